This design comes from an exercise in tuning for small area on the open sky130 flow, not from production work. In this exercise RTL edits were held to simulation tests only and were not proved equivalent to the original. The runs stand in the order in which they began. Some may have run side by side, so a run need not build on the results above it, and the first need not be the original design. Some runs may be left out. An edit can pass the tests and still lose a function that they never use. Power figures rest on the tool's default switching activity, not on a simulated workload.

### design/flow/design.v
module name_field_slot #(
    parameter int DATA_W = 160
) (
    input  logic              clk,
    input  logic              rst,
    input  logic              wr,
    input  logic [DATA_W-1:0] wdata,
    input  logic              grant,
    output logic [DATA_W-1:0] hold_data,
    output logic              pend,
    output logic              ovf
);
    logic [DATA_W-1:0] data_q, data_d;
    logic              pend_q, pend_d;
    logic              ovf_q, ovf_d;
    always_comb begin
        data_d = wr ? wdata : data_q;
        pend_d = wr | (pend_q & ~grant);
        ovf_d  = ovf_q | (wr & pend_q & ~grant);
    end
    always_ff @(posedge clk or posedge rst) begin
        if (rst) begin
            data_q <= '0;
            pend_q <= 1'b0;
            ovf_q  <= 1'b0;
        end else begin
            data_q <= data_d;
            pend_q <= pend_d;
            ovf_q  <= ovf_d;
        end
    end
    assign hold_data = data_q;
    assign pend      = pend_q;
    assign ovf       = ovf_q;
endmodule
module name_field_arbiter #(
    parameter int NUM_FIELDS = 10,
    parameter int DATA_W     = 160,
    parameter int IDX_W      = 4
) (
    input  logic                         clk,
    input  logic                         rst,
    input  logic [NUM_FIELDS*DATA_W-1:0] field_data,
    input  logic [NUM_FIELDS-1:0]        field_w,
    output logic [DATA_W-1:0]            out_data,
    output logic [IDX_W-1:0]             out_field,
    output logic                         out_last,
    output logic                         out_valid,
    input  logic                         out_ready,
    output logic [NUM_FIELDS-1:0]        overflow
);
    logic [NUM_FIELDS-1:0][DATA_W-1:0] hold_data;
    logic [NUM_FIELDS-1:0]             pend;
    logic [NUM_FIELDS-1:0]             grant_vec;
    logic [DATA_W-1:0]     out_data_q, out_data_d;
    logic [IDX_W-1:0]      out_field_q, out_field_d;
    logic                  out_last_q, out_last_d;
    logic                  out_valid_q, out_valid_d;
    logic [IDX_W-1:0]      rr_q, rr_d;
    logic [NUM_FIELDS-1:0] seen_q, seen_d;
    logic                  slot_free;
    logic                  grant_vld;
    logic [IDX_W-1:0]      grant_idx;
    logic [NUM_FIELDS-1:0] seen_set;
    for (genvar i = 0; i < NUM_FIELDS; i++) begin : g_slot
        name_field_slot #(.DATA_W(DATA_W)) u_slot (
            .clk       (clk),
            .rst       (rst),
            .wr        (field_w[i]),
            .wdata     (field_data[i*DATA_W +: DATA_W]),
            .grant     (grant_vec[i]),
            .hold_data (hold_data[i]),
            .pend      (pend[i]),
            .ovf       (overflow[i])
        );
    end
    assign slot_free = ~out_valid_q | out_ready;
    always_comb begin
        grant_vld = 1'b0;
        grant_idx = '0;
        for (int k = 0; k < NUM_FIELDS; k++) begin
            if (slot_free && !grant_vld && pend[(int'(rr_q) + k) % NUM_FIELDS]) begin
                grant_vld = 1'b1;
                grant_idx = IDX_W'((int'(rr_q) + k) % NUM_FIELDS);
            end
        end
        grant_vec = grant_vld ? (NUM_FIELDS'(1) << grant_idx) : '0;
    end
    always_comb begin
        out_data_d  = out_data_q;
        out_field_d = out_field_q;
        out_last_d  = out_last_q;
        out_valid_d = out_valid_q;
        rr_d        = rr_q;
        seen_d      = seen_q;
        seen_set    = seen_q | grant_vec;
        if (grant_vld) begin
            out_data_d  = hold_data[grant_idx];
            out_field_d = grant_idx;
            out_valid_d = 1'b1;
            rr_d        = (grant_idx == IDX_W'(NUM_FIELDS - 1)) ? '0 : grant_idx + 1'b1;
            if (&seen_set) begin
                out_last_d = 1'b1;
                seen_d     = '0;
            end else begin
                out_last_d = 1'b0;
                seen_d     = seen_set;
            end
        end else if (slot_free) begin
            out_valid_d = 1'b0;
            out_last_d  = 1'b0;
        end
    end
    always_ff @(posedge clk or posedge rst) begin
        if (rst) begin
            out_data_q  <= '0;
            out_field_q <= '0;
            out_last_q  <= 1'b0;
            out_valid_q <= 1'b0;
            rr_q        <= '0;
            seen_q      <= '0;
        end else begin
            out_data_q  <= out_data_d;
            out_field_q <= out_field_d;
            out_last_q  <= out_last_d;
            out_valid_q <= out_valid_d;
            rr_q        <= rr_d;
            seen_q      <= seen_d;
        end
    end
    assign out_data  = out_data_q;
    assign out_field = out_field_q;
    assign out_last  = out_last_q;
    assign out_valid = out_valid_q;
endmodule
### design/flow/run.sh
#!/bin/bash
# synth_recipe.tcl (not shown) runs the flow's synth.tcl, then flattens the netlist and writes it again
# the make line also repeats each setting of config.mk as NAME=value (left out here)
make -C /OpenROAD-flow-scripts/flow DESIGN_CONFIG=/design/flow/config.mk WORK_HOME=/design/flow/orfs CLKGATE_MAP_FILE= SYNTH_SCRIPT=/design/flow/synth_recipe.tcl finish
### design/flow/constraint.sdc
create_clock -name core_clock -period 7.0 [get_ports {clk}]
set_input_delay 1.4000 -clock core_clock [delete_from_list [all_inputs] [get_ports {clk}]]
set_output_delay 1.4000 -clock core_clock [all_outputs]
set_load 0.01 [all_outputs]
### design/flow/config.mk
export PLATFORM = sky130hd
export DESIGN_NAME = name_field_arbiter
export DESIGN_NICKNAME = name_field_arbiter
export VERILOG_FILES = /design/flow/design.v
export SDC_FILE = /design/flow/constraint.sdc
export NUM_CORES = 4
export LEC_CHECK = 0
export CAP_MARGIN = 20
export CORE_AREA = 5 5 635 635
export DIE_AREA = 0 0 640 640
export SLEW_MARGIN = 20
==> results of run 1 <==
-- logic make-up (layout without fill, tap and decap cells) --
group,count (synthesis),in the layout
multiplexers,2283,2283
flip-flops,1800,1800
AO/OA/AOI/OAI,780,780
AND/OR/NAND/NOR,600,600
buffers and inverters,460,2530
adder cells (fa/ha/maj),38,38
XOR/XNOR,28,28
other,0,159
-- worst max path at each step --
stage / to / slack (ns) / from / cells past startpoint
floorplan: g_slot[0].u_slot.data_q[0]$_DFFE_PP0P_ / -19.37 / rst / 1
global placement: out_data_q[129]$_DFFE_PP0P_ / 0.11 / rr_q[0]$_DFFE_PP0P_ / 21
detailed placement: out_data_q[129]$_DFFE_PP0P_ / 0.22 / rr_q[0]$_DFFE_PP0P_ / 20
CTS: out_data_q[129]$_DFFE_PP0P_ / 0.21 / rr_q[0]$_DFFE_PP0P_ / 20
global route: out_data_q[90]$_DFFE_PP0P_ / 0.003 / rr_q[2]$_DFFE_PP0P_ / 21
finish: out_data_q[129]$_DFFE_PP0P_ / 0.20 / rr_q[2]$_DFFE_PP0P_ / 23
-- through the flow --
| stage | cells | cell area, um2 | hold slack, ns | util [%] |
|---|---|---|---|---|
| after floorplan | 5989 | 82800 | 0.443 | - |
| after detailed placement | 12900 | 109000 | 0.467 | 27.5 |
| after CTS | 13300 | 116000 | 0.480 | 29.4 |
| after global routing | 13400 | 117000 | 0.501 | 29.5 |
| after global placement | 12900 | 109000 | 0.454 | 27.5 |
| final | 13500 | 117000 | 0.481 | 29.5 |
-- what timing repair did --
item | in CTS | in global routing
endpoints found under the setup margin | 0 | 4
resized for setup | 0 | 3
hold buffers | 0 | 0
-- routing by layer --
layer  wire (um)  up-vias
li1            -    26200
met1      185000    33900
met2      217000     3095
met3       41500      827
met4       25900       94
met5         625        -
-- registers in the layout, indices dropped and copies added (netlist names) --
name / cells
g_slot.u_slot.data_q: 1600
out_valid_q: 1
out_field_q: 4
rr_q: 4
g_slot.u_slot.ovf_q: 10
out_last_q: 1
seen_q: 10
out_data_q: 160
g_slot.u_slot.pend_q: 10
-- placed cells by master, fill, tap and decap left out, types with 159 or more instances in the layout --
master / count
mux2_2: 1610
nor2_1: 364
o22ai_1: 166
diode_2: 159
dfrtp_1: 1800
clkbuf_16: 217
buf_4: 234
mux2i_1: 505
clkdlybuf4s50_1: 1778
mux4_2: 167
o21ai_0: 203
a211oi_1: 173
-- final cells by class --
| class | instances | area, um2 |
|---|---|---|
| Tap cell | 5242 | 6560 |
| Clock buffer | 302 | 6250 |
| Antenna cell | 159 | 398 |
| Fill cell | 40000 | 279000 |
| Clock inverter | 91 | 1110 |
| Sequential cell | 1800 | 45000 |
| Inverter | 23 | 90.1 |
| Timing Repair Buffer | 2114 | 21500 |
| Multi-Input combinational cell | 3729 | 35700 |
-- worst register-to-register path, cell delays in order, from the launching register on --
cell and delay (ns):
dfrtp_1 0.45, inv_2 0.21, ha_1 0.34, nand2b_1 0.14, xnor2_1 0.44, nand2_1 0.12
ha_1 0.35, nor2b_1 0.24, a21oi_1 0.14, a2111oi_0 0.66, o211ai_1 0.15, a22oi_1 0.26
a21o_1 0.27, a21boi_0 0.19, o311ai_0 0.38, a31oi_1 0.23, o21ai_4 0.26, buf_12 0.25
buf_12 0.29, buf_4 0.23, mux2i_1 0.24, o22ai_1 0.21, a211oi_2 0.51, nor2_1 0.11
==> impl_metrics.env, run 1 <==
export IMPL_htree_num_levels=4
export IMPL_whs_endpoint="g_slot[2].u_slot.ovf_q$_DFF_PP0_"
export IMPL_cts_tree="built"
export IMPL_synth_top_area_cell="dfrtp_1"
export IMPL_die_x_um=640
export IMPL_synthTopCellsByCount="dfrtp_1, mux2_2, mux2i_1"
export IMPL_die_h_um=640
export IMPL_start_util_pct=20.9
export IMPL_hp_start="g_slot[2].u_slot.ovf_q$_DFF_PP0_"
export IMPL_r2r_slack_ns=0.20
export IMPL_coreArea_mm2=0.396
export IMPL_slowest_stage="a2111oi_0"
export IMPL_reg2reg_depth=23
export IMPL_synthAdderAreaFrac_pct=0.562
export IMPL_fin_ws_ns=0.197
export IMPL_worst_slew_pin_slew_ns=1.14
export IMPL_yosysSeqAreaShare_pct=54.4
export IMPL_path_class="flop to flop"
export IMPL_grt_pass1_wl_mm=614
export IMPL_use_met1_pct=27.2
export IMPL_clkLatencyLatePin_ns=0.92
export IMPL_grt_use_total_pct=21.9
export IMPL_wl_per_cell_um=34.9
export IMPL_ys_async_sr_fraction_pct=100
export IMPL_synth_xor_area_share_pct=0.337
export IMPL_max_clock_freq_ghz=0.147
export IMPL_grtUsageMet2_pct=34.4
export IMPL_cts_inserted_buffers=216
export IMPL_ant_nets=0
export IMPL_grt_max_degree=164
export IMPL_cts_setup_buffers=0
export IMPL_syn_nets=7636
export IMPL_drc_errors=0
export IMPL_syn_inst=5989
export IMPL_rsz0062_at_grt="false"
export IMPL_ys_flop_type="dfrtp_1"
export IMPL_ys_ff_latch=1800
export IMPL_cp_end_kind="flop"
export IMPL_period_minus_slack_ns=6.80
export IMPL_cap_violations=0
export IMPL_cts_sinks=1800
export IMPL_grt_antenna_before_repair=257
export IMPL_rows=231
export IMPL_slew_violations=0
export IMPL_period_share_pct=97.2
export IMPL_crit_chain="inv_2 -> ha_1 -> nand2b_1 -> xnor2_1 -> nand2_1 -> ha_1 -> nor2b_1 -> a21oi_1 -> a2111oi_0 -> o211ai_1 -> a22oi_1 -> a21o_1 -> a21boi_0 -> o311ai_0 -> a31oi_1 -> o21ai_4 -> buf_12 -> buf_12 -> buf_4 -> mux2i_1 -> o22ai_1 -> a211oi_2 -> nor2_1"
export IMPL_yosysMostFrequentCell="dfrtp_1"
export IMPL_area_growth_pct=41.1
export IMPL_whs_path_depth=1
export IMPL_critical_path_arrival_ns=7.51
export IMPL_dr_first_iter_drc_count=5502
export IMPL_port_buffers=1788
export IMPL_synth_comb_area_leader="multiplexers"
export IMPL_crit_reg2reg_launch="rr_q[2]$_DFFE_PP0P_"
export IMPL_synthDistinctLibCells=102
export IMPL_avgSynthCellArea_um2=13.8
export IMPL_synth_edff_count=0
export IMPL_place_ws_ns=0.217
export IMPL_grt_overflow_total=0
export IMPL_max_stage_delay_ns=0.66
export IMPL_skew_ns=0.0997
export IMPL_yosys_area_share_simple_pct=3.26
export IMPL_busiest_layer="met2"
export IMPL_io_pins=1789
export IMPL_die_area_mm2=0.410
export IMPL_syn_area_mm2=0.0827
export IMPL_clk_pin_slew_ns=0.06
export IMPL_dp_hpwl_mm=371
export IMPL_use_met3_pct=6.39
export IMPL_slew_headroom_pct=24.3
export IMPL_critical_path_buf_inv_count=4
export IMPL_tns_ns=0
export IMPL_required_ns=7.71
export IMPL_crit_fanout=18
export IMPL_status="complete, no violations"
export IMPL_hold_class="flop to flop"
export IMPL_drive_above_1_share_pct=31.4
export IMPL_synth_compound_area_share_pct=6.30
export IMPL_clock_path_buffers=4
export IMPL_num_vias=64100
export IMPL_cpLargestDelayFamily="compound AO/OA/AOI/OAI gates"
export IMPL_cts_root_buffer="clkbuf_16"
export IMPL_start_kind="flop"
export IMPL_drt_first_pass_iters=12
export IMPL_hold_viol=0
export IMPL_grt_pass1_vias=66200
export IMPL_synthMuxAreaShare_pct=32.6
export IMPL_yosysWarnings=2
export IMPL_synth_top_area_share_pct=54.4
export IMPL_finalSetupViolCount=0
export IMPL_fin_nets=9531
export IMPL_synth_area_leaders="dfrtp_1, mux2_2, mux2i_1"
export IMPL_regToRegEndpoint="out_data_q[129]$_DFFE_PP0P_"
export IMPL_via_per_inst=4.76
export IMPL_wirelength_mm=469
export IMPL_globalplace_congestion=0.961
Power of run 1 is not shown: default switching activity piles up to over one toggle a cycle in this logic, so the estimate is an artifact.
==> run 2, diff against run 1 <==
==> design/flow/design.v (replaced) <==
module name_field_aoi222 (
    input  logic [2:0] s,
    input  logic [2:0] d,
    output logic       y
);
    assign y = ~|(s & d);
endmodule
module name_field_aoi22 (
    input  logic [1:0] s,
    input  logic [1:0] d,
    output logic       y
);
    assign y = ~|(s & d);
endmodule
module name_field_nand4 (
    input  logic [3:0] a,
    output logic       y
);
    assign y = ~&a;
endmodule
module name_field_arbiter #(
    parameter int NUM_FIELDS = 10,
    parameter int DATA_W     = 160,
    parameter int IDX_W      = 4
) (
    input  logic                         clk,
    input  logic                         rst,
    input  logic [NUM_FIELDS*DATA_W-1:0] field_data,
    input  logic [NUM_FIELDS-1:0]        field_w,
    output logic [DATA_W-1:0]            out_data,
    output logic [IDX_W-1:0]             out_field,
    output logic                         out_last,
    output logic                         out_valid,
    input  logic                         out_ready,
    output logic [NUM_FIELDS-1:0]        overflow
);
    logic [NUM_FIELDS-1:0][DATA_W-1:0] hold_q;
    logic [NUM_FIELDS-1:0]             pend_q;
    logic [NUM_FIELDS-1:0]             ovf_q;
    logic [NUM_FIELDS-1:0]             seen_q;
    logic [NUM_FIELDS-1:0]             mask_q;
    logic                              valid_q;
    logic [DATA_W-1:0]                 data_q;
    logic [IDX_W-1:0]                  field_q;
    logic                              last_q;
    logic                  slot_free;
    logic                  grant_vld;
    logic [NUM_FIELDS-1:0] req_hi;
    logic [NUM_FIELDS-1:0] req;
    logic [NUM_FIELDS-1:0] req_before;
    logic [NUM_FIELDS-1:0] grant_vec;
    logic [NUM_FIELDS-1:0] seen_set;
    logic [IDX_W-1:0]      grant_idx;
    logic [DATA_W-1:0]     data_d;
    for (genvar i = 0; i < NUM_FIELDS; i++) begin : g_hold
        always_ff @(posedge clk) begin
            if (field_w[i]) hold_q[i] <= field_data[i*DATA_W +: DATA_W];
        end
    end
    assign slot_free = ~valid_q | out_ready;
    always_comb begin
        req_hi = pend_q & mask_q;
        req    = (|req_hi) ? req_hi : pend_q;
        req_before[0] = 1'b0;
        for (int i = 1; i < NUM_FIELDS; i++)
            req_before[i] = req_before[i-1] | req[i-1];
        grant_vld = slot_free & (|pend_q);
        grant_vec = {NUM_FIELDS{slot_free}} & req & ~req_before;
        grant_idx = '0;
        for (int i = 0; i < NUM_FIELDS; i++)
            if (grant_vec[i]) grant_idx = grant_idx | IDX_W'(i);
    end
    logic [10:0] sel;
    assign sel = {~slot_free, grant_vec};
    for (genvar b = 0; b < DATA_W; b++) begin : g_sel
        logic [10:0] col;
        logic [3:0]  part_n;
        for (genvar i = 0; i < NUM_FIELDS; i++) begin : g_col
            assign col[i] = hold_q[i][b];
        end
        assign col[10] = data_q[b];
        name_field_aoi222 u_p0 (.s(sel[2:0]),  .d(col[2:0]),  .y(part_n[0]));
        name_field_aoi222 u_p1 (.s(sel[5:3]),  .d(col[5:3]),  .y(part_n[1]));
        name_field_aoi222 u_p2 (.s(sel[8:6]),  .d(col[8:6]),  .y(part_n[2]));
        name_field_aoi22  u_p3 (.s(sel[10:9]), .d(col[10:9]), .y(part_n[3]));
        name_field_nand4  u_or (.a(part_n), .y(data_d[b]));
    end
    assign seen_set = seen_q | grant_vec;
    always_ff @(posedge clk) begin
        data_q <= data_d;
        if (grant_vld) begin
            field_q <= grant_idx;
            last_q  <= &seen_set;
        end
    end
    always_ff @(posedge clk or posedge rst) begin
        if (rst) begin
            pend_q  <= '0;
            ovf_q   <= '0;
            seen_q  <= '0;
            mask_q  <= '0;
            valid_q <= 1'b0;
        end else begin
            pend_q  <= field_w | (pend_q & ~grant_vec);
            ovf_q   <= ovf_q | (field_w & pend_q & ~grant_vec);
            valid_q <= grant_vld | ~slot_free;
            if (grant_vld) mask_q <= req_before;
            seen_q  <= (&seen_set) ? '0 : seen_set;
        end
    end
    assign out_data  = data_q;
    assign out_field = field_q;
    assign out_last  = last_q;
    assign out_valid = valid_q;
    assign overflow  = ovf_q;
endmodule
--- a/design/flow/config.mk
+++ b/design/flow/config.mk
@@ -11 +11,3 @@
 export SLEW_MARGIN = 20
+export SYNTH_HIERARCHICAL = 1
+export SYNTH_MINIMUM_KEEP_SIZE = 0
==> impl_metrics.env, run 2 <==
export IMPL_status="complete, no violations"
export IMPL_synth_top_area_cell="edfxtp_1"
export IMPL_grt_pass1_vias=44700
export IMPL_die_h_um=640
export IMPL_globalplace_congestion=0.989
export IMPL_rsz0062_at_grt="false"
export IMPL_period_share_pct=66.3
export IMPL_drive_above_1_share_pct=12.4
export IMPL_grt_use_total_pct=20.1
export IMPL_largestRegisters="hold_q x1600, data_q x160"
export IMPL_start_util_pct=15.8
export IMPL_synthAdderAreaFrac_pct=0
export IMPL_coreArea_mm2=0.396
export IMPL_synth_comb_area_leader="compound AO/OA/AOI/OAI gates"
export IMPL_finalPower_mw=29.1
export IMPL_synth_edff_count=1605
export IMPL_finalSetupViolCount=0
export IMPL_grt_max_degree=85
export IMPL_syn_inst=2922
export IMPL_dp_hpwl_mm=337
export IMPL_ant_nets=0
export IMPL_cp_end_kind="flop"
export IMPL_required_ns=7.71
export IMPL_synth_xor_area_share_pct=0
export IMPL_syn_nets=4535
export IMPL_area_growth_pct=51.4
export IMPL_worst_slew_pin_slew_ns=1.27
export IMPL_rows=231
export IMPL_clk_pin_slew_ns=0.06
export IMPL_slew_violations=0
export IMPL_die_x_um=640
export IMPL_yosys_area_share_simple_pct=2.12
export IMPL_skew_ns=0.0582
export IMPL_cap_violations=0
export IMPL_dp_cells=9863
export IMPL_mostFrequentLayoutCells="clkdlybuf4s50_1, edfxtp_1, a222oi_1"
export IMPL_cts_root_buffer="clkbuf_16"
export IMPL_cts_sinks=1805
export IMPL_syn_area_mm2=0.0624
export IMPL_p_leak_nw=30.6
export IMPL_synthTopCellsByCount="edfxtp_1, a222oi_1, nand4_1"
export IMPL_wl_per_cell_um=41.8
export IMPL_synthDistinctLibCells=52
export IMPL_htree_num_levels=4
export IMPL_die_area_mm2=0.410
export IMPL_yosysSeqAreaShare_pct=84.0
export IMPL_synth_compound_area_share_pct=11.8
export IMPL_critical_path_arrival_ns=5.35
export IMPL_num_vias=45300
export IMPL_top_register="hold_q"
export IMPL_layoutNonFillerInstCount=10400
export IMPL_synthMuxAreaShare_pct=0
export IMPL_ys_async_sr_fraction_pct=2.22
export IMPL_via_per_inst=4.37
export IMPL_max_clock_freq_ghz=0.215
export IMPL_fin_nets=6453
export IMPL_hold_viol=0
export IMPL_ys_ff_latch=1805
export IMPL_cts_tree="built"
export IMPL_yosysMostFrequentCell="edfxtp_1"
export IMPL_cts_inserted_buffers=214
export IMPL_avgSynthCellArea_um2=21.4
export IMPL_wirelength_mm=434
export IMPL_grt_overflow_total=0
export IMPL_irDropWorstVdd_v=0.000240
export IMPL_drt_first_pass_iters=10
export IMPL_dr_first_iter_drc_count=7663
export IMPL_grt_antenna_before_repair=289
export IMPL_synth_top_area_share_pct=77.2
export IMPL_cts_resized=0
export IMPL_hold_class="flop to flop"
export IMPL_p_per_area_mw_per_mm2=308
export IMPL_ys_flop_type="edfxtp_1"
export IMPL_yosysWarnings=7
export IMPL_cts_setup_buffers=0
export IMPL_synth_area_leaders="edfxtp_1, a222oi_1, dfxtp_1"
export IMPL_slew_headroom_pct=15.3
export IMPL_hold_buffers=0
export IMPL_largest_reg_flops=1600
export IMPL_path_class="flop to flop"
export IMPL_crit_fanout=84
export IMPL_clock_path_buffers=4
export IMPL_grt_pass1_wl_mm=531
export IMPL_drc_errors=0
export IMPL_period_minus_slack_ns=4.64
export IMPL_clkLatencyLatePin_ns=0.94
export IMPL_start_kind="flop"
export IMPL_layout_commonest_cell="clkdlybuf4s50_1"
export IMPL_io_pins=1789
export IMPL_port_buffers=1788
-- run 2: layer usage --
| layer | track usage, % | wire length (um) | vias up |
|---|---|---|---|
| li1 | - | - | 17200 |
| met1 | 23.4 | 157000 | 23400 |
| met2 | 32.9 | 201000 | 3760 |
| met3 | 9.03 | 55700 | 865 |
| met4 | 6.58 | 18900 | 158 |
| met5 | 0 | 1030 | - |
-- run 2: per-module statistics from Yosys, one instance, submodules excluded --
module,cells,copies in the design
name_field_nand4,1,160
name_field_aoi222,1,480
name_field_arbiter,2122,1
name_field_aoi22,1,160
-- run 2: final cells by class --
class / count / area (um2)
fillers: 40600 / 301000
flip-flops and latches: 1805 / 52400
repair buffers: 1870 / 18900
multi-input cells: 930 / 8690
well taps: 5242 / 6560
clock buffers: 260 / 5640
clock inverters: 140 / 1830
diodes: 99 / 248
inverters: 19 / 170
-- run 2: worst paths after layout --
kind / end / cells after the start / slack [ns] / startpoint
worst max-delay path: data_q[158]$_DFF_P_ / 9 / 2.36 / pend_q[2]$_DFF_PP0_
worst min-delay path: ovf_q[0]$_DFF_PP0_ / 1 / 0.47 / ovf_q[0]$_DFF_PP0_
worst max register to register: data_q[158]$_DFF_P_ / 9 / 2.36 / pend_q[2]$_DFF_PP0_
worst min register to register: ovf_q[0]$_DFF_PP0_ / 1 / 0.47 / ovf_q[0]$_DFF_PP0_
max in group asynchronous: pend_q[1]$_DFF_PP0_ / 3 / 5.23 / rst
min in group asynchronous: ovf_q[3]$_DFF_PP0_ / 2 / 0.95 / rst
-- run 2: where the power goes --
group	total (mW)	internal, mW	switching, mW
combinational	3.37	1.51	1.86
sequential	13.6	12.9	0.773
clock	12.1	6.97	5.10
-- run 2: through the flow --
| step | setup WS (ns) | util [%] | TNS [ns] | instance area [um2] | hold WS [ns] |
|---|---|---|---|---|---|
| after global placement | 1.59 | 21.9 | 0 | 86700 | 0.459 |
| final | 2.36 | 23.9 | 0 | 94500 | 0.469 |
| after detailed placement | 1.81 | 21.9 | 0 | 86700 | 0.457 |
| after floorplan | -2.25 | - | -362.13 | 62400 | 0.443 |
| after global routing | 2.38 | 23.9 | 0 | 94400 | 0.471 |
| after CTS | 2.47 | 23.8 | 0 | 94200 | 0.428 |
-- run 2: cells by family (layout without fill, tap and decap cells) --
| family | after synthesis | count (layout) |
|---|---|---|
| compound gates | 710 | 710 |
| buf+inv | 187 | 2289 |
| simple gates | 220 | 220 |
| flops | 1805 | 1805 |
| other cells | 0 | 99 |
-- run 2: worst max-delay path, cell delays in order (launching register included) --
cell	delay, ns
dfrtp_1	0.47
a22oi_1	0.43
and4_4	0.45
a21oi_1	0.12
o21ai_1	0.41
or3_4	0.29
clkinv_8	0.41
buf_4	0.49
a222oi_1	0.92
nand4_1	0.17
==> run 3, diff against run 2 <==
--- a/design/flow/design.v
+++ b/design/flow/design.v
@@ -13,2 +13,10 @@
     assign y = ~|(s & d);
+endmodule
+module name_field_fin (
+    input  logic [2:0] p,
+    input  logic [1:0] s,
+    input  logic [1:0] d,
+    output logic       y
+);
+    assign y = ~&p | (|(s & d));
 endmodule
@@ -84,4 +92,3 @@
         name_field_aoi222 u_p2 (.s(sel[8:6]),  .d(col[8:6]),  .y(part_n[2]));
-        name_field_aoi22  u_p3 (.s(sel[10:9]), .d(col[10:9]), .y(part_n[3]));
-        name_field_nand4  u_or (.a(part_n), .y(data_d[b]));
+        name_field_fin    u_or (.p(part_n[2:0]), .s(sel[10:9]), .d(col[10:9]), .y(data_d[b]));
     end
==> design/flow/flow/run.sh (new file) <==
#!/bin/bash
# The standard layout (standard.sh, unchanged synthesis) with three
# changes made through ORFS's own variables:
#   - port buffers use the smallest buffer instead of a delay cell;
#   - CTS uses clkbuf_8 leaf clusters of up to 20 sinks and no dummy loads;
#   - after global routing, non-critical cells are sized down.
# All output of the tools goes to standard.log here (and ORFS's own logs
# under orfs/logs).
set -uo pipefail
export BUFFER_PORTS_ARGS="-buffer_cell sky130_fd_sc_hd__buf_1"
export CTS_ARGS="-sink_clustering_enable -repair_clock_nets -dont_use_dummy_load -buf_list sky130_fd_sc_hd__clkbuf_8 -sink_clustering_size 20 -sink_clustering_max_diameter 60"
export RECOVER_POWER=100
bash standard.sh > standard.log 2>&1
==> design/flow/standard.sh (new file) <==
#!/bin/bash
# synth_recipe.tcl (not shown) runs the flow's synth.tcl, then flattens the netlist and writes it again
# the make line also repeats each setting of config.mk as NAME=value (left out here)
make -C /OpenROAD-flow-scripts/flow DESIGN_CONFIG=/design/flow/config.mk WORK_HOME=/design/flow/orfs CLKGATE_MAP_FILE= SYNTH_SCRIPT=/design/flow/synth_recipe.tcl "${@:-finish}"
--- a/design/flow/config.mk
+++ b/design/flow/config.mk
@@ -8,4 +8,4 @@
 export CAP_MARGIN = 20
-export CORE_AREA = 5 5 635 635
-export DIE_AREA = 0 0 640 640
+export CORE_AREA = 5 5 395 395
+export DIE_AREA = 0 0 400 400
 export SLEW_MARGIN = 20
removed: design/flow/run.sh
==> impl_metrics.env, run 3 <==
export IMPL_status="aborted with a tool error"
export IMPL_stop_stage="I/O pin placement"
export IMPL_firstError="[ERROR PPL-0024] Number of IO pins (1789) exceeds maximum number of available positions (1446). Increase the die perimeter from 1600.00um to 2433.04um."
export IMPL_synth_area_leaders="edfxtp_1, a222oi_1, dfxtp_1"
export IMPL_yosysWarnings=7
export IMPL_synthDistinctLibCells=52
export IMPL_syn_nets=4535
export IMPL_synth_top_area_share_pct=78.2
export IMPL_ys_async_sr_fraction_pct=2.22
export IMPL_ys_ff_latch=1805
export IMPL_syn_inst=2922
export IMPL_synth_edff_count=1605
export IMPL_start_util_pct=40.6
export IMPL_die_x_um=400
export IMPL_syn_area_mm2=0.0616
export IMPL_yosysMostFrequentCell="edfxtp_1"
export IMPL_rows=143
export IMPL_avgSynthCellArea_um2=21.1
export IMPL_die_h_um=400
export IMPL_synthTopCellsByCount="edfxtp_1, a222oi_1, nand4_1"
export IMPL_yosysSeqAreaShare_pct=85.1
export IMPL_synth_top_area_cell="edfxtp_1"
export IMPL_ys_flop_type="edfxtp_1"
-- run 3: Yosys stat by module (local to each module, per instance) --
module              times used  cells inside  flip-flops and latches  cell area (um2)
name_field_arbiter           1          2122                    1805            54600
name_field_aoi222          480             1                       0             10.0
name_field_fin             160             2                       0             13.8
-- run 3: cells by family after synthesis --
kind of cell | share of synthesized area [%]
flops | 85.1
compound gates | 10.6
simple gates | 2.14
buf+inv | 2.17
==> run 4, diff against run 3 <==
--- a/design/flow/flow/run.sh
+++ b/design/flow/flow/run.sh
@@ -1,3 +1,3 @@
 #!/bin/bash
-# The standard layout (standard.sh, unchanged synthesis) with three
+# The standard layout (standard.sh, unchanged synthesis) with four
 # changes made through ORFS's own variables:
@@ -5,3 +5,4 @@
 #   - CTS uses clkbuf_8 leaf clusters of up to 20 sinks and no dummy loads;
-#   - after global routing, non-critical cells are sized down.
+#   - after global routing, non-critical cells are sized down;
+#   - IO pins may sit on adjacent tracks, so the die can be smaller.
 # All output of the tools goes to standard.log here (and ORFS's own logs
@@ -12,2 +13,3 @@
 export RECOVER_POWER=100
+export PLACE_PINS_ARGS="-min_distance 1 -min_distance_in_tracks"
 bash standard.sh > standard.log 2>&1
==> impl_metrics.env, run 4 <==
export IMPL_grt_pass1_vias=44900
export IMPL_syn_inst=2922
export IMPL_synth_top_area_share_pct=78.2
export IMPL_yosysMostFrequentCell="edfxtp_1"
export IMPL_yosysSeqAreaShare_pct=85.1
export IMPL_grt_pass1_wl_mm=355
export IMPL_cts_resized=0
export IMPL_synth_area_leaders="edfxtp_1, a222oi_1, dfxtp_1"
export IMPL_die_x_um=400
export IMPL_start_util_pct=40.6
export IMPL_synth_xor_area_share_pct=0
export IMPL_io_pins=1789
export IMPL_hold_buffers=0
export IMPL_synthTopCellsByCount="edfxtp_1, a222oi_1, nand4_1"
export IMPL_firstError="[ERROR GRT-0116] Global routing finished with congestion. Check the congestion regions in the DRC Viewer."
export IMPL_syn_nets=4535
export IMPL_stop_stage="global routing"
export IMPL_ys_async_sr_fraction_pct=2.22
export IMPL_grt_overflow_total=12
export IMPL_status="aborted with a tool error"
export IMPL_ys_flop_type="edfxtp_1"
export IMPL_synth_top_area_cell="edfxtp_1"
export IMPL_yosysWarnings=7
export IMPL_place_ws_ns=2.05
export IMPL_rows=143
export IMPL_grt_use_total_pct=32.6
export IMPL_grt_max_degree=108
export IMPL_die_h_um=400
export IMPL_syn_area_mm2=0.0616
export IMPL_synthDistinctLibCells=52
export IMPL_avgSynthCellArea_um2=21.1
export IMPL_htree_num_levels=4
export IMPL_synth_compound_area_share_pct=10.6
export IMPL_synth_comb_area_leader="compound AO/OA/AOI/OAI gates"
export IMPL_yosys_area_share_simple_pct=2.14
export IMPL_port_buffers=1788
export IMPL_synthAdderAreaFrac_pct=0
export IMPL_synth_edff_count=1605
export IMPL_cts_sinks=1805
export IMPL_cts_setup_buffers=0
export IMPL_ys_ff_latch=1805
export IMPL_clock_path_buffers=3
export IMPL_cts_root_buffer="clkbuf_8"
export IMPL_dp_hpwl_mm=177
export IMPL_cts_inserted_buffers=133
export IMPL_synthMuxAreaShare_pct=0
export IMPL_globalplace_congestion=0.966
[run 4: cell counts after synthesis]
No cell type changed its count.
[run 4: per-stage QoR]
step                      instances  instance area, um2  util (%)
after global placement         6625               70400      46.4
after detailed placement       6625               70400      46.4
after CTS                      6758               72200      47.6
after floorplan                2922               61600         -
[run 4: per-layer routing]
layer	overflow	GRT usage (%)
met1	0	37.2
met2	8	46.7
met3	0	14.3
met4	4	27.7
met5	0	2.06
[run 4: cell families after synthesis]
family | after synthesis
flip-flops | 1805
buffers and inverters | 187
AO/OA/AOI/OAI | 710
AND/OR/NAND/NOR | 220
[run 4: how the worst min path moves through the flow]
stage | from | end | slack [ns] | cells after the start
floorplan | hold_q[640]$_DFFE_PP_ | data_q[0]$_DFF_P_ | 0.44 | 2
global placement | hold_q[667]$_DFFE_PP_ | data_q[27]$_DFF_P_ | 0.45 | 2
detailed placement | hold_q[721]$_DFFE_PP_ | data_q[81]$_DFF_P_ | 0.45 | 2
CTS | hold_q[751]$_DFFE_PP_ | data_q[111]$_DFF_P_ | 0.41 | 2
[run 4: per-module statistics from Yosys, one instance, submodules excluded]
module	cells	flops+latches	times used
name_field_arbiter	2122	1805	1
name_field_fin	2	0	160
name_field_aoi222	1	0	480
==> run 5, diff against run 4 <==
--- a/design/flow/config.mk
+++ b/design/flow/config.mk
@@ -8,4 +8,4 @@
 export CAP_MARGIN = 20
-export CORE_AREA = 5 5 395 395
-export DIE_AREA = 0 0 400 400
+export CORE_AREA = 5 5 635 635
+export DIE_AREA = 0 0 640 640
 export SLEW_MARGIN = 20
==> impl_metrics.env, run 5 <==
export IMPL_status="aborted with a tool error"
export IMPL_stop_stage="global routing"
export IMPL_firstError="[ERROR GRT-0116] Global routing finished with congestion. Check the congestion regions in the DRC Viewer."
export IMPL_die_h_um=640
export IMPL_yosysWarnings=7
export IMPL_cts_inserted_buffers=173
export IMPL_yosysMostFrequentCell="edfxtp_1"
export IMPL_cts_resized=0
export IMPL_die_x_um=640
export IMPL_ys_async_sr_fraction_pct=2.22
export IMPL_cts_setup_buffers=0
export IMPL_syn_area_mm2=0.0616
export IMPL_dp_hpwl_mm=219
export IMPL_rows=231
export IMPL_synth_top_area_cell="edfxtp_1"
export IMPL_clock_path_buffers=4
export IMPL_start_util_pct=15.6
export IMPL_avgSynthCellArea_um2=21.1
export IMPL_synthTopCellsByCount="edfxtp_1, a222oi_1, nand4_1"
export IMPL_grt_max_degree=86
export IMPL_grt_pass1_vias=45300
export IMPL_synth_area_leaders="edfxtp_1, a222oi_1, dfxtp_1"
export IMPL_ys_flop_type="edfxtp_1"
export IMPL_cts_root_buffer="clkbuf_8"
export IMPL_place_area_mm2=0.0746
export IMPL_syn_inst=2922
export IMPL_syn_nets=4535
export IMPL_grt_pass1_wl_mm=409
export IMPL_grt_overflow_total=6
export IMPL_synth_top_area_share_pct=78.2
export IMPL_ys_ff_latch=1805
export IMPL_io_pins=1789
export IMPL_hold_buffers=0
export IMPL_grt_use_total_pct=14.8
export IMPL_htree_num_levels=4
export IMPL_synthDistinctLibCells=52
export IMPL_globalplace_congestion=0.928
export IMPL_cts_sinks=1805
export IMPL_port_buffers=1788
export IMPL_synth_edff_count=1605
export IMPL_yosysSeqAreaShare_pct=85.1
==> run 5: cell counts after synthesis <==
Identical to the previous run, type by type.
==> run 5: per-module statistics from Yosys (local to each module, per instance) <==
module | cells | times used
name_field_arbiter | 2122 | 1
name_field_fin | 2 | 160
name_field_aoi222 | 1 | 480
==> run 5: how the worst min path moves through the flow <==
stage	from	end	slack, ns	depth (start not counted)
3_5_place_dp	ovf_q[9]$_DFF_PP0_	ovf_q[9]$_DFF_PP0_	0.45	1
2_1_floorplan	hold_q[640]$_DFFE_PP_	data_q[0]$_DFF_P_	0.44	2
4_1_cts	field_data[952]	hold_q[952]$_DFFE_PP_	0.32	1
3_3_place_gp	ovf_q[9]$_DFF_PP0_	ovf_q[9]$_DFF_PP0_	0.45	1
==> run 5: logic make-up after synthesis <==
logic type	Yosys count	synth area share (%)
flip-flops	1805	85.1
AO/OA/AOI/OAI	710	10.6
AND/OR/NAND/NOR	220	2.14
buffers and inverters	187	2.17
==> run 5: per-stage QoR <==
stage / setup slack [ns] / std cells / util [%]
4_1_cts: 2.72 / 10000 / 19.5
2_1_floorplan: 0.0695 / 2922 / -
3_5_place_dp: 1.82 / 9858 / 18.9
3_3_place_gp: 1.78 / 9856 / 18.9
==> run 5: layer usage <==
metal  overflow  GRT usage (%)
met1          0           16.3
met2          4           21.9
met3          0           7.13
met4          2           11.4
met5          0          0.815
==> run 6, diff against run 5 <==
--- a/design/flow/flow/run.sh
+++ b/design/flow/flow/run.sh
@@ -6,3 +6,4 @@
 #   - after global routing, non-critical cells are sized down;
-#   - IO pins may sit on adjacent tracks, so the die can be smaller.
+#   - IO pins may sit on adjacent tracks, so the die can be smaller, and global
+#     routing keeps less spare capacity on each layer (10% instead of 20%).
 # All output of the tools goes to standard.log here (and ORFS's own logs
@@ -14,2 +15,3 @@
 export PLACE_PINS_ARGS="-min_distance 1 -min_distance_in_tracks"
+export ROUTING_LAYER_ADJUSTMENT=0.10
 bash standard.sh > standard.log 2>&1
--- a/design/flow/config.mk
+++ b/design/flow/config.mk
@@ -8,4 +8,4 @@
 export CAP_MARGIN = 20
-export CORE_AREA = 5 5 635 635
-export DIE_AREA = 0 0 640 640
+export CORE_AREA = 5 5 395 395
+export DIE_AREA = 0 0 400 400
 export SLEW_MARGIN = 20
==> impl_metrics.env, run 6 <==
export IMPL_avgSynthCellArea_um2=21.1
export IMPL_io_pins=1789
export IMPL_die_x_um=400
export IMPL_rows=143
export IMPL_grt_pass1_wl_mm=355
export IMPL_yosysMostFrequentCell="edfxtp_1"
export IMPL_clock_path_buffers=3
export IMPL_ys_async_sr_fraction_pct=2.22
export IMPL_die_h_um=400
export IMPL_grt_overflow_total=12
export IMPL_yosysSeqAreaShare_pct=85.1
export IMPL_synthTopCellsByCount="edfxtp_1, a222oi_1, nand4_1"
export IMPL_synth_area_leaders="edfxtp_1, a222oi_1, dfxtp_1"
export IMPL_cts_root_buffer="clkbuf_8"
export IMPL_grt_max_degree=108
export IMPL_synth_top_area_share_pct=78.2
export IMPL_dp_hpwl_mm=177
export IMPL_start_util_pct=40.6
export IMPL_firstError="[ERROR GRT-0116] Global routing finished with congestion. Check the congestion regions in the DRC Viewer."
export IMPL_grt_use_total_pct=32.6
export IMPL_synthDistinctLibCells=52
export IMPL_syn_nets=4535
export IMPL_place_ws_ns=2.05
export IMPL_htree_num_levels=4
export IMPL_cts_sinks=1805
export IMPL_hold_buffers=0
export IMPL_cts_resized=0
export IMPL_globalplace_congestion=0.966
export IMPL_synth_top_area_cell="edfxtp_1"
export IMPL_syn_area_mm2=0.0616
export IMPL_grt_pass1_vias=44900
export IMPL_yosysWarnings=7
export IMPL_stop_stage="global routing"
export IMPL_cts_inserted_buffers=133
export IMPL_status="aborted with a tool error"
export IMPL_cts_setup_buffers=0
export IMPL_ys_ff_latch=1805
export IMPL_ys_flop_type="edfxtp_1"
export IMPL_synth_edff_count=1605
export IMPL_syn_inst=2922
export IMPL_port_buffers=1788
==> run 6: worst max path at each step <==
stage / startpoint / to / slack, ns / cells past startpoint
floorplan: out_ready / data_q[0]$_DFF_P_ / 0.07 / 5
global placement: out_ready / data_q[137]$_DFF_P_ / 2.12 / 8
detailed placement: out_ready / data_q[137]$_DFF_P_ / 2.05 / 8
CTS: pend_q[3]$_DFF_PP0_ / data_q[137]$_DFF_P_ / 2.69 / 8
==> run 6: kinds of logic after synthesis <==
group / share of synthesized area (%)
AOI/OAI and AO/OA: 10.6
DFF: 85.1
buffers and inverters: 2.17
and+or+nand+nor: 2.14
==> run 6: per-stage QoR <==
step	instances	cell area, um2	hold WS (ns)
after floorplan	2922	61600	0.443
after CTS	6758	72200	0.406
after detailed placement	6625	70400	0.453
after global placement	6625	70400	0.451
==> run 6: per-layer routing <==
layer	global-route usage, %	GRT overflow
met5	2.06	0
met4	27.7	4
met3	14.3	0
met2	46.7	8
met1	37.2	0
==> run 6: per-module statistics from Yosys (local to each module, per instance) <==
| module | cell area, um2 | flip-flops and latches | times used | cells |
|---|---|---|---|---|
| name_field_aoi222 | 10.0 | 0 | 480 | 1 |
| name_field_fin | 13.8 | 0 | 160 | 2 |
| name_field_arbiter | 54600 | 1805 | 1 | 2122 |
==> run 7, diff against run 6 <==
--- a/design/flow/design.v
+++ b/design/flow/design.v
@@ -52,3 +52,2 @@
     logic [IDX_W-1:0]                  field_q;
-    logic                              last_q;
     logic                  slot_free;
@@ -97,6 +96,3 @@
         data_q <= data_d;
-        if (grant_vld) begin
-            field_q <= grant_idx;
-            last_q  <= &seen_set;
-        end
+        if (grant_vld) field_q <= grant_idx;
     end
@@ -119,3 +115,3 @@
     assign out_field = field_q;
-    assign out_last  = last_q;
+    assign out_last  = ~|seen_q;
     assign out_valid = valid_q;
==> design/flow/flow/run.sh (replaced) <==
#!/bin/bash
# The standard layout (standard.sh, unchanged synthesis) with these
# changes made through ORFS's own variables:
#   - port buffers use the smallest buffer instead of a delay cell;
#   - CTS uses clkbuf_8 leaf clusters of up to 16 sinks and no dummy loads;
#   - IO pins may sit on adjacent tracks, so the die can be smaller;
#   - global routing holds back 10% of each layer instead of 20%
#     (flow/fastroute.tcl).
# All output of the tools goes to standard.log here (and ORFS's own logs
# under orfs/logs).
set -uo pipefail
export BUFFER_PORTS_ARGS="-buffer_cell sky130_fd_sc_hd__buf_1"
export CTS_ARGS="-sink_clustering_enable -repair_clock_nets -dont_use_dummy_load -buf_list sky130_fd_sc_hd__clkbuf_8 -sink_clustering_size 16 -sink_clustering_max_diameter 60"
export PLACE_PINS_ARGS="-min_distance 1 -min_distance_in_tracks"
export FASTROUTE_TCL="$PWD/flow/fastroute.tcl"
bash standard.sh > standard.log 2>&1
==> design/flow/flow/fastroute.tcl (new file) <==
# Global routing layers as the platform sets them, with 10% of each layer's
# capacity held back instead of 20%.
set_global_routing_layer_adjustment $::env(MIN_ROUTING_LAYER)-$::env(MAX_ROUTING_LAYER) 0.1

set_routing_layers -clock $::env(MIN_CLK_ROUTING_LAYER)-$::env(MAX_ROUTING_LAYER)
set_routing_layers -signal $::env(MIN_ROUTING_LAYER)-$::env(MAX_ROUTING_LAYER)
==> impl_metrics.env, run 7 <==
export IMPL_area_growth_pct=18.8
export IMPL_ys_async_sr_fraction_pct=2.22
export IMPL_path_class="flop to flop"
export IMPL_clkLatencyLatePin_ns=0.87
export IMPL_grt_antenna_before_repair=316
export IMPL_ys_ff_latch=1804
export IMPL_start_kind="flop"
export IMPL_top_register="hold_q"
export IMPL_synth_top_area_cell="edfxtp_1"
export IMPL_cts_sinks=1804
export IMPL_yosysSeqAreaShare_pct=85.2
export IMPL_slowest_stage="and4_1"
export IMPL_cts_setup_buffers=0
export IMPL_wl_per_cell_um=36.5
export IMPL_drive_above_1_share_pct=5.10
export IMPL_dp_cells=6612
export IMPL_finalSetupViolCount=0
export IMPL_status="complete, no violations"
export IMPL_syn_nets=4519
export IMPL_hold_viol=0
export IMPL_drc_errors=0
export IMPL_required_ns=7.74
export IMPL_ys_flop_type="edfxtp_1"
export IMPL_largestRegisters="hold_q x1600, data_q x160"
export IMPL_grt_max_degree=112
export IMPL_worst_slew_pin_slew_ns=1.27
export IMPL_fin_ws_ns=2.71
export IMPL_cpLargestDelayFamily="compound AO/OA/AOI/OAI gates"
export IMPL_place_ws_ns=2.40
export IMPL_die_x_um=400
export IMPL_synth_area_leaders="edfxtp_1, a222oi_1, dfxtp_1"
export IMPL_cap_violations=0
export IMPL_globalplace_congestion=0.939
export IMPL_max_clock_freq_ghz=0.233
export IMPL_die_area_mm2=0.160
export IMPL_dp_hpwl_mm=177
export IMPL_coreArea_mm2=0.152
export IMPL_grt_pass1_wl_mm=332
export IMPL_max_stage_delay_ns=0.62
export IMPL_wirelength_mm=258
export IMPL_irDropWorstVdd_v=0.000182
export IMPL_slew_violations=0
export IMPL_crit_chain="a222oi_1 -> and4_1 -> a21oi_1 -> nand2_1 -> clkinvlp_4 -> buf_12 -> a222oi_1 -> nand4_1"
export IMPL_rsz0062_at_grt="false"
export IMPL_whs_path_depth=2
export IMPL_fillers=13300
export IMPL_grt_pass1_vias=41500
export IMPL_p_leak_nw=22.9
export IMPL_num_vias=43300
export IMPL_dr_first_iter_drc_count=8000
export IMPL_clock_path_buffers=3
export IMPL_layoutNonFillerInstCount=7056
export IMPL_cts_root_buffer="clkbuf_8"
export IMPL_period_share_pct=61.3
export IMPL_skew_ns=0.0978
export IMPL_avgSynthCellArea_um2=21.2
export IMPL_crit_reg2reg_launch="pend_q[6]$_DFF_PP0_"
export IMPL_drt_first_pass_iters=12
export IMPL_tns_ns=0
export IMPL_reg2reg_depth=8
export IMPL_slew_headroom_pct=15.6
export IMPL_rows=143
export IMPL_layout_commonest_cell="buf_1"
export IMPL_htree_num_levels=4
export IMPL_hold_slack_ns=0.416
export IMPL_yosysWarnings=7
export IMPL_yosysMostFrequentCell="edfxtp_1"
export IMPL_die_h_um=400
export IMPL_synthTopCellsByCount="edfxtp_1, a222oi_1, a22oi_1, nand4_1"
export IMPL_p_per_area_mw_per_mm2=277
export IMPL_synthDistinctLibCells=42
export IMPL_period_minus_slack_ns=4.29
export IMPL_hold_class="flop to flop"
export IMPL_cp_common_cell="a222oi_1"
export IMPL_grt_overflow_total=0
export IMPL_grt_use_total_pct=27.0
export IMPL_largest_reg_flops=1600
export IMPL_regToRegEndpoint="data_q[36]$_DFF_P_"
export IMPL_critical_path_buf_inv_count=2
export IMPL_port_buffers=1788
export IMPL_ant_nets=0
export IMPL_cts_tree="built"
export IMPL_cts_resized=0
export IMPL_start_util_pct=40.6
export IMPL_syn_area_mm2=0.0615
export IMPL_mostFrequentLayoutCells="buf_1, edfxtp_1, a222oi_1"
export IMPL_io_pins=1789
export IMPL_critical_path_arrival_ns=5.03
export IMPL_crit_fanout=87
export IMPL_via_per_inst=6.13
export IMPL_synth_top_area_share_pct=78.4
export IMPL_hp_start="hold_q[647]$_DFFE_PP_"
export IMPL_syn_inst=2906
export IMPL_clk_pin_slew_ns=0.09
export IMPL_cts_inserted_buffers=148
export IMPL_whs_endpoint="data_q[7]$_DFF_P_"
export IMPL_synth_edff_count=1604
export IMPL_cp_end_kind="flop"
export IMPL_r2r_slack_ns=2.71
export IMPL_fin_nets=6345
export IMPL_hold_buffers=0
-- run 7: cell types whose count changed after synthesis, moves of 3 or more --
cell	delta
inv_1	-4
nand4_1	-5
o21ai_0	+4
o21a_1	+4
a22oi_1	-4
o21ai_1	-3
nand3_1	+3
-- run 7: modules after synthesis, one instance, submodules excluded --
module | flops+latches | cells
name_field_arbiter | 1804 | 2106
name_field_aoi222 | 0 | 1
name_field_fin | 0 | 2
-- run 7: kinds of logic (layout without fill, tap and decap cells) --
| kind of cell | count (synthesis) | after routing | share of synthesized area, % |
|---|---|---|---|
| AND/OR/NAND/NOR | 216 | 216 | 2.12 |
| flip-flops | 1804 | 1804 | 85.2 |
| buffers and inverters | 178 | 2002 | 2.08 |
| AO/OA/AOI/OAI | 708 | 708 | 10.6 |
| other | 0 | 296 | 0 |
-- run 7: stage by stage --
step | instance area (um2) | total power, mW | util (%)
after global placement | 70300 | 15.2 | 46.4
after global routing | 72900 | 20.8 | 48.1
after CTS | 72300 | 20.3 | 47.7
after floorplan | 61500 | 14.2 | -
final | 73100 | 20.2 | 48.2
after detailed placement | 70300 | 15.2 | 46.4
-- run 7: final cells by class --
cell class	instances	area (um2)	share of cell area [%]
tap	2030	2540	3.48
inverter	13	97.6	0.134
multi-input combinational	924	7840	10.7
antenna	296	741	1.01
clock buffer	148	2040	2.79
sequential	1804	52400	71.7
timing repair buffer	1841	7430	10.2
-- run 7: report_power, final --
group,internal [mW],switching [mW],total [mW]
combinational,0.584,1.23,1.82
clock,1.89,3.30,5.19
sequential,12.8,0.412,13.2
total,15.3,4.95,20.2
-- run 7: worst max path at each step --
stage,start,endpoint,cells after the start
final,pend_q[6]$_DFF_PP0_,data_q[36]$_DFF_P_,8
after global placement,out_ready,data_q[52]$_DFF_P_,10
after floorplan,out_ready,data_q[0]$_DFF_P_,7
after CTS,seen_q[3]$_DFF_PP0_,out_last,4
after global routing,pend_q[5]$_DFF_PP0_,data_q[73]$_DFF_P_,10
after detailed placement,out_ready,data_q[73]$_DFF_P_,10
-- run 7: per-layer routing --
metal	vias to the layer above	global-route usage, %	wire length [um]
met5	-	0	709
met2	3994	40.0	114000
met1	21200	31.3	84800
li1	16900	-	-
met4	106	23.4	25600
met3	1068	9.51	32500
-- run 7: worst register-to-register path, delay by kind of cell (launching register included) --
kind | cells | cell delay, ns
compound gates | 3 | 1.77
buf+inv | 2 | 1.00
flops | 1 | 0.42
simple gates | 3 | 0.99
==> run 8, diff against run 7 <==
--- a/design/flow/flow/run.sh
+++ b/design/flow/flow/run.sh
@@ -2,4 +2,6 @@
 # The standard layout (standard.sh, unchanged synthesis) with these
-# changes made through ORFS's own variables:
+# changes made through ORFS's own variables and step hooks:
 #   - port buffers use the smallest buffer instead of a delay cell;
+#   - after global placement, each input port's buffer is moved next to
+#     its pin (flow/port_buffers.tcl), so pin wires need no antenna diodes;
 #   - CTS uses clkbuf_8 leaf clusters of up to 16 sinks and no dummy loads;
@@ -12,2 +14,3 @@
 export BUFFER_PORTS_ARGS="-buffer_cell sky130_fd_sc_hd__buf_1"
+export POST_GLOBAL_PLACE_TCL="$PWD/flow/port_buffers.tcl"
 export CTS_ARGS="-sink_clustering_enable -repair_clock_nets -dont_use_dummy_load -buf_list sky130_fd_sc_hd__clkbuf_8 -sink_clustering_size 16 -sink_clustering_max_diameter 60"
==> design/flow/flow/port_buffers.tcl (new file) <==
# Put each input port's buffer at the core edge next to its pin, so the wire
# from the pin to the buffer's input is short (the long wire is then driven
# by the buffer's output, which needs no antenna diode). Detailed placement
# legalizes the moved buffers afterwards.
proc move_input_buffers_to_pins { } {
  set block [ord::get_db_block]
  set core [$block getCoreArea]
  set cx0 [$core xMin]
  set cy0 [$core yMin]
  set cx1 [$core xMax]
  set cy1 [$core yMax]
  set moved 0
  foreach bt [$block getBTerms] {
    if { [$bt getIoType] ne "INPUT" } { continue }
    set net [$bt getNet]
    if { $net eq "NULL" } { continue }
    set iterms [$net getITerms]
    if { [llength $iterms] != 1 } { continue }
    set inst [[lindex $iterms 0] getInst]
    set master [$inst getMaster]
    if { ![string match "sky130_fd_sc_hd__buf_*" [$master getName]] } { continue }
    set bb [$bt getBBox]
    set px [expr { ([$bb xMin] + [$bb xMax]) / 2 }]
    set py [expr { ([$bb yMin] + [$bb yMax]) / 2 }]
    set w [$master getWidth]
    set h [$master getHeight]
    set x [expr { min(max($px - $w / 2, $cx0), $cx1 - $w) }]
    set y [expr { min(max($py - $h / 2, $cy0), $cy1 - $h) }]
    $inst setLocation $x $y
    $inst setPlacementStatus PLACED
    incr moved
  }
  puts "Moved $moved input port buffers next to their pins"
}
move_input_buffers_to_pins
==> impl_metrics.env, run 8 <==
export IMPL_required_ns=7.72
export IMPL_dp_cells=6612
export IMPL_syn_nets=4519
export IMPL_cts_sinks=1804
export IMPL_coreArea_mm2=0.152
export IMPL_die_h_um=400
export IMPL_regArea_mm2=0.0524
export IMPL_p_comb_share_pct=10.1
export IMPL_tns_ns=0
export IMPL_slew_headroom_pct=26.2
export IMPL_top_register="hold_q"
export IMPL_cts_inserted_buffers=149
export IMPL_ant_nets=0
export IMPL_power_share_clock_pct=25.3
export IMPL_syn_inst=2906
export IMPL_fillers=12600
export IMPL_slowest_stage="and4_1"
export IMPL_critical_path_arrival_ns=5.02
export IMPL_avgSynthCellArea_um2=21.2
export IMPL_p_int_mw=15.3
export IMPL_drt_first_pass_iters=12
export IMPL_worst_slew_pin_slew_ns=1.11
export IMPL_grt_max_degree=112
export IMPL_max_stage_delay_ns=0.62
export IMPL_drive_above_1_share_pct=5.12
export IMPL_power_frac_seq_pct=64.6
export IMPL_startpoint="pend_q[6]$_DFF_PP0_"
export IMPL_htree_num_levels=4
export IMPL_skew_ns=0.108
export IMPL_synthDistinctLibCells=42
export IMPL_area_growth_pct=17.7
export IMPL_syn_area_mm2=0.0615
export IMPL_layoutNonFillerInstCount=6776
export IMPL_layout_commonest_cell="buf_1"
export IMPL_p_leak_nw=22.9
export IMPL_status="complete, no violations"
export IMPL_synth_edff_count=1604
export IMPL_via_per_inst=6.47
export IMPL_finalSetupViolCount=0
export IMPL_wl_per_cell_um=37.6
export IMPL_start_kind="flop"
export IMPL_io_pins=1789
export IMPL_num_vias=43800
export IMPL_start_util_pct=40.6
export IMPL_grt_antenna_before_repair=22
export IMPL_cts_setup_buffers=0
export IMPL_synth_area_leaders="edfxtp_1, a222oi_1, dfxtp_1"
export IMPL_synth_top_area_cell="edfxtp_1"
export IMPL_mostFrequentLayoutCells="buf_1, edfxtp_1, a222oi_1"
export IMPL_die_x_um=400
export IMPL_dr_first_iter_drc_count=8683
export IMPL_port_buffers=1788
export IMPL_fin_nets=6346
export IMPL_period_minus_slack_ns=4.31
export IMPL_multi_input_area_mm2=0.00784
export IMPL_grt_pass1_wl_mm=330
export IMPL_largest_reg_flops=1600
export IMPL_clkLatencyLatePin_ns=0.88
export IMPL_rsz0062_at_grt="false"
export IMPL_synthTopCellsByCount="edfxtp_1, a222oi_1, a22oi_1, nand4_1"
export IMPL_hold_buffers=0
export IMPL_die_area_mm2=0.160
export IMPL_grt_pass1_vias=42100
export IMPL_rows=143
export IMPL_ys_ff_latch=1804
export IMPL_slew_violations=0
export IMPL_wirelength_mm=255
export IMPL_yosysWarnings=7
export IMPL_power_switching_mw=5.15
export IMPL_cap_violations=0
export IMPL_yosysMostFrequentCell="edfxtp_1"
export IMPL_cp_common_cell="a222oi_1"
export IMPL_cp_end_kind="flop"
export IMPL_max_clock_freq_ghz=0.232
export IMPL_period_share_pct=61.5
export IMPL_hold_class="flop to flop"
export IMPL_hp_start="hold_q[741]$_DFFE_PP_"
export IMPL_dp_hpwl_mm=176
export IMPL_grt_overflow_total=0
export IMPL_clock_path_buffers=3
export IMPL_path_class="flop to flop"
export IMPL_crit_chain="a222oi_1 -> and4_1 -> a21oi_1 -> nand2_1 -> clkinvlp_4 -> buf_12 -> a222oi_1 -> nand4_1"
export IMPL_hold_viol=0
export IMPL_irDropWorstVdd_v=0.000182
export IMPL_cts_tree="built"
export IMPL_cts_resized=0
export IMPL_ys_async_sr_fraction_pct=2.22
export IMPL_grt_use_total_pct=26.8
export IMPL_yosysSeqAreaShare_pct=85.2
export IMPL_synth_top_area_share_pct=78.4
export IMPL_sw_frac_of_total_pct=25.2
export IMPL_crit_reg2reg_launch="pend_q[6]$_DFF_PP0_"
export IMPL_clk_pin_slew_ns=0.10
export IMPL_drc_errors=0
export IMPL_ys_flop_type="edfxtp_1"
export IMPL_crit_fanout=87
export IMPL_p_per_area_mw_per_mm2=282
export IMPL_finish_utilization_pct=47.8
export IMPL_cts_root_buffer="clkbuf_8"
export IMPL_largestRegisters="hold_q x1600, data_q x160"
-- run 8: cell counts after synthesis --
No cell type changed its count.
-- run 8: path summary, 6_finish.rpt --
path                                  endpoint  slack [ns]  cells after the start
setup / recovery            data_q[36]$_DFF_P_        2.69                      8
hold / removal             data_q[101]$_DFF_P_        0.39                      2
setup reg to reg            data_q[36]$_DFF_P_        2.69                      8
hold reg to reg            data_q[101]$_DFF_P_        0.39                      2
max in group asynchronous  pend_q[1]$_DFF_PP0_        5.85                      3
min in group asynchronous    valid_q$_DFF_PP0_        0.71                      3
-- run 8: power groups by stage --
stage | clock (mW) | combinational [mW] | sequential, mW
finish | 5.16 | 2.07 | 13.2
global route | 5.63 | 2.10 | 13.3
CTS | 5.25 | 2.02 | 13.2
detailed placement | 0 | 2.02 | 13.4
global placement | 0 | 1.76 | 13.4
floorplan | 0 | 0.902 | 13.3
-- run 8: cells by family (layout without fill, tap and decap cells) --
group,count (synthesis),after routing,share of synthesized area (%)
AO/OA/AOI/OAI,708,708,10.6
other,0,15,0
buffers and inverters,178,2003,2.08
flip-flops,1804,1804,85.2
AND/OR/NAND/NOR,216,216,2.12
-- run 8: final cells by class --
class                           instances  share of cell area (%)
Sequential cell                      1804                    72.4
Clock buffer                          149                    2.83
Multi-Input combinational cell        924                    10.8
Timing Repair Buffer                 1841                    10.3
Inverter                               13                   0.135
Tap cell                             2030                    3.51
Antenna cell                           15                  0.0519
-- run 8: critical path, delay by kind of cell (launching register included) --
family / cells / cell delay (ns)
AOI/OAI and AO/OA: 3 / 1.49
buffers and inverters: 2 / 1.03
DFF: 1 / 0.43
and+or+nand+nor: 3 / 0.99
-- run 8: stage by stage --
step / setup slack [ns] / hold WS, ns / instance area [um2] / total power, mW
after floorplan: 0.0699 / 0.443 / 61500 / 14.2
after global placement: 2.47 / 0.451 / 70300 / 15.2
after detailed placement: 2.37 / 0.454 / 70300 / 15.5
after CTS: 2.75 / 0.399 / 72300 / 20.5
after global routing: 2.45 / 0.413 / 72300 / 21.0
final: 2.69 / 0.386 / 72400 / 20.4
-- run 8: routing by layer --
layer | routed length, um | global-route usage [%] | vias up
li1 | - | - | 16600
met1 | 83800 | 33.0 | 21300
met2 | 111000 | 40.8 | 4723
met3 | 32900 | 6.35 | 1211
met4 | 27000 | 21.8 | 6
met5 | 40 | 0 | -
-- run 8: Yosys stat by module (local to each module, per instance) --
module	copies in the design	cells inside	cell area (um2)	flip-flops and latches
name_field_fin	160	2	13.8	0
name_field_aoi222	480	1	10.0	0
name_field_arbiter	1	2106	54500	1804
==> run 9, diff against run 8 <==
--- a/design/flow/flow/run.sh
+++ b/design/flow/flow/run.sh
@@ -2,6 +2,4 @@
 # The standard layout (standard.sh, unchanged synthesis) with these
-# changes made through ORFS's own variables and step hooks:
+# changes made through ORFS's own variables:
 #   - port buffers use the smallest buffer instead of a delay cell;
-#   - after global placement, each input port's buffer is moved next to
-#     its pin (flow/port_buffers.tcl), so pin wires need no antenna diodes;
 #   - CTS uses clkbuf_8 leaf clusters of up to 16 sinks and no dummy loads;
@@ -14,3 +12,3 @@
 export BUFFER_PORTS_ARGS="-buffer_cell sky130_fd_sc_hd__buf_1"
-export POST_GLOBAL_PLACE_TCL="$PWD/flow/port_buffers.tcl"
+export PRE_GLOBAL_PLACE_TCL="$PWD/flow/pre_gp.tcl"
 export CTS_ARGS="-sink_clustering_enable -repair_clock_nets -dont_use_dummy_load -buf_list sky130_fd_sc_hd__clkbuf_8 -sink_clustering_size 16 -sink_clustering_max_diameter 60"
==> design/flow/flow/pre_gp.tcl (new file) <==
# Remove synthesis buffers before port buffering, as the timing-driven
# global placement of the standard flow does.
remove_buffers
--- a/design/flow/config.mk
+++ b/design/flow/config.mk
@@ -10,2 +10,3 @@
 export DIE_AREA = 0 0 400 400
+export GPL_TIMING_DRIVEN = 0
 export SLEW_MARGIN = 20
removed: design/flow/flow/port_buffers.tcl
==> impl_metrics.env, run 9 <==
export IMPL_status="complete, no violations"
export IMPL_start_util_pct=40.6
export IMPL_port_buffers=1788
export IMPL_ys_ff_latch=1804
export IMPL_clkLatencyLatePin_ns=0.89
export IMPL_io_pins=1789
export IMPL_fin_ws_ns=2.16
export IMPL_area_growth_pct=22.8
export IMPL_die_x_um=400
export IMPL_synthTopCellsByCount="edfxtp_1, a222oi_1, a22oi_1, nand4_1"
export IMPL_finish_utilization_pct=49.8
export IMPL_hold_buffers=0
export IMPL_rows=143
export IMPL_start_kind="flop"
export IMPL_syn_area_mm2=0.0615
export IMPL_p_comb_share_pct=9.7
export IMPL_path_class="flop to flop"
export IMPL_yosysSeqAreaShare_pct=85.2
export IMPL_rsz0062_at_grt="false"
export IMPL_yosysMostFrequentCell="edfxtp_1"
export IMPL_synth_area_leaders="edfxtp_1, a222oi_1, dfxtp_1"
export IMPL_p_leak_nw=23.9
export IMPL_avgSynthCellArea_um2=21.2
export IMPL_grt_pass1_wl_mm=338
export IMPL_htree_num_levels=4
export IMPL_cap_violations=0
export IMPL_drc_errors=0
export IMPL_required_ns=7.71
export IMPL_reg2reg_depth=12
export IMPL_drive_above_1_share_pct=6.91
export IMPL_synthDistinctLibCells=42
export IMPL_ys_async_sr_fraction_pct=2.22
export IMPL_ys_flop_type="edfxtp_1"
export IMPL_finalSetupViolCount=0
export IMPL_finalPower_mw=20.3
export IMPL_fin_nets=6435
export IMPL_cts_sinks=1804
export IMPL_regToRegEndpoint="data_q[69]$_DFF_P_"
export IMPL_syn_inst=2906
export IMPL_die_h_um=400
export IMPL_max_clock_freq_ghz=0.206
export IMPL_slew_violations=0
export IMPL_hold_class="flop to flop"
export IMPL_period_share_pct=69.2
export IMPL_yosysWarnings=7
export IMPL_syn_nets=4519
export IMPL_whs_endpoint="data_q[0]$_DFF_P_"
export IMPL_skew_ns=0.0872
export IMPL_ant_nets=0
export IMPL_tns_ns=0
export IMPL_grt_pass1_vias=42000
export IMPL_worst_slew_pin_slew_ns=0.887
export IMPL_num_vias=43900
export IMPL_coreArea_mm2=0.152
export IMPL_crit_fanout=26
export IMPL_startpoint="pend_q[6]$_DFF_PP0_"
export IMPL_grt_antenna_before_repair=349
export IMPL_synth_top_area_cell="edfxtp_1"
export IMPL_mostFrequentLayoutCells="buf_1, edfxtp_1, a222oi_1"
export IMPL_die_area_mm2=0.160
export IMPL_grt_use_total_pct=27.6
export IMPL_critical_path_arrival_ns=5.56
export IMPL_dr_first_iter_drc_count=8286
export IMPL_cts_tree="built"
export IMPL_grt_max_degree=72
export IMPL_period_minus_slack_ns=4.84
export IMPL_globalplace_congestion=0.908
export IMPL_power_switching_mw=4.94
export IMPL_power_share_clock_pct=25.5
export IMPL_whs_path_depth=2
export IMPL_cts_resized=0
export IMPL_hold_viol=0
export IMPL_hold_slack_ns=0.448
export IMPL_place_ws_ns=1.45
export IMPL_p_int_mw=15.4
export IMPL_cp_end_kind="flop"
export IMPL_wirelength_mm=262
export IMPL_sw_frac_of_total_pct=24.3
export IMPL_synth_top_area_share_pct=78.4
export IMPL_layout_commonest_cell="buf_1"
export IMPL_drt_first_pass_iters=12
export IMPL_cts_inserted_buffers=147
export IMPL_crit_reg2reg_launch="pend_q[6]$_DFF_PP0_"
export IMPL_grt_overflow_total=0
export IMPL_top_register="hold_q"
export IMPL_dp_hpwl_mm=192
export IMPL_via_per_inst=6.12
export IMPL_largestRegisters="hold_q x1600, data_q x160"
export IMPL_clock_path_buffers=3
export IMPL_wl_per_cell_um=36.5
export IMPL_cts_setup_buffers=0
export IMPL_cts_root_buffer="clkbuf_8"
export IMPL_hp_start="hold_q[960]$_DFFE_PP_"
export IMPL_largest_reg_flops=1600
export IMPL_clk_pin_slew_ns=0.09
export IMPL_power_frac_seq_pct=64.8
export IMPL_r2r_slack_ns=2.16
export IMPL_irDropWorstVdd_v=0.000198
export IMPL_slew_headroom_pct=40.3
export IMPL_p_per_area_mw_per_mm2=269
export IMPL_synth_edff_count=1604
run 9: worst max-delay path, cell delays in order (launching register included):
cell        delay [ns]
dfrtp_1           0.43
a222oi_1          0.66
and4_1            0.66
a21oi_1           0.36
nand4_1           0.29
clkinvlp_4        0.44
buf_12            0.34
buf_16            0.18
buf_12            0.19
buf_12            0.19
a222oi_1          0.54
buf_4             0.25
nand4_1           0.09
run 9: how the worst max path moves through the flow:
stage / to / slack (ns) / depth (start not counted)
floorplan: data_q[0]$_DFF_P_ / 0.07 / 7
global placement: data_q[116]$_DFF_P_ / -11.14 / 8
detailed placement: data_q[116]$_DFF_P_ / 1.45 / 15
CTS: data_q[69]$_DFF_P_ / 2.22 / 12
global route: data_q[116]$_DFF_P_ / 1.97 / 13
finish: data_q[69]$_DFF_P_ / 2.16 / 12
run 9: per-module statistics from Yosys, one instance, submodules excluded:
module,cell area (um2),flops+latches,copies in the design,cells
name_field_fin,13.8,0,160,2
name_field_arbiter,54500,1804,1,2106
name_field_aoi222,10.0,0,480,1
run 9: power groups by stage:
| stage | Combinational, mW | Sequential (mW) | Clock, mW |
|---|---|---|---|
| 2_1_floorplan | 0.902 | 13.3 | 0 |
| 3_3_place_gp | 1.77 | 13.5 | 0 |
| 3_5_place_dp | 1.93 | 13.4 | 0 |
| 4_1_cts | 1.94 | 13.1 | 5.24 |
| 5_1_grt | 2.05 | 13.2 | 5.63 |
| 6_report | 1.97 | 13.2 | 5.18 |
run 9: logic make-up after synthesis:
group	count (synthesis)	synth area share, %
AND/OR/NAND/NOR	216	2.12
flip-flops	1804	85.2
AO/OA/AOI/OAI	708	10.6
buffers and inverters	178	2.08
run 9: layer usage:
layer / vias up / part of all wire [%] / track usage, %
li1: 17100 / - / -
met1: 21400 / 32 / 31.5
met2: 4145 / 44 / 40.7
met3: 1117 / 14 / 10.0
met4: 102 / 10 / 25.1
met5: - / 0.27 / 0
run 9: final cells by class:
class,count,area [um2]
multi-input cells,924,7840
flip-flops and latches,1804,52400
inverters,13,105
diodes,312,781
repair buffers,1932,9830
clock buffers,147,2020
well taps,2030,2540
fillers,13100,76100
run 9: metrics by stage:
stage	cells	cell area [um2]
final	7162	75500
after global routing	7107	75400
after CTS	6850	74700
after detailed placement	6703	72700
after global placement	6559	69500
after floorplan	2906	61500
==> run 10, diff against run 9 <==
--- a/design/flow/flow/run.sh
+++ b/design/flow/flow/run.sh
@@ -12,4 +12,3 @@
 export BUFFER_PORTS_ARGS="-buffer_cell sky130_fd_sc_hd__buf_1"
-export PRE_GLOBAL_PLACE_TCL="$PWD/flow/pre_gp.tcl"
-export CTS_ARGS="-sink_clustering_enable -repair_clock_nets -dont_use_dummy_load -buf_list sky130_fd_sc_hd__clkbuf_8 -sink_clustering_size 16 -sink_clustering_max_diameter 60"
+export CTS_ARGS="-sink_clustering_enable -repair_clock_nets -dont_use_dummy_load -buf_list sky130_fd_sc_hd__clkbuf_8 -tree_buf sky130_fd_sc_hd__clkbuf_4 -sink_clustering_size 16 -sink_clustering_max_diameter 60"
 export PLACE_PINS_ARGS="-min_distance 1 -min_distance_in_tracks"
--- a/design/flow/config.mk
+++ b/design/flow/config.mk
@@ -7,7 +7,6 @@
 export LEC_CHECK = 0
-export CAP_MARGIN = 20
+export CAP_MARGIN = 10
 export CORE_AREA = 5 5 395 395
 export DIE_AREA = 0 0 400 400
-export GPL_TIMING_DRIVEN = 0
-export SLEW_MARGIN = 20
+export SLEW_MARGIN = 10
 export SYNTH_HIERARCHICAL = 1
removed: design/flow/flow/pre_gp.tcl
==> impl_metrics.env, run 10 <==
export IMPL_clock_path_buffers=3
export IMPL_irDropWorstVdd_v=0.000180
export IMPL_worst_slew_pin_slew_ns=1.29
export IMPL_cts_setup_buffers=0
export IMPL_grt_pass1_vias=41600
export IMPL_rows=143
export IMPL_largestRegisters="hold_q x1600, data_q x160"
export IMPL_drc_errors=0
export IMPL_via_per_inst=6.13
export IMPL_ys_ff_latch=1804
export IMPL_synth_top_area_share_pct=78.4
export IMPL_ant_nets=0
export IMPL_status="complete, no violations"
export IMPL_grt_max_degree=112
export IMPL_tns_ns=0
export IMPL_grt_pass1_wl_mm=332
export IMPL_cts_sinks=1804
export IMPL_rsz0062_at_grt="false"
export IMPL_slew_violations=0
export IMPL_cts_inserted_buffers=148
export IMPL_regArea_mm2=0.0524
export IMPL_synth_area_leaders="edfxtp_1, a222oi_1, dfxtp_1"
export IMPL_start_kind="flop"
export IMPL_whs_path_depth=2
export IMPL_globalplace_congestion=0.939
export IMPL_clkLatencyLatePin_ns=0.96
export IMPL_finalSetupViolCount=0
export IMPL_critical_path_arrival_ns=5.13
export IMPL_reg2reg_depth=8
export IMPL_period_minus_slack_ns=4.38
export IMPL_cts_tree="built"
export IMPL_num_vias=43200
export IMPL_die_area_mm2=0.160
export IMPL_coreArea_mm2=0.152
export IMPL_dr_first_iter_drc_count=7802
export IMPL_hold_class="flop to flop"
export IMPL_max_stage_delay_ns=0.65
export IMPL_fillers=13300
export IMPL_cts_resized=0
export IMPL_wl_per_cell_um=36.5
export IMPL_grt_antenna_before_repair=311
export IMPL_p_leak_nw=22.8
export IMPL_synthTopCellsByCount="edfxtp_1, a222oi_1, a22oi_1, nand4_1"
export IMPL_area_growth_pct=18.7
export IMPL_syn_area_mm2=0.0615
export IMPL_io_pins=1789
export IMPL_required_ns=7.75
export IMPL_crit_chain="a222oi_1 -> and4_1 -> o21a_1 -> or4_1 -> clkinvlp_4 -> buf_12 -> a222oi_1 -> nand4_1"
export IMPL_cp_end_kind="flop"
export IMPL_hold_buffers=0
export IMPL_synth_top_area_cell="edfxtp_1"
export IMPL_place_area_mm2=0.0703
export IMPL_htree_num_levels=4
export IMPL_die_x_um=400
export IMPL_mostFrequentLayoutCells="buf_1, edfxtp_1, a222oi_1"
export IMPL_grt_overflow_total=0
export IMPL_stdcell_area_mm2=0.0730
export IMPL_wirelength_mm=258
export IMPL_synthDistinctLibCells=42
export IMPL_yosysWarnings=7
export IMPL_slew_headroom_pct=14.0
export IMPL_r2r_slack_ns=2.62
export IMPL_clk_pin_slew_ns=0.10
export IMPL_p_per_area_mw_per_mm2=275
export IMPL_cp_common_cell="a222oi_1"
export IMPL_syn_nets=4519
export IMPL_drt_first_pass_iters=15
export IMPL_cts_root_buffer="clkbuf_8"
export IMPL_syn_inst=2906
export IMPL_yosysMostFrequentCell="edfxtp_1"
export IMPL_path_class="flop to flop"
export IMPL_crit_reg2reg_launch="pend_q[6]$_DFF_PP0_"
export IMPL_synth_edff_count=1604
export IMPL_largest_reg_flops=1600
export IMPL_whs_endpoint="data_q[7]$_DFF_P_"
export IMPL_regToRegEndpoint="data_q[33]$_DFF_P_"
export IMPL_port_buffers=1788
export IMPL_max_clock_freq_ghz=0.228
export IMPL_avgSynthCellArea_um2=21.2
export IMPL_drive_above_1_share_pct=5.07
export IMPL_top_register="hold_q"
export IMPL_grt_use_total_pct=27.0
export IMPL_period_share_pct=62.5
export IMPL_hp_start="hold_q[647]$_DFFE_PP_"
export IMPL_cap_violations=0
export IMPL_hold_viol=0
export IMPL_layout_commonest_cell="buf_1"
export IMPL_skew_ns=0.126
export IMPL_dp_hpwl_mm=177
export IMPL_ys_async_sr_fraction_pct=2.22
export IMPL_crit_fanout=72
export IMPL_multi_input_area_mm2=0.00783
export IMPL_ys_flop_type="edfxtp_1"
export IMPL_slowest_stage="clkinvlp_4"
export IMPL_yosysSeqAreaShare_pct=85.2
export IMPL_critical_path_buf_inv_count=2
export IMPL_die_h_um=400
export IMPL_cpLargestDelayFamily="compound AO/OA/AOI/OAI gates"
export IMPL_fin_nets=6345
export IMPL_start_util_pct=40.6
## run 10: metal layers
metal,share of wire (%),track usage [%]
met3,12,9.48
met4,10,23.7
met2,44,39.9
met5,0.26,0
met1,33,31.3
## run 10: final cells by class
cell class / instances / share of cell area (%)
Antenna cell: 296 / 1.02
Clock buffer: 148 / 2.65
Inverter: 13 / 0.134
Multi-Input combinational cell: 924 / 10.7
Sequential cell: 1804 / 71.8
Tap cell: 2030 / 3.48
Timing Repair Buffer: 1841 / 10.2
## run 10: through the flow
stage,std cells,hold slack (ns),setup slack (ns),util [%],total power [mW]
final,7056,0.388,2.62,48.1,20.1
after detailed placement,6612,0.458,2.40,46.4,15.2
after floorplan,2906,0.443,0.0699,-,14.2
after global placement,6612,0.451,2.47,46.4,15.2
after global routing,6983,0.435,2.51,48.0,20.7
after CTS,6760,0.404,2.67,47.7,20.1
## run 10: power breakdown
| part | switching [mW] | total (mW) | internal, mW | leakage (nW) |
|---|---|---|---|---|
| registers | 0.412 | 13.2 | 12.8 | 17.4 |
| logic | 1.23 | 1.82 | 0.584 | 4.37 |
| clock network | 3.29 | 5.06 | 1.77 | 1.02 |
| total | 4.94 | 20.1 | 15.2 | 22.8 |
## run 10: cell families (layout without fill, tap and decap cells)
kind of cell / Yosys count / count (layout) / synth area share, %
other: 0 / 296 / 0
DFF: 1804 / 1804 / 85.2
AOI/OAI and AO/OA: 708 / 708 / 10.6
and+or+nand+nor: 216 / 216 / 2.12
buffers and inverters: 178 / 2002 / 2.08
## run 10: worst register-to-register path, stage by stage, from the launching register on
cell	delay [ns]
dfrtp_1	0.42
a222oi_1	0.63
and4_1	0.63
o21a_1	0.24
or4_1	0.21
clkinvlp_4	0.65
buf_12	0.46
a222oi_1	0.79
nand4_1	0.18
## run 10: per-module statistics from Yosys (local to each module, per instance)
module	cells	flops+latches	cell area, um2
name_field_arbiter	2106	1804	54500
name_field_aoi222	1	0	10.0
name_field_fin	2	0	13.8
## run 10: worst max-delay path by stage
stage,from,end,cells after the start
global placement,out_ready,data_q[52]$_DFF_P_,10
floorplan,out_ready,data_q[0]$_DFF_P_,7
detailed placement,out_ready,data_q[73]$_DFF_P_,10
finish,pend_q[6]$_DFF_PP0_,data_q[33]$_DFF_P_,8
CTS,seen_q[3]$_DFF_PP0_,out_last,4
global route,pend_q[5]$_DFF_PP0_,data_q[33]$_DFF_P_,10
==> run 11, diff against run 10 <==
--- a/design/flow/design.v
+++ b/design/flow/design.v
@@ -28,2 +28,14 @@
 endmodule
+module name_field_after #(
+    parameter int N = 10,
+    parameter int W = 4
+) (
+    input  logic [W-1:0] idx,
+    output logic [N-1:0] mask
+);
+    always_comb begin
+        for (int i = 0; i < N; i++)
+            mask[i] = (idx < W'(i));
+    end
+endmodule
 module name_field_arbiter #(
@@ -48,3 +60,3 @@
     logic [NUM_FIELDS-1:0]             seen_q;
-    logic [NUM_FIELDS-1:0]             mask_q;
+    logic [NUM_FIELDS-1:0]             mask;
     logic                              valid_q;
@@ -67,4 +79,8 @@
     assign slot_free = ~valid_q | out_ready;
+    name_field_after #(.N(NUM_FIELDS), .W(IDX_W)) u_after (
+        .idx (field_q),
+        .mask(mask)
+    );
     always_comb begin
-        req_hi = pend_q & mask_q;
+        req_hi = pend_q & mask;
         req    = (|req_hi) ? req_hi : pend_q;
@@ -96,3 +112,2 @@
         data_q <= data_d;
-        if (grant_vld) field_q <= grant_idx;
     end
@@ -103,3 +118,3 @@
             seen_q  <= '0;
-            mask_q  <= '0;
+            field_q <= IDX_W'(NUM_FIELDS - 1);
             valid_q <= 1'b0;
@@ -109,3 +124,3 @@
             valid_q <= grant_vld | ~slot_free;
-            if (grant_vld) mask_q <= req_before;
+            if (grant_vld) field_q <= grant_idx;
             seen_q  <= (&seen_set) ? '0 : seen_set;
--- a/design/flow/flow/run.sh
+++ b/design/flow/flow/run.sh
@@ -4,3 +4,4 @@
 #   - port buffers use the smallest buffer instead of a delay cell;
-#   - CTS uses clkbuf_8 leaf clusters of up to 16 sinks and no dummy loads;
+#   - CTS uses clkbuf_8 leaf clusters of up to 16 sinks, clkbuf_4 above
+#     them, and no dummy loads;
 #   - IO pins may sit on adjacent tracks, so the die can be smaller;
--- a/design/flow/config.mk
+++ b/design/flow/config.mk
@@ -7,6 +7,6 @@
 export LEC_CHECK = 0
-export CAP_MARGIN = 10
+export CAP_MARGIN = 20
 export CORE_AREA = 5 5 395 395
 export DIE_AREA = 0 0 400 400
-export SLEW_MARGIN = 10
+export SLEW_MARGIN = 20
 export SYNTH_HIERARCHICAL = 1
==> impl_metrics.env, run 11 <==
export IMPL_mostFrequentLayoutCells="buf_1, edfxtp_1, a222oi_1"
export IMPL_period_minus_slack_ns=4.88
export IMPL_rows=143
export IMPL_worst_slew_pin_slew_ns=1.11
export IMPL_regArea_mm2=0.0521
export IMPL_period_share_pct=69.8
export IMPL_slew_headroom_pct=26.1
export IMPL_ys_async_sr_fraction_pct=1.95
export IMPL_max_clock_freq_ghz=0.205
export IMPL_globalplace_congestion=0.904
export IMPL_hold_buffers=0
export IMPL_fin_nets=6321
export IMPL_hold_viol=0
export IMPL_yosysWarnings=8
export IMPL_num_vias=43200
export IMPL_synth_edff_count=1600
export IMPL_grt_pass1_wl_mm=333
export IMPL_skew_ns=0.219
export IMPL_htree_num_levels=4
export IMPL_cts_root_buffer="clkbuf_8"
export IMPL_avgSynthCellArea_um2=21.2
export IMPL_io_pins=1789
export IMPL_yosysSeqAreaShare_pct=85.1
export IMPL_critical_path_arrival_ns=5.60
export IMPL_critical_path_buf_inv_count=2
export IMPL_layout_commonest_cell="buf_1"
export IMPL_clk_pin_slew_ns=0.10
export IMPL_grt_antenna_before_repair=313
export IMPL_synth_top_area_share_pct=78.4
export IMPL_multi_input_area_mm2=0.00786
export IMPL_cp_end_kind="flop"
export IMPL_crit_chain="or2_4 -> nor3_2 -> a222oi_1 -> and4_1 -> o21ai_0 -> or3_1 -> inv_6 -> buf_12 -> a222oi_1 -> nand4_1"
export IMPL_via_per_inst=6.14
export IMPL_cpLargestDelayFamily="simple AND/OR/NAND/NOR gates"
export IMPL_max_stage_delay_ns=0.92
export IMPL_grt_max_degree=112
export IMPL_synthDistinctLibCells=59
export IMPL_dr_first_iter_drc_count=7840
export IMPL_drc_errors=0
export IMPL_yosysMostFrequentCell="edfxtp_1"
export IMPL_cap_violations=0
export IMPL_crit_fanout=72
export IMPL_p_leak_nw=22.7
export IMPL_syn_inst=2895
export IMPL_grt_pass1_vias=41400
export IMPL_tns_ns=0
export IMPL_start_kind="flop"
export IMPL_ys_ff_latch=1795
export IMPL_syn_nets=4508
export IMPL_synthTopCellsByCount="edfxtp_1, a222oi_1, nand4_1"
export IMPL_clock_path_buffers=3
export IMPL_hold_class="flop to flop"
export IMPL_grt_use_total_pct=27.1
export IMPL_die_h_um=400
export IMPL_rsz0062_at_grt="false"
export IMPL_slew_violations=0
export IMPL_wl_per_cell_um=36.5
export IMPL_cts_tree="built"
export IMPL_irDropWorstVdd_v=0.000204
export IMPL_fillers=13300
export IMPL_finish_utilization_pct=48.0
export IMPL_syn_area_mm2=0.0613
export IMPL_clkLatencyLatePin_ns=1.00
export IMPL_largest_reg_flops=1600
export IMPL_wirelength_mm=257
export IMPL_synth_area_leaders="edfxtp_1, a222oi_1, dfxtp_1"
export IMPL_coreArea_mm2=0.152
export IMPL_grt_overflow_total=0
export IMPL_dp_hpwl_mm=175
export IMPL_cts_setup_buffers=0
export IMPL_top_register="hold_q"
export IMPL_ant_nets=0
export IMPL_cts_inserted_buffers=144
export IMPL_r2r_slack_ns=2.12
export IMPL_p_per_area_mw_per_mm2=296
export IMPL_slowest_stage="a222oi_1"
export IMPL_cts_sinks=1795
export IMPL_start_util_pct=40.4
export IMPL_drive_above_1_share_pct=4.99
export IMPL_ys_flop_type="edfxtp_1"
export IMPL_drt_first_pass_iters=12
export IMPL_cts_resized=0
export IMPL_required_ns=7.71
export IMPL_synth_top_area_cell="edfxtp_1"
export IMPL_largestRegisters="hold_q x1600, data_q x160"
export IMPL_status="complete, no violations"
export IMPL_port_buffers=1788
export IMPL_die_x_um=400
export IMPL_area_growth_pct=18.6
export IMPL_finalPower_mw=21.5
export IMPL_die_area_mm2=0.160
export IMPL_cp_common_cell="a222oi_1"
export IMPL_path_class="flop to flop"
export IMPL_finalSetupViolCount=0
==> run 11: final timing paths <==
check	to	from	depth (start not counted)
max	data_q[38]$_DFF_P_	field_q[0]$_DFFE_PP1P_	10
min	data_q[30]$_DFF_P_	hold_q[670]$_DFFE_PP_	2
max reg2reg	data_q[38]$_DFF_P_	field_q[0]$_DFFE_PP1P_	10
min reg2reg	data_q[30]$_DFF_P_	hold_q[670]$_DFFE_PP_	2
max in group asynchronous	seen_q[2]$_DFF_PP0_	rst	3
min in group asynchronous	ovf_q[8]$_DFF_PP0_	rst	3
==> run 11: modules after synthesis, one instance, submodules excluded, a selection <==
module / cell area (um2) / cells / flip-flops and latches / copies in the design
name_field_aoi222: 10.0 / 1 / 0 / 480
name_field_arbiter: 54200 / 2081 / 1795 / 1
name_field_fin: 13.8 / 2 / 0 / 160
==> run 11: worst min-delay path, delay by kind of cell (launching register included) <==
family | cells | cell delay (ns)
AND/OR/NAND/NOR | 1 | 0.08
AO/OA/AOI/OAI | 1 | 0.09
flip-flops | 1 | 0.35
==> run 11: logic make-up (layout without fill, tap and decap cells) <==
logic type | count (synthesis) | count (layout) | synth area share, %
buf+inv | 188 | 1999 | 2.16
flops | 1795 | 1795 | 85.1
other cells | 1 | 306 | 0.00612
simple gates | 206 | 206 | 2.12
compound gates | 705 | 705 | 10.7
==> run 11: per-stage QoR <==
step | instances | worst slack, ns | hold slack (ns) | area [um2]
floorplan | 2895 | 0.163 | 0.443 | 61300
global placement | 6591 | 2.31 | 0.448 | 70000
detailed placement | 6592 | 2.24 | 0.458 | 70000
CTS | 6736 | 2.27 | 0.352 | 71900
global route | 6979 | 2.04 | 0.403 | 72500
finish | 7041 | 2.12 | 0.347 | 72700
==> run 11: area by class of cell <==
type | instances | area share [%]
diodes | 305 | 1.05
well taps | 2030 | 3.49
clock buffers | 144 | 2.59
inverters | 17 | 0.150
repair buffers | 1838 | 10.2
multi-input cells | 912 | 10.8
flip-flops and latches | 1795 | 71.7
==> run 11: where the power goes <==
| part | internal (mW) | switching [mW] |
|---|---|---|
| clock | 1.72 | 3.25 |
| sequential | 13.0 | 0.598 |
| combinational | 0.930 | 2.04 |
| total | 15.6 | 5.89 |
==> run 11: layer usage <==
metal	global-route usage [%]	part of all wire (%)	wire length (um)
met1	31.0	32	82500
met2	40.1	44	114000
met3	9.38	13	34000
met4	24.4	10	26700
met5	0	0.17	450
==> run 12, diff against run 11 <==
--- a/design/flow/config.mk
+++ b/design/flow/config.mk
@@ -8,4 +8,5 @@
 export CAP_MARGIN = 20
-export CORE_AREA = 5 5 395 395
-export DIE_AREA = 0 0 400 400
+export CORE_AREA = 5 5 355 355
+export DIE_AREA = 0 0 360 360
+export PLACE_DENSITY = 0.7
 export SLEW_MARGIN = 20
==> impl_metrics.env, run 12 <==
export IMPL_crit_chain="or2_4 -> nor3_2 -> a222oi_1 -> and4_1 -> o21a_2 -> or3b_1 -> inv_6 -> buf_4 -> a222oi_1 -> nand4_1"
export IMPL_dp_hpwl_mm=168
export IMPL_htree_num_levels=4
export IMPL_synth_comb_area_leader="compound AO/OA/AOI/OAI gates"
export IMPL_via_per_inst=6.68
export IMPL_place_ws_ns=2.12
export IMPL_tns_ns=0
export IMPL_rows=128
export IMPL_cts_sinks=1795
export IMPL_regArea_mm2=0.0521
export IMPL_cap_violations=0
export IMPL_largestRegisters="hold_q x1600, data_q x160"
export IMPL_dr_first_iter_drc_count=10100
export IMPL_synthTopCellsByCount="edfxtp_1, a222oi_1, nand4_1"
export IMPL_hold_viol=0
export IMPL_synthMuxAreaShare_pct=0
export IMPL_synth_compound_area_share_pct=10.7
export IMPL_skew_ns=0.165
export IMPL_grt_use_total_pct=32.5
export IMPL_grt_max_degree=117
export IMPL_drt_first_pass_iters=25
export IMPL_crit_fanout=89
export IMPL_die_x_um=360
export IMPL_synthAdderAreaFrac_pct=0
export IMPL_regToRegEndpoint="data_q[2]$_DFF_P_"
export IMPL_synth_xor_area_share_pct=0
export IMPL_start_kind="flop"
export IMPL_grt_overflow_total=0
export IMPL_cts_inserted_buffers=138
export IMPL_required_ns=7.87
export IMPL_die_area_mm2=0.130
export IMPL_cp_common_cell="a222oi_1"
export IMPL_max_clock_freq_ghz=0.207
export IMPL_critical_path_arrival_ns=5.71
export IMPL_synth_area_leaders="edfxtp_1, a222oi_1, dfxtp_1"
export IMPL_grt_antenna_before_repair=303
export IMPL_yosysSeqAreaShare_pct=85.1
export IMPL_die_h_um=360
export IMPL_slowest_stage="a222oi_1"
export IMPL_syn_area_mm2=0.0613
export IMPL_cts_setup_buffers=0
export IMPL_top_register="hold_q"
export IMPL_max_stage_delay_ns=0.92
export IMPL_cts_root_buffer="clkbuf_8"
export IMPL_clock_path_buffers=3
export IMPL_yosysMostFrequentCell="edfxtp_1"
export IMPL_crit_reg2reg_launch="field_q[0]$_DFFE_PP1P_"
export IMPL_grt_pass1_vias=42000
export IMPL_area_growth_pct=17.5
export IMPL_yosysWarnings=8
export IMPL_syn_nets=4508
export IMPL_multi_input_area_mm2=0.00786
export IMPL_ant_nets=0
export IMPL_largest_reg_flops=1600
export IMPL_cp_end_kind="flop"
export IMPL_clkLatencyLatePin_ns=1.02
export IMPL_cts_resized=0
export IMPL_worst_slew_pin_slew_ns=1.18
export IMPL_cts_tree="built"
export IMPL_synthDistinctLibCells=59
export IMPL_wirelength_mm=248
export IMPL_path_class="flop to flop"
export IMPL_fillers=9390
export IMPL_crit_end="data_q[2]$_DFF_P_"
export IMPL_synth_edff_count=1600
export IMPL_synth_top_area_share_pct=78.4
export IMPL_drc_errors=0
export IMPL_p_leak_nw=22.7
export IMPL_p_per_area_mw_per_mm2=298
export IMPL_reg2reg_depth=10
export IMPL_fin_ws_ns=2.16
export IMPL_syn_inst=2895
export IMPL_status="complete, no violations"
export IMPL_hp_start="hold_q[219]$_DFFE_PP_"
export IMPL_irDropWorstVdd_v=0.000245
export IMPL_startpoint="field_q[0]$_DFFE_PP1P_"
export IMPL_hold_buffers=0
export IMPL_io_pins=1789
export IMPL_fin_nets=6319
export IMPL_ys_ff_latch=1795
export IMPL_rsz0062_at_grt="false"
export IMPL_drive_above_1_share_pct=4.95
export IMPL_layout_commonest_cell="buf_1"
export IMPL_ys_flop_type="edfxtp_1"
export IMPL_coreArea_mm2=0.122
export IMPL_r2r_slack_ns=2.16
export IMPL_slew_violations=0
export IMPL_ys_async_sr_fraction_pct=1.95
export IMPL_globalplace_congestion=0.956
export IMPL_period_minus_slack_ns=4.84
export IMPL_synth_top_area_cell="edfxtp_1"
export IMPL_finalSetupViolCount=0
export IMPL_period_share_pct=69.1
export IMPL_wl_per_cell_um=37.4
export IMPL_yosys_area_share_simple_pct=2.12
export IMPL_num_vias=44300
export IMPL_clk_pin_slew_ns=0.10
export IMPL_hold_class="flop to flop"
export IMPL_start_util_pct=50.3
export IMPL_slew_headroom_pct=21.4
export IMPL_avgSynthCellArea_um2=21.2
export IMPL_mostFrequentLayoutCells="buf_1, edfxtp_1, a222oi_1"
export IMPL_port_buffers=1788
export IMPL_grt_pass1_wl_mm=328
-- run 12: cell families (layout without fill, tap and decap cells) --
family / Yosys count / in the layout
buffers and inverters: 188 / 1997
and+or+nand+nor: 206 / 206
DFF: 1795 / 1795
AOI/OAI and AO/OA: 705 / 705
other: 1 / 299
-- run 12: worst min-delay path by stage --
stage / endpoint / depth (start not counted)
2_1_floorplan: data_q[0]$_DFF_P_ / 2
3_3_place_gp: data_q[74]$_DFF_P_ / 2
3_5_place_dp: data_q[21]$_DFF_P_ / 2
4_1_cts: data_q[59]$_DFF_P_ / 2
5_1_grt: data_q[59]$_DFF_P_ / 2
6_report: data_q[59]$_DFF_P_ / 2
-- run 12: stage by stage --
step                instance area, um2  utilization [%]  total power, mW  hold WS, ns  cells
floorplan                        61300                -             15.3        0.443   2895
global placement                 69500             57.1             16.6        0.450   6190
detailed placement               69500             57.1             16.7        0.461   6190
CTS                              71300             58.6             21.3        0.402   6328
global route                     71900             59.1             22.0        0.410   6576
finish                           72000             59.2             21.4        0.391   6627
-- run 12: modules after synthesis (local to each module, per instance), excerpt --
module,flops+latches,cells inside,times used
name_field_arbiter,1795,2081,1
name_field_fin,0,2,160
name_field_aoi222,0,1,480
-- run 12: power breakdown --
part           leakage [nW]  switching (mW)  total [mW]  internal [mW]
combinational          4.39            2.05        2.98          0.929
sequential             17.3           0.635        13.6           13.0
clock                 0.953            3.19        4.85           1.65
total                  22.7            5.88        21.4           15.6
-- run 12: cell type report --
class	count	area share (%)
diodes	298	1.04
clock buffers	138	2.50
inverters	17	0.144
multi-input cells	912	10.9
flip-flops and latches	1795	72.4
well taps	1625	2.82
repair buffers	1842	10.2
-- run 12: critical path: cells and delay by family (launching register included) --
kind / cells / cell delay (ns)
simple gates: 5 / 1.40
compound gates: 3 / 1.32
buf+inv: 2 / 1.29
flops: 1 / 0.57
-- run 12: per-layer routing --
metal | share of wire, % | GRT usage [%]
met1 | 31 | 38.3
met5 | 0.19 | 0.218
met4 | 9.9 | 29.3
met2 | 44 | 46.7
met3 | 15 | 12.1
==> run 13, diff against run 12 <==
--- a/design/flow/flow/run.sh
+++ b/design/flow/flow/run.sh
@@ -4,3 +4,3 @@
 #   - port buffers use the smallest buffer instead of a delay cell;
-#   - CTS uses clkbuf_8 leaf clusters of up to 16 sinks, clkbuf_4 above
+#   - CTS uses clkbuf_8 leaf clusters of up to 18 sinks, clkbuf_4 above
 #     them, and no dummy loads;
@@ -13,3 +13,3 @@
 export BUFFER_PORTS_ARGS="-buffer_cell sky130_fd_sc_hd__buf_1"
-export CTS_ARGS="-sink_clustering_enable -repair_clock_nets -dont_use_dummy_load -buf_list sky130_fd_sc_hd__clkbuf_8 -tree_buf sky130_fd_sc_hd__clkbuf_4 -sink_clustering_size 16 -sink_clustering_max_diameter 60"
+export CTS_ARGS="-sink_clustering_enable -repair_clock_nets -dont_use_dummy_load -buf_list sky130_fd_sc_hd__clkbuf_8 -tree_buf sky130_fd_sc_hd__clkbuf_4 -sink_clustering_size 18 -sink_clustering_max_diameter 60"
 export PLACE_PINS_ARGS="-min_distance 1 -min_distance_in_tracks"
==> impl_metrics.env, run 13 <==
export IMPL_status="complete, no violations"
export IMPL_coreArea_mm2=0.122
export IMPL_layoutNonFillerInstCount=6612
export IMPL_period_share_pct=69.0
export IMPL_power_share_clock_pct=22.2
export IMPL_cts_tree="built"
export IMPL_port_buffers=1788
export IMPL_dr_first_iter_drc_count=10200
export IMPL_yosysMostFrequentCell="edfxtp_1"
export IMPL_largest_reg_flops=1600
export IMPL_cts_sinks=1795
export IMPL_p_int_mw=15.5
export IMPL_synth_top_area_share_pct=78.4
export IMPL_clkLatencyLatePin_ns=0.96
export IMPL_clock_path_buffers=3
export IMPL_syn_inst=2895
export IMPL_start_kind="flop"
export IMPL_fin_ws_ns=2.17
export IMPL_critical_path_arrival_ns=5.64
export IMPL_avgSynthCellArea_um2=21.2
export IMPL_dp_hpwl_mm=168
export IMPL_drt_first_pass_iters=26
export IMPL_ys_flop_type="edfxtp_1"
export IMPL_cap_violations=0
export IMPL_finalSetupViolCount=0
export IMPL_htree_num_levels=4
export IMPL_irDropWorstVdd_v=0.000221
export IMPL_grt_overflow_total=0
export IMPL_grt_max_degree=117
export IMPL_tns_ns=0
export IMPL_p_leak_nw=22.6
export IMPL_place_ws_ns=2.12
export IMPL_cts_root_buffer="clkbuf_8"
export IMPL_hold_buffers=0
export IMPL_num_vias=43800
export IMPL_synth_area_leaders="edfxtp_1, a222oi_1, dfxtp_1"
export IMPL_cts_inserted_buffers=130
export IMPL_slew_headroom_pct=18.6
export IMPL_cts_resized=0
export IMPL_rsz0062_at_grt="false"
export IMPL_power_frac_seq_pct=63.9
export IMPL_synth_top_area_cell="edfxtp_1"
export IMPL_dp_cells=6190
export IMPL_synthTopCellsByCount="edfxtp_1, a222oi_1, nand4_1"
export IMPL_area_growth_pct=17.3
export IMPL_globalplace_congestion=0.956
export IMPL_via_per_inst=6.63
export IMPL_cts_setup_buffers=0
export IMPL_ant_nets=0
export IMPL_synth_edff_count=1600
export IMPL_fin_nets=6311
export IMPL_max_clock_freq_ghz=0.207
export IMPL_mostFrequentLayoutCells="buf_1, edfxtp_1, a222oi_1"
export IMPL_io_pins=1789
export IMPL_slew_violations=0
export IMPL_die_x_um=360
export IMPL_skew_ns=0.147
export IMPL_die_h_um=360
export IMPL_crit_chain="or2_4 -> nor3_2 -> a222oi_1 -> and4_1 -> o21a_2 -> or3b_1 -> inv_6 -> buf_4 -> a222oi_1 -> nand4_1"
export IMPL_yosysSeqAreaShare_pct=85.1
export IMPL_period_minus_slack_ns=4.83
export IMPL_rows=128
export IMPL_ys_ff_latch=1795
export IMPL_start_util_pct=50.3
export IMPL_grt_antenna_before_repair=294
export IMPL_crit_fanout=89
export IMPL_p_per_area_mw_per_mm2=297
export IMPL_synthDistinctLibCells=59
export IMPL_wl_per_cell_um=37.6
export IMPL_hold_viol=0
export IMPL_largestRegisters="hold_q x1600, data_q x160"
export IMPL_grt_use_total_pct=32.6
export IMPL_ys_async_sr_fraction_pct=1.95
export IMPL_drc_errors=0
export IMPL_path_class="flop to flop"
export IMPL_worst_slew_pin_slew_ns=1.22
export IMPL_die_area_mm2=0.130
export IMPL_yosysWarnings=8
export IMPL_max_stage_delay_ns=0.91
export IMPL_syn_nets=4508
export IMPL_required_ns=7.81
export IMPL_sw_frac_of_total_pct=27.5
export IMPL_cp_end_kind="flop"
export IMPL_top_register="hold_q"
export IMPL_slowest_stage="a222oi_1"
export IMPL_layout_commonest_cell="buf_1"
export IMPL_grt_pass1_wl_mm=328
export IMPL_clk_pin_slew_ns=0.10
export IMPL_p_comb_share_pct=14.0
export IMPL_finalPower_mw=21.3
export IMPL_power_switching_mw=5.86
export IMPL_syn_area_mm2=0.0613
export IMPL_grt_pass1_vias=41900
export IMPL_hold_class="flop to flop"
export IMPL_drive_above_1_share_pct=4.79
export IMPL_finish_utilization_pct=59.1
export IMPL_wirelength_mm=249
export IMPL_cp_common_cell="a222oi_1"
-- run 13: per-module statistics from Yosys (local to each module, per instance), a selection --
module	flip-flops and latches	cell area [um2]
name_field_aoi222	0	10.0
name_field_fin	0	13.8
name_field_arbiter	1795	54200
-- run 13: logic make-up after synthesis --
logic type      after synthesis  share of synthesized area (%)
buf+inv                     188                           2.16
other cells                   1                        0.00612
simple gates                206                           2.12
compound gates              705                           10.7
flops                      1795                           85.1
-- run 13: path summary, 6_finish.rpt --
check	start	to	slack, ns	depth (start not counted)
min in group asynchronous	rst	valid_q$_DFF_PP0_	0.56	3
max in group asynchronous	rst	field_q[0]$_DFFE_PP1P_	6.01	3
setup / recovery	field_q[0]$_DFFE_PP1P_	data_q[7]$_DFF_P_	2.17	10
hold / removal	hold_q[1218]$_DFFE_PP_	data_q[98]$_DFF_P_	0.36	2
hold reg to reg	hold_q[1218]$_DFFE_PP_	data_q[98]$_DFF_P_	0.36	2
setup reg to reg	field_q[0]$_DFFE_PP1P_	data_q[7]$_DFF_P_	2.17	10
-- run 13: final cells by class --
cell class              count  area (um2)
clock buffers             130        1690
inverters                  17         104
well taps                1625        2030
repair buffers           1842        7350
fillers                  9376       49800
flip-flops and latches   1795       52100
multi-input cells         912        7860
diodes                    291         728
-- run 13: stage by stage --
step | instance area, um2 | hold slack, ns
floorplan | 61300 | 0.443
global placement | 69500 | 0.450
detailed placement | 69500 | 0.461
CTS | 71200 | 0.363
global route | 71700 | 0.424
finish | 71900 | 0.360
-- run 13: power by group through the flow --
stage / Combinational [mW] / Clock [mW] / Sequential (mW)
floorplan: 1.75 / 0 / 13.5
global placement: 2.82 / 0 / 13.8
detailed placement: 2.88 / 0 / 13.8
CTS: 2.89 / 4.73 / 13.6
global route: 3.06 / 5.16 / 13.7
finish: 2.98 / 4.73 / 13.6
-- run 13: routing by layer --
layer  share of wire [%]  global-route usage (%)
met5                0.20                    1.09
met4                 9.8                    28.3
met3                  15                    12.1
met2                  44                    47.1
met1                  31                    38.6
-- run 13: worst max-delay path, delay by kind of cell (launching register included) --
kind	cells	cell delay [ns]
AO/OA/AOI/OAI	3	1.32
flip-flops	1	0.57
buffers and inverters	2	1.43
AND/OR/NAND/NOR	5	1.38

-- what the ideal ports hide --
How much do the figures lean on ideal ports? The routed layouts below were timed once more, with nothing changed but the port constraints.
Step 1: set_driving_cell puts a clkbuf_16 on clk and a buf_2 on each other input, an assumption about the parent block.
Step 2 times the ports against the registers' clock, not the clock port: input delays grow and output delays shrink by t, the midpoint of the rising clock arrivals with the driver on.
Three values: ideal ports, drivers, drivers and shift; two values: the first two.
| run | shift t [ns] | setup WS [ns] | worst setup path at the end |
|---|---|---|---|
| run 1 | 0.956 | 0.197 / 0.197 / 0.197 | register to register |
| run 2 | 0.980 | 2.359 / 2.359 / 1.775 | input to register |
| run 7 | 0.909 | 2.711 / 2.711 / 2.258 | input to register |
| run 8 | 0.893 | 2.692 / 2.692 / 2.280 | input to register |
| run 9 | 0.903 | 2.156 / 2.156 / 1.326 | input to register |
| run 10 | 0.978 | 2.622 / 2.622 / 2.156 | input to register |
| run 11 | 0.967 | 2.117 / 2.117 / 2.117 | register to register |
| run 12 | 1.010 | 2.161 / 2.161 / 1.972 | input to register |
| run 13 | 0.954 | 2.167 / 2.167 / 1.985 | input to register |
After both steps setup and hold are still met in every run listed. The setup slack of run 9, which loses most, moves by 0.000 ns with the drivers and by -0.830 ns with both steps.
